What follows belongs to an exercise in optimizing a design on an open flow for small area; a production flow would make more cautious choices. Function was checked by simulation only, so behaviour that the tests miss may differ from the original. Runs are listed by start time; runs that overlapped did not see each other's results, and the first one shown may already differ from the original design. Not every run is shown, and edits may drop behaviour that the tests do not exercise. Power and IR drop assume default switching activity.

==> flow/design.v <==
package issue_pkg;
  typedef struct packed {
    logic [32-1:0]           inst;
    logic [64-1:0]           npc;
    logic [6-1:0]      opa_idx;
    logic [6-1:0]      opb_idx;
    logic [6-1:0]      dest_idx;
    logic [1:0]                 opa_select;
    logic [1:0]                 opb_select;
    logic [5-1:0]  alu_func;
    logic                       rd_mem;
    logic                       wr_mem;
    logic                       cond_branch;
    logic                       uncond_branch;
    logic [3-1:0] br_marker;
    logic [4-1:0]       bmask;
  } rs_entry_t;
  typedef struct packed {
    logic                    valid;
    logic [4-1:0] idx;
  } rs_grant_t;
  typedef struct packed {
    logic                       valid;
    logic [3-1:0] marker;
  } br_resolve_t;
  typedef struct packed {
    logic                  en;
    logic [6-1:0] idx;
    logic [64-1:0]      data;
  } wb_port_t;
  typedef struct packed {
    logic                       valid;
    logic [32-1:0]           inst;
    logic [64-1:0]           npc;
    logic [64-1:0]           rega;
    logic [64-1:0]           regb;
    logic [6-1:0]      dest_idx;
    logic [1:0]                 opa_select;
    logic [1:0]                 opb_select;
    logic [5-1:0]  alu_func;
    logic                       rd_mem;
    logic                       wr_mem;
    logic                       cond_branch;
    logic                       uncond_branch;
    logic [3-1:0] br_marker;
    logic [4-1:0]       bmask;
  } unit_issue_t;
endpackage
`timescale 1ns/1ps
module issue_select (
  input  logic [16-1:0] rs_ready,
  input  logic                 exec_ready,
  output issue_pkg::rs_grant_t grant_1,
  output issue_pkg::rs_grant_t grant_2
);
  logic                    first_found;
  logic                    second_found;
  logic [4-1:0] first_idx;
  logic [4-1:0] second_idx;
  always_comb
  begin
    first_found  = 1'b0;
    second_found = 1'b0;
    first_idx    = '0;
    second_idx   = '0;
    for (int i = 0; i < 16; i++)
    begin
      if (rs_ready[i])
      begin
        if (!first_found)
        begin
          first_found = 1'b1;
          first_idx   = i[4-1:0];
        end
        else if (!second_found)
        begin
          second_found = 1'b1;
          second_idx   = i[4-1:0];
        end
      end
    end
  end
  always_comb
  begin
    grant_1.valid = first_found && exec_ready;
    grant_1.idx   = grant_1.valid ? first_idx : '0;
    grant_2.valid = second_found && exec_ready;
    grant_2.idx   = grant_2.valid ? second_idx : '0;
  end
endmodule
`timescale 1ns/1ps
module issue_regfile (
  input  logic                  clk,
  input  logic                  rst_n,
  input  logic [6-1:0] rda_idx_1,
  input  logic [6-1:0] rdb_idx_1,
  input  logic [6-1:0] rda_idx_2,
  input  logic [6-1:0] rdb_idx_2,
  input  issue_pkg::wb_port_t   wb_1,
  input  issue_pkg::wb_port_t   wb_2,
  output logic [64-1:0]      rda_1,
  output logic [64-1:0]      rdb_1,
  output logic [64-1:0]      rda_2,
  output logic [64-1:0]      rdb_2
);
  logic [64-1:0] regs [64];
  assign rda_1 = (rda_idx_1 == 6'd31) ? '0 : regs[rda_idx_1];
  assign rdb_1 = (rdb_idx_1 == 6'd31) ? '0 : regs[rdb_idx_1];
  assign rda_2 = (rda_idx_2 == 6'd31) ? '0 : regs[rda_idx_2];
  assign rdb_2 = (rdb_idx_2 == 6'd31) ? '0 : regs[rdb_idx_2];
  always_ff @(posedge clk)
  begin
    if (!rst_n)
    begin
      for (int i = 0; i < 64; i++)
      begin
        regs[i] <= '0;
      end
    end
    else
    begin
      if (wb_1.en && (wb_1.idx != 6'd31))
      begin
        regs[wb_1.idx] <= wb_1.data;
      end
      if (wb_2.en && (wb_2.idx != 6'd31))
      begin
        regs[wb_2.idx] <= wb_2.data;
      end
    end
  end
endmodule
`timescale 1ns/1ps
module issue_slot (
  input  logic                   clk,
  input  logic                   rst_n,
  input  logic                   grant_valid,
  input  issue_pkg::rs_entry_t   entry,
  input  logic [64-1:0]       rega,
  input  logic [64-1:0]       regb,
  input  issue_pkg::br_resolve_t br_resolve_1,
  input  issue_pkg::br_resolve_t br_resolve_2,
  output issue_pkg::unit_issue_t alu,
  output issue_pkg::unit_issue_t mul
);
  logic [4-1:0] bmask_clr;
  logic                 is_mul;
  issue_pkg::unit_issue_t issue_bundle;
  issue_pkg::unit_issue_t alu_d;
  issue_pkg::unit_issue_t mul_d;
  localparam int UNIT_BITS = 1 + 32 + 3 * 64 + 6 + 4 + 5 + 4 +
                             3 + 4;
  localparam logic [UNIT_BITS-1:0] IDLE_UNIT =
    {1'b0, 32'h47ff041f, {(UNIT_BITS-1-32-3-4){1'b0}},
     3'd7, {4{1'b0}}};
  always_comb
  begin
    bmask_clr = entry.bmask;
    for (int b = 0; b < 4; b++)
    begin
      if (br_resolve_1.valid && (br_resolve_1.marker == 3'(b)))
      begin
        bmask_clr[b] = 1'b0;
      end
      if (br_resolve_2.valid && (br_resolve_2.marker == 3'(b)))
      begin
        bmask_clr[b] = 1'b0;
      end
    end
  end
  always_comb
  begin
    issue_bundle.valid         = 1'b1;
    issue_bundle.inst          = entry.inst;
    issue_bundle.npc           = entry.npc;
    issue_bundle.rega          = rega;
    issue_bundle.regb          = regb;
    issue_bundle.dest_idx      = entry.dest_idx;
    issue_bundle.opa_select    = entry.opa_select;
    issue_bundle.opb_select    = entry.opb_select;
    issue_bundle.alu_func      = entry.alu_func;
    issue_bundle.rd_mem        = entry.rd_mem;
    issue_bundle.wr_mem        = entry.wr_mem;
    issue_bundle.cond_branch   = entry.cond_branch;
    issue_bundle.uncond_branch = entry.uncond_branch;
    issue_bundle.br_marker     = entry.br_marker;
    issue_bundle.bmask         = bmask_clr;
  end
  assign is_mul = (entry.alu_func == 5'h0b);
  assign alu_d  = (grant_valid && !is_mul) ? issue_bundle : IDLE_UNIT;
  assign mul_d  = (grant_valid && is_mul) ? issue_bundle : IDLE_UNIT;
  always_ff @(posedge clk)
  begin
    if (!rst_n)
    begin
      alu <= IDLE_UNIT;
      mul <= IDLE_UNIT;
    end
    else
    begin
      alu <= alu_d;
      mul <= mul_d;
    end
  end
endmodule
`timescale 1ns/1ps
module issue_stage (
  input  logic                   clk,
  input  logic                   rst_n,
  input  logic [16-1:0]   rs_ready,
  input  logic                   exec_ready,
  input  issue_pkg::rs_entry_t   entry_1,
  input  issue_pkg::rs_entry_t   entry_2,
  input  issue_pkg::br_resolve_t br_resolve_1,
  input  issue_pkg::br_resolve_t br_resolve_2,
  input  issue_pkg::wb_port_t    wb_1,
  input  issue_pkg::wb_port_t    wb_2,
  output issue_pkg::rs_grant_t   grant_1,
  output issue_pkg::rs_grant_t   grant_2,
  output issue_pkg::unit_issue_t alu0,
  output issue_pkg::unit_issue_t mul0,
  output issue_pkg::unit_issue_t alu1,
  output issue_pkg::unit_issue_t mul1
);
  logic [64-1:0] rega_1;
  logic [64-1:0] regb_1;
  logic [64-1:0] rega_2;
  logic [64-1:0] regb_2;
  issue_select u_select (
    .rs_ready   (rs_ready),
    .exec_ready (exec_ready),
    .grant_1    (grant_1),
    .grant_2    (grant_2)
  );
  issue_regfile u_regfile (
    .clk       (clk),
    .rst_n     (rst_n),
    .rda_idx_1 (entry_1.opa_idx),
    .rdb_idx_1 (entry_1.opb_idx),
    .rda_idx_2 (entry_2.opa_idx),
    .rdb_idx_2 (entry_2.opb_idx),
    .wb_1      (wb_1),
    .wb_2      (wb_2),
    .rda_1     (rega_1),
    .rdb_1     (regb_1),
    .rda_2     (rega_2),
    .rdb_2     (regb_2)
  );
  issue_slot u_slot_1 (
    .clk          (clk),
    .rst_n        (rst_n),
    .grant_valid  (grant_1.valid),
    .entry        (entry_1),
    .rega         (rega_1),
    .regb         (regb_1),
    .br_resolve_1 (br_resolve_1),
    .br_resolve_2 (br_resolve_2),
    .alu          (alu0),
    .mul          (mul0)
  );
  issue_slot u_slot_2 (
    .clk          (clk),
    .rst_n        (rst_n),
    .grant_valid  (grant_2.valid),
    .entry        (entry_2),
    .rega         (rega_2),
    .regb         (regb_2),
    .br_resolve_1 (br_resolve_1),
    .br_resolve_2 (br_resolve_2),
    .alu          (alu1),
    .mul          (mul1)
  );
endmodule
`timescale 1ns/1ps
module issue_top (
  input  logic           clk,
  input  logic           rst_n,
  input  logic [15:0]    rs_ready,
  input  logic           exec_ready,
  input  logic [133:0]   entry_1,
  input  logic [133:0]   entry_2,
  input  logic [3:0]     br_resolve_1,
  input  logic [3:0]     br_resolve_2,
  input  logic [70:0]    wb_1,
  input  logic [70:0]    wb_2,
  output logic [4:0]     grant_1,
  output logic [4:0]     grant_2,
  output logic [250:0]   alu0,
  output logic [250:0]   mul0,
  output logic [250:0]   alu1,
  output logic [250:0]   mul1
);
  issue_pkg::rs_grant_t   grant_1_s;
  issue_pkg::rs_grant_t   grant_2_s;
  issue_pkg::unit_issue_t alu0_s;
  issue_pkg::unit_issue_t mul0_s;
  issue_pkg::unit_issue_t alu1_s;
  issue_pkg::unit_issue_t mul1_s;
  issue_stage u_stage (
    .clk          (clk),
    .rst_n        (rst_n),
    .rs_ready     (rs_ready),
    .exec_ready   (exec_ready),
    .entry_1      (issue_pkg::rs_entry_t'(entry_1)),
    .entry_2      (issue_pkg::rs_entry_t'(entry_2)),
    .br_resolve_1 (issue_pkg::br_resolve_t'(br_resolve_1)),
    .br_resolve_2 (issue_pkg::br_resolve_t'(br_resolve_2)),
    .wb_1         (issue_pkg::wb_port_t'(wb_1)),
    .wb_2         (issue_pkg::wb_port_t'(wb_2)),
    .grant_1      (grant_1_s),
    .grant_2      (grant_2_s),
    .alu0         (alu0_s),
    .mul0         (mul0_s),
    .alu1         (alu1_s),
    .mul1         (mul1_s)
  );
  assign grant_1 = grant_1_s;
  assign grant_2 = grant_2_s;
  assign alu0    = alu0_s;
  assign mul0    = mul0_s;
  assign alu1    = alu1_s;
  assign mul1    = mul1_s;
endmodule
==> flow/run.sh <==
#!/bin/bash
# synth_recipe.tcl (not shown) runs the flow's synth.tcl, then flattens the netlist and writes it again
# the make line also repeats each setting of config.mk as NAME=value (left out here)
make -C /OpenROAD-flow-scripts/flow DESIGN_CONFIG=/design/flow/config.mk WORK_HOME=/design/flow/orfs CLKGATE_MAP_FILE= SYNTH_SCRIPT=/design/flow/synth_recipe.tcl finish
==> flow/config.mk <==
export PLATFORM = sky130hd
export DESIGN_NAME = issue_top
export DESIGN_NICKNAME = issue_top
export VERILOG_FILES = /design/flow/design.v
export SDC_FILE = /design/flow/constraint.sdc
export NUM_CORES = 8
export LEC_CHECK = 0
export CAP_MARGIN = 20
export CORE_MARGIN = 2
export CORE_UTILIZATION = 25
export PLACE_DENSITY = 0.3
export SLEW_MARGIN = 40
==> flow/constraint.sdc <==
create_clock -name core_clock -period 8.0 [get_ports {clk}]
set_input_delay 1.6000 -clock core_clock [delete_from_list [all_inputs] [get_ports {clk}]]
set_output_delay 1.6000 -clock core_clock [all_outputs]
set_load 0.01 [all_outputs]
==> results of run 1 <==
## power by group
part	switching (mW)	internal (mW)
Clock	14.2	18.5
Combinational	8.79	6.22
Sequential	1.27	30.0
Total	24.2	54.7
## final timing paths
check | from | endpoint | slack, ps | cells after the start
setup reg to reg | u_stage.u_regfile.regs[47][50]$_DFFE_PP_ | u_stage.u_slot_1.mul[76]$_SDFF_PN0_ | 5110 | 5
setup / recovery | rs_ready[1] | grant_2[0] | 830 | 11
hold / removal | wb_2[48] | u_stage.u_regfile.regs[42][48]$_DFFE_PP_ | 570 | 2
hold reg to reg | u_stage.u_regfile.regs[36][1]$_DFFE_PP_ | u_stage.u_slot_2.mul[91]$_SDFF_PN0_ | 1250 | 4
## cell families after synthesis
kind of cell    synth area share (%)
flops                           44.7
fa+ha+maj                     0.0348
xor+xnor                     0.00273
mux                             37.8
other cells                  0.00117
compound gates                  11.2
buf+inv                         3.84
simple gates                    2.44
## worst reg2reg max path, cell delays in order, from the launching register on
cell and delay (ps):
sky130_fd_sc_hd__edfxtp_1 450, sky130_fd_sc_hd__mux4_2 520, sky130_fd_sc_hd__mux4_2 540, sky130_fd_sc_hd__mux4_2 490
sky130_fd_sc_hd__nand2_1 640, sky130_fd_sc_hd__nor2_1 140
## state kept, by name, indices dropped and copies added (netlist names)
signal	flops
u_stage.u_slot_1.mul	251
u_stage.u_slot_1.alu	251
u_stage.u_regfile.regs	4096
u_stage.u_slot_2.mul	251
u_stage.u_slot_2.alu	251
## per-layer routing
| layer | global-route usage, % | vias up |
|---|---|---|
| li1 | - | 85643 |
| met1 | 43.9 | 139081 |
| met2 | 53.3 | 17296 |
| met3 | 8.19 | 3966 |
| met4 | 18.8 | 68 |
| met5 | 0.147 | - |
## cells in the mapped netlist (5+ instances only)
cell type	n	area share, %
sky130_fd_sc_hd__and3_1	101	0.20
sky130_fd_sc_hd__and2_1	345	0.67
sky130_fd_sc_hd__inv_1	25	0.029
sky130_fd_sc_hd__nor3b_1	6	0.014
sky130_fd_sc_hd__nor3_1	15	0.023
sky130_fd_sc_hd__buf_6	11	0.039
sky130_fd_sc_hd__maj3_1	5	0.016
sky130_fd_sc_hd__o31ai_1	5	0.012
sky130_fd_sc_hd__a21oi_1	18	0.028
sky130_fd_sc_hd__clkbuf_1	2385	2.8
sky130_fd_sc_hd__or2_2	22	0.043
sky130_fd_sc_hd__buf_1	327	0.38
sky130_fd_sc_hd__nand3b_1	44	0.10
sky130_fd_sc_hd__o211ai_1	25	0.059
sky130_fd_sc_hd__nand2b_1	33	0.064
sky130_fd_sc_hd__edfxtp_1	4096	38
sky130_fd_sc_hd__nand3_1	15	0.023
sky130_fd_sc_hd__buf_2	342	0.53
sky130_fd_sc_hd__buf_4	24	0.056
sky130_fd_sc_hd__or3_1	44	0.086
sky130_fd_sc_hd__o21ai_0	9	0.014
sky130_fd_sc_hd__nor2_1	549	0.64
sky130_fd_sc_hd__nor2b_1	63	0.12
sky130_fd_sc_hd__a31oi_1	5	0.0098
sky130_fd_sc_hd__a22o_1	4033	11
sky130_fd_sc_hd__mux4_2	5376	38
sky130_fd_sc_hd__nand2_1	291	0.34
sky130_fd_sc_hd__dfxtp_1	1004	6.3
## cell type report
class,count,area (sq um),share of cell area (%)
clock inverter,326,2980,0.772
inverter,29,118,0.0305
clock buffer,959,19900,5.17
sequential,5100,143000,37.1
timing repair buffer,2782,31400,8.15
multi-input combinational,11144,166000,43.2
antenna,183,458,0.119
tap,16888,21100,5.48
## cell usage in the layout (no fill, tap or decap), types with 10 or more instances in the layout
master | netlist | layout
sky130_fd_sc_hd__a21oi_1 | 18 | 18
sky130_fd_sc_hd__a22o_1 | 4033 | 4033
sky130_fd_sc_hd__and2_1 | 345 | 345
sky130_fd_sc_hd__and3_1 | 101 | 101
sky130_fd_sc_hd__buf_12 | 0 | 410
sky130_fd_sc_hd__buf_16 | 0 | 93
sky130_fd_sc_hd__buf_2 | 342 | 102
sky130_fd_sc_hd__buf_4 | 24 | 756
sky130_fd_sc_hd__buf_6 | 11 | 98
sky130_fd_sc_hd__buf_8 | 0 | 25
sky130_fd_sc_hd__bufinv_16 | 0 | 30
sky130_fd_sc_hd__clkbuf_1 | 2385 | 161
sky130_fd_sc_hd__clkbuf_16 | 0 | 741
sky130_fd_sc_hd__clkbuf_8 | 0 | 55
sky130_fd_sc_hd__clkdlybuf4s50_1 | 0 | 1297
sky130_fd_sc_hd__clkinv_1 | 0 | 105
sky130_fd_sc_hd__clkinv_16 | 0 | 12
sky130_fd_sc_hd__clkinv_2 | 0 | 107
sky130_fd_sc_hd__clkinv_8 | 0 | 12
sky130_fd_sc_hd__clkinvlp_4 | 0 | 18
sky130_fd_sc_hd__conb_1 | 1 | 68
sky130_fd_sc_hd__dfxtp_1 | 1004 | 1004
sky130_fd_sc_hd__diode_2 | 0 | 183
sky130_fd_sc_hd__edfxtp_1 | 4096 | 4096
sky130_fd_sc_hd__inv_1 | 25 | 23
sky130_fd_sc_hd__inv_16 | 0 | 10
sky130_fd_sc_hd__inv_4 | 0 | 12
sky130_fd_sc_hd__inv_6 | 0 | 14
sky130_fd_sc_hd__mux4_2 | 5376 | 5376
sky130_fd_sc_hd__nand2_1 | 291 | 287
sky130_fd_sc_hd__nand2b_1 | 33 | 32
sky130_fd_sc_hd__nand3_1 | 15 | 12
sky130_fd_sc_hd__nand3b_1 | 44 | 44
sky130_fd_sc_hd__nor2_1 | 549 | 421
sky130_fd_sc_hd__nor2_4 | 1 | 128
sky130_fd_sc_hd__nor2b_1 | 63 | 63
sky130_fd_sc_hd__nor3_1 | 15 | 14
sky130_fd_sc_hd__o211ai_1 | 25 | 25
sky130_fd_sc_hd__or2_2 | 22 | 22
sky130_fd_sc_hd__or3_1 | 44 | 44
## per-stage QoR
stage,power (mW),instances,hold slack (ps)
detailed placement,46.6,35916,1260
floorplan,39.3,19362,1120
finish,78.9,37411,565
CTS,79.4,37201,569
global route,80.6,37275,563
global placement,46.6,35796,1260
==> impl_results.md, run 1 <==
* Result of the run: no timing/DRC/antenna violations
* Power per unit of standard cell area at 205 nW/um^2
* Crit path required time at 6400 ps
* Setup WS post-layout at 834 ps
* Cell repeated most along the worst path: sky130_fd_sc_hd__clkdlybuf4s50_1
* CTS sink count at 5100
* Highest net fanout along the worst path at 9
* Average instance area after synthesis at 16.6 sq um
* Hold Path Class: primary input to register
* WL per Instance at 60.8 microns
* Final-report setup violation count at 0
* Area growth syn-to-layout at 20.3%
* Via count at 246054
* Sum of negative setup slack at 0 ps
* Final Hold Fails at 0
* Worst vdd ir at 0.000178 V
* Initial core utilization at 25.1%
* Detailed placer's ending HPWL at 1420000 microns
* Max-Cap Viols at 0
* Worst clock skew at 91.9 ps
* Number of slew-limit violations in the final report at 0
* Average vias per placed instance at 6.58
* CTS clk-pin slew, worst paths at 60 ps
* Number of buffers between clock root and the deepest sink at 5
* Maximum number of pins on one net before global-route repair at 96
* Total clock buffers created by CTS at 708
* Buffers on Ports at 1450
* Transition time at the pin with the least slew margin at 1100 ps
* Clock latency at the later pin of the worst-skew pair at 1360 ps
* Post-Layout Inst Area at 385000 sq um
* Kind of launch point of the worst setup path: primary input
* Post CTS Setup Buffer Count at 0
* Number of global-route vias before repair at 236769
* Max Used Layer: met5
* Number of enable flip-flop cells after synthesis at 4096
* Final design utilization at 30.2%
* Synthesized cell area at 320000 sq um
* Fillcell total at 124483
* Global-route wire length before repair at 2860000 microns
* Count of routing violations after the opening detailed-route iteration at 36498
* Number of cells upsized or downsized after cts at 0
* Width of the die at 1140 microns
* Placer's final routability congestion estimate at 0.835
* Die Outline Area at 1290000 sq um
* Number of rows created at floorplan at 415
* Number of flip-flops and latches in the synthesized netlist at 5100
* TritonCTS clock tree: built
* CP Buf/Inv Count at 3
* Wl on met1 at 904000 microns
* Fraction of layout cells with a size suffix above 1 at 39.7%
* Slowest CP cell: sky130_fd_sc_hd__a2111oi_1
* Most frequently used flop master after synthesis: sky130_fd_sc_hd__edfxtp_1
* TritonRoute pass-1 iters at 8
* Number of DRC violations after detailed routing at 0
* Depth of the CTS H-tree at 6
* Die outline height at 1140 microns
* CP max stage delay at 670 ps
* DP Worst Slack at 749 ps
* I/O pin count at 1451
* Worst rel slew slack at 27.0%
* Period utilisation layout at 89.6%
* Final worst path period need at 7170 ps
* Static Leak at 125 nW
* Number of instances in the synthesized netlist at 19295
* Count of warnings emitted by yosys at 3
* Highest attainable clock frequency at 0.140 GHz
* Standard cell core area at 1280000 sq um
* Number of antenna violations at the first check in global routing at 363
* GR Overflow Total at 0
* Nature of the critical path endpoint: output pin
* Distinct cells, synth at 75
* Endpoint arrival time on the critical path at 5570 ps
* Total met3 wirelength after detailed routing at 192000 microns
* Cell class contributing the biggest share of worst-path delay: compound AO/OA/AOI/OAI gates
* Path type of the worst setup path: primary input to output pin
* Root buffer selected by CTS: sky130_fd_sc_hd__clkbuf_16
* GR Util All Layers at 34.2%
* Met2 routed wirelength at 1030000 microns
* CP cell instances: clkdlybuf4s50_1 > inv_1 > ha_1 > nor3b_4 > nand2_1 > o22a_1 > o21ai_1 > and2_1 > o31ai_1 > a2111oi_1 > clkdlybuf4s50_1
* Post-place instance area at 361000 sq um
* RSZ-0062 raised after global routing: false
* Synth async-reset ratio at 0%
* Layout Nets at 20206
* Share of the yosys chip area belonging to registers at 44.7%
* Remaining antenna violation count after routing at 0
* Routed WL at 2270000 microns
* Number of buffers added to fix hold violations after cts at 0
==> run 2: changes to the inputs <==
==> flow/design.v (replaced) <==
package issue_pkg;
  typedef struct packed {
    logic [32-1:0]           inst;
    logic [64-1:0]           npc;
    logic [6-1:0]      opa_idx;
    logic [6-1:0]      opb_idx;
    logic [6-1:0]      dest_idx;
    logic [1:0]                 opa_select;
    logic [1:0]                 opb_select;
    logic [5-1:0]  alu_func;
    logic                       rd_mem;
    logic                       wr_mem;
    logic                       cond_branch;
    logic                       uncond_branch;
    logic [3-1:0] br_marker;
    logic [4-1:0]       bmask;
  } rs_entry_t;
  typedef struct packed {
    logic                    valid;
    logic [4-1:0] idx;
  } rs_grant_t;
  typedef struct packed {
    logic                       valid;
    logic [3-1:0] marker;
  } br_resolve_t;
  typedef struct packed {
    logic                  en;
    logic [6-1:0] idx;
    logic [64-1:0]      data;
  } wb_port_t;
  typedef struct packed {
    logic                       valid;
    logic [32-1:0]           inst;
    logic [64-1:0]           npc;
    logic [64-1:0]           rega;
    logic [64-1:0]           regb;
    logic [6-1:0]      dest_idx;
    logic [1:0]                 opa_select;
    logic [1:0]                 opb_select;
    logic [5-1:0]  alu_func;
    logic                       rd_mem;
    logic                       wr_mem;
    logic                       cond_branch;
    logic                       uncond_branch;
    logic [3-1:0] br_marker;
    logic [4-1:0]       bmask;
  } unit_issue_t;
endpackage
`timescale 1ns/1ps
module issue_select (
  input  logic [16-1:0] rs_ready,
  input  logic                 exec_ready,
  output issue_pkg::rs_grant_t grant_1,
  output issue_pkg::rs_grant_t grant_2
);
  logic                    first_found;
  logic                    second_found;
  logic [4-1:0] first_idx;
  logic [4-1:0] second_idx;
  always_comb
  begin
    first_found  = 1'b0;
    second_found = 1'b0;
    first_idx    = '0;
    second_idx   = '0;
    for (int i = 0; i < 16; i++)
    begin
      if (rs_ready[i])
      begin
        if (!first_found)
        begin
          first_found = 1'b1;
          first_idx   = i[4-1:0];
        end
        else if (!second_found)
        begin
          second_found = 1'b1;
          second_idx   = i[4-1:0];
        end
      end
    end
  end
  always_comb
  begin
    grant_1.valid = first_found && exec_ready;
    grant_1.idx   = grant_1.valid ? first_idx : '0;
    grant_2.valid = second_found && exec_ready;
    grant_2.idx   = grant_2.valid ? second_idx : '0;
  end
endmodule
`timescale 1ns/1ps
module issue_rf_wbit (
  input  logic q,
  input  logic hold,
  input  logic s1,
  input  logic s2,
  input  logic nd1,
  input  logic nd2,
  output logic d
);
  assign d = ~((~q & hold) | (nd1 & s1) | (nd2 & s2));
endmodule
module issue_rf_rd3 (
  input  logic [2:0] a,
  input  logic [2:0] s,
  output logic       y_n
);
  assign y_n = ~|(a & s);
endmodule
module issue_rf_rdor (
  input  logic [20:0] x_n,
  output logic        y
);
  assign y = ~&x_n;
endmodule
`timescale 1ns/1ps
module issue_slot (
  input  logic                   alu_v,
  input  logic                   mul_v,
  input  issue_pkg::rs_entry_t   held,
  input  logic [64-1:0]       rega,
  input  logic [64-1:0]       regb,
  input  logic                   rega_ok,
  input  logic                   regb_ok,
  output issue_pkg::unit_issue_t alu,
  output issue_pkg::unit_issue_t mul
);
  always_comb
  begin
    alu.valid         = alu_v;
    alu.inst          = alu_v ? held.inst : 32'h47ff041f;
    alu.npc           = alu_v ? held.npc : '0;
    alu.rega          = rega & {64{alu_v && rega_ok}};
    alu.regb          = regb & {64{alu_v && regb_ok}};
    alu.dest_idx      = alu_v ? held.dest_idx : '0;
    alu.opa_select    = alu_v ? held.opa_select : '0;
    alu.opb_select    = alu_v ? held.opb_select : '0;
    alu.alu_func      = alu_v ? held.alu_func : '0;
    alu.rd_mem        = alu_v && held.rd_mem;
    alu.wr_mem        = alu_v && held.wr_mem;
    alu.cond_branch   = alu_v && held.cond_branch;
    alu.uncond_branch = alu_v && held.uncond_branch;
    alu.br_marker     = alu_v ? held.br_marker : 3'd7;
    alu.bmask         = alu_v ? held.bmask : '0;
    mul.valid         = mul_v;
    mul.inst          = mul_v ? held.inst : 32'h47ff041f;
    mul.npc           = mul_v ? held.npc : '0;
    mul.rega          = rega & {64{mul_v && rega_ok}};
    mul.regb          = regb & {64{mul_v && regb_ok}};
    mul.dest_idx      = mul_v ? held.dest_idx : '0;
    mul.opa_select    = mul_v ? held.opa_select : '0;
    mul.opb_select    = mul_v ? held.opb_select : '0;
    mul.alu_func      = mul_v ? held.alu_func : '0;
    mul.rd_mem        = mul_v && held.rd_mem;
    mul.wr_mem        = mul_v && held.wr_mem;
    mul.cond_branch   = mul_v && held.cond_branch;
    mul.uncond_branch = mul_v && held.uncond_branch;
    mul.br_marker     = mul_v ? held.br_marker : 3'd7;
    mul.bmask         = mul_v ? held.bmask : '0;
  end
endmodule
`timescale 1ns/1ps
module issue_rf_rdport (
  input  logic [63*(64+1)-1:0] rows,
  input  logic [62:0]       sel,
  output logic [64:0]    y
);
  genvar b, k;
  generate
    for (b = 0; b <= 64; b++)
    begin : g_bit
      logic [20:0] grp_n;
      for (k = 0; k < 21; k++)
      begin : g_grp
        issue_rf_rd3 u_rd3 (
          .a   ({rows[(3*k+2)*(64+1)+b], rows[(3*k+1)*(64+1)+b], rows[(3*k)*(64+1)+b]}),
          .s   (sel[3*k+2:3*k]),
          .y_n (grp_n[k])
        );
      end
      issue_rf_rdor u_or (.x_n(grp_n), .y(y[b]));
    end
  endgenerate
endmodule
`timescale 1ns/1ps
module issue_top (
  input  logic           clk,
  input  logic           rst_n,
  input  logic [15:0]    rs_ready,
  input  logic           exec_ready,
  input  logic [133:0]   entry_1,
  input  logic [133:0]   entry_2,
  input  logic [3:0]     br_resolve_1,
  input  logic [3:0]     br_resolve_2,
  input  logic [70:0]    wb_1,
  input  logic [70:0]    wb_2,
  output logic [4:0]     grant_1,
  output logic [4:0]     grant_2,
  output logic [250:0]   alu0,
  output logic [250:0]   mul0,
  output logic [250:0]   alu1,
  output logic [250:0]   mul1
);
  localparam int W  = 64;
  localparam int RW = 64 + 1;    
  issue_pkg::rs_grant_t   g1, g2;
  issue_pkg::br_resolve_t br1, br2;
  issue_pkg::wb_port_t    wb1, wb2;
  issue_pkg::rs_entry_t   e1, e2;
  assign br1 = br_resolve_1;
  assign br2 = br_resolve_2;
  assign wb1 = wb_1;
  assign wb2 = wb_2;
  assign e1  = entry_1;
  assign e2  = entry_2;
  issue_select u_select (
    .rs_ready   (rs_ready),
    .exec_ready (exec_ready),
    .grant_1    (g1),
    .grant_2    (g2)
  );
  assign grant_1 = g1;
  assign grant_2 = g2;
  function automatic logic [4-1:0] clear_bmask (input logic [4-1:0] m);
    logic [4-1:0] r;
    r = m;
    for (int b = 0; b < 4; b++)
    begin
      if (br1.valid && (br1.marker == 3'(b)))
        r[b] = 1'b0;
      if (br2.valid && (br2.marker == 3'(b)))
        r[b] = 1'b0;
    end
    clear_bmask = r;
  endfunction
  issue_pkg::rs_entry_t held_1, held_2;
  logic                 alu_v_1, mul_v_1, alu_v_2, mul_v_2;
  logic                 is_mul_1, is_mul_2;
  assign is_mul_1 = (e1.alu_func == 5'h0b);
  assign is_mul_2 = (e2.alu_func == 5'h0b);
  always_ff @(posedge clk)
  begin
    alu_v_1 <= rst_n && g1.valid && !is_mul_1;
    mul_v_1 <= rst_n && g1.valid && is_mul_1;
    alu_v_2 <= rst_n && g2.valid && !is_mul_2;
    mul_v_2 <= rst_n && g2.valid && is_mul_2;
    held_1  <= {e1[133:4], clear_bmask(e1.bmask)};
    held_2  <= {e2[133:4], clear_bmask(e2.bmask)};
  end
  logic                  p1_en, p2_en;
  logic [6-1:0] p1_idx, p2_idx;
  logic [W-1:0]          p1_nd, p2_nd;
  always_ff @(posedge clk)
  begin
    p1_en  <= rst_n && wb1.en;
    p2_en  <= rst_n && wb2.en;
    p1_idx <= wb1.idx;
    p2_idx <= wb2.idx;
    p1_nd  <= ~wb1.data;
    p2_nd  <= ~wb2.data;
  end
  logic [W-1:0]  regs  [63];
  logic [62:0]   valid;
  logic [62:0]   s1, s2, hold;
  logic [63*RW-1:0] rows;
  function automatic logic [6-1:0] row_reg (input int r);
    row_reg = (r < 31) ? r[6-1:0] : 6'(r + 1);
  endfunction
  always_comb
  begin
    for (int r = 0; r < 63; r++)
    begin
      s2[r]   = p2_en && (p2_idx == row_reg(r));
      s1[r]   = p1_en && (p1_idx == row_reg(r)) && !s2[r];
      hold[r] = !(s1[r] || s2[r]);
    end
  end
  genvar gr, gb;
  generate
    for (gr = 0; gr < 63; gr++)
    begin : g_row
      logic [W-1:0] nxt;
      for (gb = 0; gb < W; gb++)
      begin : g_bit
        issue_rf_wbit u_wbit (
          .q    (regs[gr][gb]),
          .hold (hold[gr]),
          .s1   (s1[gr]),
          .s2   (s2[gr]),
          .nd1  (p1_nd[gb]),
          .nd2  (p2_nd[gb]),
          .d    (nxt[gb])
        );
      end
      always_ff @(posedge clk)
      begin
        regs[gr]  <= nxt;
        valid[gr] <= rst_n && (valid[gr] || !hold[gr]);
      end
      assign rows[gr*RW +: RW] = {valid[gr], regs[gr]};
    end
  endgenerate
  function automatic logic [62:0] row_sel (input logic [6-1:0] idx);
    for (int r = 0; r < 63; r++)
      row_sel[r] = (idx == row_reg(r));
  endfunction
  logic [RW-1:0] rda_1, rdb_1, rda_2, rdb_2;
  issue_rf_rdport u_rda_1 (.rows(rows), .sel(row_sel(held_1.opa_idx)), .y(rda_1));
  issue_rf_rdport u_rdb_1 (.rows(rows), .sel(row_sel(held_1.opb_idx)), .y(rdb_1));
  issue_rf_rdport u_rda_2 (.rows(rows), .sel(row_sel(held_2.opa_idx)), .y(rda_2));
  issue_rf_rdport u_rdb_2 (.rows(rows), .sel(row_sel(held_2.opb_idx)), .y(rdb_2));
  issue_pkg::unit_issue_t alu0_s, mul0_s, alu1_s, mul1_s;
  issue_slot u_slot_1 (
    .alu_v   (alu_v_1),
    .mul_v   (mul_v_1),
    .held    (held_1),
    .rega    (rda_1[W-1:0]),
    .regb    (rdb_1[W-1:0]),
    .rega_ok (rda_1[W]),
    .regb_ok (rdb_1[W]),
    .alu     (alu0_s),
    .mul     (mul0_s)
  );
  issue_slot u_slot_2 (
    .alu_v   (alu_v_2),
    .mul_v   (mul_v_2),
    .held    (held_2),
    .rega    (rda_2[W-1:0]),
    .regb    (rdb_2[W-1:0]),
    .rega_ok (rda_2[W]),
    .regb_ok (rdb_2[W]),
    .alu     (alu1_s),
    .mul     (mul1_s)
  );
  assign alu0 = alu0_s;
  assign mul0 = mul0_s;
  assign alu1 = alu1_s;
  assign mul1 = mul1_s;
endmodule
--- a/flow/config.mk
+++ b/flow/config.mk
@@ -11,2 +11,3 @@
 export PLACE_DENSITY = 0.3
 export SLEW_MARGIN = 40
+export SYNTH_HIERARCHICAL = 1
==> run 2 against run 1 <==
Compared with the run above: the layout now fails its checks (antenna violations, max-slew violations, negative setup slack); fmax decreased by 15%; critical path depth unchanged; combinational power decreased by 9%; routed wire length increased by 13%; largest cell class unchanged; worst hold slack got worse by 65 ps; utilization increased by 3.7 points; final cell count increased by 6.2%; clock skew decreased by 33 ps; register-to-register slack got worse by 1700 ps; sequential share of layout area decreased by 7.4 points; total power decreased by 5.7%.
==> impl_results.md, run 2 <==
* Standard cell core area at 902000 sq um (-29%)
* Count of routing violations after the opening detailed-route iteration at 120937 (+230%)
* Depth of the CTS H-tree at 6 (unchanged)
* Layout Nets at 26948 (+33%)
* CTS sink count at 4509 (-12%)
* Via count at 331067 (+35%)
* Main area contributors after synthesis: sky130_fd_sc_hd__a222oi_1 (42%), sky130_fd_sc_hd__dfxtp_1 (40%), sky130_fd_sc_hd__inv_1 (6.9%)
* Final-report setup violation count at 91 (+91)
* Total clock buffers created by CTS at 622 (-12%)
* Worst hold slack after final layout at 501 ps (-64.7 ps)
* Number of rows created at floorplan at 349 (-16%)
* Width of the die at 955 microns (-16%)
* CP max stage delay at 1020 ps (+350 ps)
* Hold Path Class: register to register
* Share of the yosys chip area belonging to registers at 40.0% (-4.7 points)
* TritonRoute pass-1 iters at 21 (+13)
* Global-route wire length before repair at 3180000 microns (+11%)
* Average instance area after synthesis at 9.95 sq um (-40%)
* Initial core utilization at 25.0% (-0.034 points)
* Number of instances in the synthesized netlist at 22696 (+18%)
* Crit path required time at 6400 ps (about the same)
* Die Outline Area at 911000 sq um (-29%)
* Cell repeated most along the worst path: sky130_fd_sc_hd__nand2_1
* Worst rel slew slack at -6.16% (-33 points)
* R2R cell count at 6 (+1)
* Detailed placer's ending HPWL at 1690000 microns (+19%)
* GR Util All Layers at 52.5% (+18 points)
* CTS clk-pin slew, worst paths at 60 ps (about the same)
* Synth async-reset ratio at 0% (unchanged)
* Static Leak at 138 nW (+10%)
* Distinct cells, synth at 66 (-12%)
* WL per Instance at 64.5 microns (+6.0%)
* Power per unit of standard cell area at 244 nW/um^2 (+19%)
* Final worst path period need at 8430 ps (+1260 ps)
* Slack of the worst reg-to-reg path at 3420 ps (-1690 ps)
* Hold path endpoint: regs[31][14]$_DFF_P_
* Count of warnings emitted by yosys at 11 (+8)
* Average vias per placed instance at 8.33 (+27%)
* DP Worst Slack at 698 ps (-51.6 ps)
* Number of antenna violations at the first check in global routing at 434 (+20%)
* Highest attainable clock frequency at 0.119 GHz (-15%)
* Post-layout power at 74.5 mW (-5.7%)
* Fraction of layout cells with a size suffix above 1 at 15.0% (-25 points)
* Max FFs per register at 4032 (-1.6%)
* Max-Cap Viols at 0 (unchanged)
* Number of buffers between clock root and the deepest sink at 5 (unchanged)
* Routed WL at 2560000 microns (+13%)
* Buffers on Ports at 1450 (unchanged)
* Number of flip-flops and latches in the synthesized netlist at 4509 (-12%)
* Number of global-route vias before repair at 290269 (+23%)
* Worst clock skew at 59.2 ps (-32.7 ps)
* Reg with most FFs: regs
* Most common cell after layout, fill and taps aside: sky130_fd_sc_hd__a222oi_1
* Most repeated cell in the gate-level netlist after synthesis: sky130_fd_sc_hd__a222oi_1
* Cell depth of the worst min-delay path at 1 (-1)
* Number of DRC violations after detailed routing at 0 (unchanged)
* Result of the run: failed layout checks
* Kind of launch point of the worst setup path: register
* Number of enable flip-flop cells after synthesis at 0 (-100%)
* Slowest CP cell: sky130_fd_sc_hd__a222oi_1
* Number of buffers added to fix hold violations after cts at 0 (unchanged)
* Hold wc startpoint: p1_nd[14]$_DFF_P_
* Clock latency at the later pin of the worst-skew pair at 1120 ps (-240 ps)
* I/O pin count at 1451 (unchanged)
* Transition time at the pin with the least slew margin at 1590 ps (+497 ps)
* Leading post-synthesis cells by instance count: sky130_fd_sc_hd__a222oi_1 (9492), sky130_fd_sc_hd__dfxtp_1 (4509), sky130_fd_sc_hd__inv_1 (4175)
* Placer's final routability congestion estimate at 1.04 (+24%)
* Synthesized cell area at 226000 sq um (-30%)
* CP cell instances: nor2_1 > nand2_1 > nor2_4 > buf_4 > a222oi_1 > nand4_1 > nor4_4 > buf_6 > nand2_1 > and3_1 > clkdlybuf4s50_1
* Area growth syn-to-layout at 35.1%
* TritonCTS clock tree: built
* Number of slew-limit violations in the final report at 18 (+18)
* GR Overflow Total at 0 (unchanged)
* Failed layout checks: antenna violations, max-slew violations, negative setup slack
* Worst reg2reg path startpoint: p2_idx[0]$_DFF_P_
* Die outline height at 955 microns (-16%)
* Highest net fanout along the worst path at 27 (+18)
* Endpoint arrival time on the critical path at 6830 ps (+1260 ps)
* Setup WS post-layout at -427 ps (-1260 ps)
* Path type of the worst setup path: register to output pin
* Worst vdd ir at 0.000144 V (-19%)
* Fraction of synthesized cell area taken by the top area cell type at 42.1% (+3.7 points)
* Final design utilization at 33.8% (+3.7 points)
* RR Endpoint: regs[17][46]$_DFF_P_
* Root buffer selected by CTS: sky130_fd_sc_hd__clkbuf_16
* Fillcell total at 92159 (-26%)
* Most frequently used flop master after synthesis: sky130_fd_sc_hd__dfxtp_1
* Cell type with the highest aggregate area in the netlist: sky130_fd_sc_hd__a222oi_1
* Final Hold Fails at 0 (unchanged)
* Period utilisation layout at 105% (+16 points)
* Commonest cells after routing, fill and taps aside: sky130_fd_sc_hd__a222oi_1 (9492), sky130_fd_sc_hd__dfxtp_1 (4368), sky130_fd_sc_hd__inv_1 (4174)
* Maximum number of pins on one net before global-route repair at 131 (+36%)
* Remaining antenna violation count after routing at 7 (+7)
* Nature of the critical path endpoint: output pin
* Largest registers: regs (4032), held_1 (134), held_2 (134)
-- run 2: final cells by class --
class | count | area [sq um] | share of cell area [%]
inverter | 4176 | 15700 | 5.14
multi-input combinational | 13750 | 125000 | 40.9
sequential | 4509 | 90700 | 29.7
antenna | 833 | 2080 | 0.683
timing repair buffer | 3448 | 36500 | 12.0
clock buffer | 907 | 18300 | 6.00
tap | 11934 | 14900 | 4.89
clock inverter | 174 | 2160 | 0.706
-- run 2: worst max path at each step --
stage | from | end | slack [ps] | cells past startpoint
after floorplan | held_1[37]$_DFF_P_ | mul0[100] | 2310 | 11
after global placement | held_2[30]$_DFF_P_ | mul1[77] | 170 | 10
after detailed placement | held_2[31]$_DFF_P_ | mul1[77] | 700 | 10
after CTS | held_2[28]$_DFF_P_ | mul1[77] | 7 | 11
after global routing | held_2[32]$_DFF_P_ | mul1[132] | -8 | 11
final | held_2[32]$_DFF_P_ | mul1[132] | -430 | 11
-- run 2: kinds of logic after synthesis --
kind of cell	share of synthesized area, %
xor gates and xnor gates	0.00388
muxes	0.00499
DFF	40.0
buffers and inverters	7.47
AOI/OAI and AO/OA	42.9
and+or+nand+nor	9.67
adders and majority gates	0.0310
-- run 2: report_power, final --
group	internal [mW]	switching, mW	total (mW)
Sequential	25.7	5.29	31.0
Clock	17.3	12.5	29.7
Combinational	4.54	9.20	13.7
Total	47.5	27.0	74.5
-- run 2: worst max-delay path: cells and delay by family (launching register included) --
| kind | cells | cell delay, ps |
|---|---|---|
| AOI/OAI and AO/OA | 1 | 1020 |
| DFF | 1 | 470 |
| buffers and inverters | 3 | 1210 |
| and+or+nand+nor | 7 | 2920 |
-- run 2: per-layer routing --
| layer | vias to the layer above | share of wire (%) | global-route usage [%] |
|---|---|---|---|
| met2 | 37848 | 38 | 69.3 |
| li1 | 115392 | - | - |
| met4 | 207 | 9.4 | 40.8 |
| met1 | 167241 | 35 | 60.0 |
| met3 | 10379 | 17 | 31.6 |
| met5 | - | 0.25 | 7.81 |
-- run 2: stage by stage --
stage	instances	cell area (sq um)	TNS, ps
after floorplan	22696	226000	0
after global placement	37576	277000	0
final	39731	305000	-10870
after CTS	38830	302000	0
after detailed placement	37747	281000	0
after global routing	39353	304000	-8.61
-- run 2: what timing repair did --
item                                    CTS  global route
pin swaps                                 7             6
gates resized for setup                   8             6
endpoints found under the setup margin    9            23
setup buffers                             2             5
-- run 2: per-module statistics from Yosys (local to each module, per instance), a selection --
module         cells  times used  flip-flops and latches  area, sq um
issue_rf_rd3       1        5460                       0         10.0
issue_rf_rdor      9         260                       0         47.5
issue_rf_wbit      2        4032                       0         13.8
issue_select     163           1                       0          988
issue_slot       584           2                       0         3630
issue_top       5501           1                    4509        95100
==> run 3: changes to the inputs <==
==> flow/flow/run.sh (new file) <==
#!/bin/bash
# Standard ORFS layout, except that:
#  - after the floorplan, flow/place_array.py places the register-file array
#    in a regular grid of fixed cells (the rest is placed by ORFS as usual);
#  - ports are buffered with the smallest buffer;
#  - clock-tree synthesis clusters more sinks per leaf buffer and inserts no
#    dummy loads.
set -eo pipefail
export BUFFER_PORTS_ARGS="-buffer_cell sky130_fd_sc_hd__buf_1"
export CTS_ARGS="-sink_clustering_enable -repair_clock_nets -sink_clustering_size 20 -buf_list sky130_fd_sc_hd__clkbuf_8 -dont_use_dummy_load"
bash standard.sh synth floorplan > standard_floorplan.log 2>&1
openroad -python -no_init -exit flow/place_array.py \
  orfs/results/sky130hd/issue_top/base/2_floorplan.odb 56 > place_array.log 2>&1
bash standard.sh finish > standard.log 2>&1
==> flow/flow/place_array.py (new file) <==
# Places the register-file array in a regular grid of tiles and marks those
# cells FIRM, so that global placement arranges only the rest of the design.
#
# A tile holds three registers' bits of one bit column: for each, the flop,
# the inverter and the AOI that form its next value, and the four read-port
# AOIs that select among the tile's three rows. Tiles stack 21 high (63
# registers) in a band; bit columns run across the band, and the 65 columns
# (64 data bits and the valid bit) fill four bands stacked vertically.
import odb, sys, re, collections

path = sys.argv[1]
TW = int(sys.argv[2]) if len(sys.argv) > 2 else 56       # tile width, sites
PER_BAND = 17
GAP_ROWS = 4
CELL_GAP = 1

db = odb.dbDatabase.create()
odb.read_db(db, path)
block = db.getChip().getBlock()
rows = sorted(block.getRows(), key=lambda r: r.getOrigin()[1])
site_w = rows[0].getSite().getWidth()
row_x0 = rows[0].getOrigin()[0]
nsites = rows[0].getSiteCount()

occ = collections.defaultdict(set)     # row index -> occupied site indices
row_of_y = {r.getOrigin()[1]: i for i, r in enumerate(rows)}
for inst in block.getInsts():
    if inst.getPlacementStatus() in ("FIRM", "LOCKED", "COVER", "PLACED") and \
       'tap' in inst.getMaster().getName():
        x, y = inst.getLocation()
        ri = row_of_y[y]
        s0 = (x - row_x0) // site_w
        for s in range(s0, s0 + inst.getMaster().getWidth() // site_w):
            occ[ri].add(s)

flops = {}
valid = {}
for inst in block.getInsts():
    n = inst.getName()
    m = re.match(r'regs\\?\[(\d+)\\?\]\\?\[(\d+)\\?\]', n)
    if m and 'df' in inst.getMaster().getName():
        flops[(int(m.group(1)), int(m.group(2)))] = inst
        continue
    m = re.match(r'valid\\?\[(\d+)\\?\]', n)
    if m and 'df' in inst.getMaster().getName():
        valid[int(m.group(1))] = inst
assert len(flops) == 63 * 64, len(flops)
assert len(valid) == 63, len(valid)

def out_net(inst):
    for it in inst.getITerms():
        if it.isOutputSignal():
            return it.getNet()
def in_nets(inst):
    return [it.getNet() for it in inst.getITerms() if it.isInputSignal() and it.getNet()]
def loads(net):
    return [it.getInst() for it in net.getITerms() if it.isInputSignal()]
def driver(net):
    for it in net.getITerms():
        if it.isOutputSignal():
            return it.getInst()

def parts(f):
    """inverter, write AOI and read AOIs of one flop"""
    q = out_net(f)
    d = [it.getNet() for it in f.getITerms() if it.getMTerm().getName() == 'D'][0]
    w = driver(d)
    inv = None
    reads = []
    for l in loads(q):
        mn = l.getMaster().getName()
        if 'inv' in mn and inv is None and driver_in_of(l, w):
            inv = l
        elif "a222oi" in mn and l.getId() != w.getId():
            reads.append(l)
    return inv, w, reads

def driver_in_of(inv, w):
    o = out_net(inv)
    return o is not None and any(l.getId() == w.getId() for l in loads(o))

def place(inst, ri, lo, hi):
    """place inst in row ri at the first free sites in [lo, hi), keeping a
    gap of CELL_GAP free sites after it"""
    w = inst.getMaster().getWidth() // site_w
    s = lo
    while s + w <= hi:
        if not any(x in occ[ri] for x in range(s, s + w + CELL_GAP)):
            break
        s += 1
    else:
        raise SystemExit("tile overflow at row %d sites %d..%d" % (ri, lo, hi))
    for x in range(s, s + w + CELL_GAP):
        occ[ri].add(x)
    r = rows[ri]
    inst.setOrient(r.getOrient())
    inst.setLocation(row_x0 + s * site_w, r.getOrigin()[1])
    inst.setPlacementStatus("FIRM")

ncol = 65
nband = (ncol + PER_BAND - 1) // PER_BAND
band_rows = 63
tot_rows = nband * band_rows + (nband - 1) * GAP_ROWS
tot_sites = PER_BAND * TW
base_row = (len(rows) - tot_rows) // 2
base_site = (nsites - tot_sites) // 2
assert base_row >= 0 and base_site >= 0, "array does not fit in the core"

nfix = 0
for col in range(ncol):
    band, c = divmod(col, PER_BAND)
    for k in range(21):
        r0 = base_row + band * (band_rows + GAP_ROWS) + 3 * k
        s0 = base_site + c * TW
        rds = []
        seen = set()
        lines = []
        for j in range(3):
            reg = 3 * k + j
            if col < 64:
                f = flops[(reg, col)]
                inv, w, reads = parts(f)
                assert inv is not None and w is not None, f.getName()
                lines.append([f, inv, w])
            else:
                f = valid[reg]
                reads = [l for l in loads(out_net(f)) if 'a222oi' in l.getMaster().getName()]
                lines.append([f])
            for rd in reads:
                if rd.getName() not in seen:
                    seen.add(rd.getName())
                    rds.append(rd)
        assert len(rds) == 4, (col, k, len(rds))
        lines[0].append(rds[0])
        lines[1].append(rds[1])
        lines[2].extend(rds[2:])
        for j in range(3):
            for inst in sorted(lines[j], key=lambda i: -i.getMaster().getWidth()):
                place(inst, r0 + j, s0, s0 + TW)
                nfix += 1

print("fixed", nfix, "cells; array rows", base_row, "..", base_row + tot_rows,
      "sites", base_site, "..", base_site + tot_sites)
odb.write_db(db, path)
==> flow/standard.sh (new file) <==
#!/bin/bash
# synth_recipe.tcl (not shown) runs the flow's synth.tcl, then flattens the netlist and writes it again
# the make line also repeats each setting of config.mk as NAME=value (left out here)
make -C /OpenROAD-flow-scripts/flow DESIGN_CONFIG=/design/flow/config.mk WORK_HOME=/design/flow/orfs CLKGATE_MAP_FILE= SYNTH_SCRIPT=/design/flow/synth_recipe.tcl "${@:-finish}"
--- a/flow/config.mk
+++ b/flow/config.mk
@@ -10,4 +10,4 @@
 export CORE_UTILIZATION = 25
 export PLACE_DENSITY = 0.3
-export SLEW_MARGIN = 40
+export SLEW_MARGIN = 20
 export SYNTH_HIERARCHICAL = 1
removed: flow/run.sh
==> run 3 against run 2 <==
Compared with the run above: the run now fails in global routing; area after synthesis did not move; synthesized cell count stayed put.
==> impl_results.md, run 3 <==
* Root buffer selected by CTS: sky130_fd_sc_hd__clkbuf_8
* CTS sink count at 4509 (unchanged)
* Most frequently used flop master after synthesis: sky130_fd_sc_hd__dfxtp_1
* Number of buffers between clock root and the deepest sink at 5 (unchanged)
* Post CTS Setup Buffer Count at 0 (-2)
* Average instance area after synthesis at 9.95 sq um (unchanged)
* Count of warnings emitted by yosys at 11 (unchanged)
* Number of instances in the synthesized netlist at 22696 (unchanged)
* Number of buffers added to fix hold violations after cts at 0 (unchanged)
* Total clock buffers created by CTS at 750 (+21%)
* Result of the run: stopped before the end
* I/O pin count at 1451 (unchanged)
* Stage where the flow stopped: global routing
* Detailed placer's ending HPWL at 1470000 microns (-13%)
* Number of rows created at floorplan at 349 (unchanged)
* Width of the die at 955 microns (unchanged)
* Placer's final routability congestion estimate at 1.53 (+47%)
* GR Util All Layers at 75.5%
* Number of enable flip-flop cells after synthesis at 0 (unchanged)
* Synth async-reset ratio at 0% (unchanged)
* Cell type with the highest aggregate area in the netlist: sky130_fd_sc_hd__a222oi_1
* Maximum number of pins on one net before global-route repair at 144
* Number of cells in the design after placement at 37003 (-2.0%)
* Leading post-synthesis cells by instance count: sky130_fd_sc_hd__a222oi_1 (9492), sky130_fd_sc_hd__dfxtp_1 (4509), sky130_fd_sc_hd__inv_1 (4175)
* Main area contributors after synthesis: sky130_fd_sc_hd__a222oi_1 (42%), sky130_fd_sc_hd__dfxtp_1 (40%), sky130_fd_sc_hd__inv_1 (6.9%)
* Share of the yosys chip area belonging to registers at 40.0% (unchanged)
* Fraction of synthesized cell area taken by the top area cell type at 42.1% (unchanged)
* Depth of the CTS H-tree at 6 (unchanged)
* Global-route wire length before repair at 4550000 microns
* Error that halted the flow: [ERROR GRT-0116] Global routing finished with congestion. Check the congestion regions in the DRC Viewer.
* Die outline height at 955 microns (unchanged)
* Initial core utilization at 25.0% (unchanged)
* Buffers on Ports at 1450 (unchanged)
* Distinct cells, synth at 66 (unchanged)
* Number of global-route vias before repair at 353051
* Number of flip-flops and latches in the synthesized netlist at 4509 (unchanged)
* GR Overflow Total at 8562
* Synthesized cell area at 226000 sq um (unchanged)
* Most repeated cell in the gate-level netlist after synthesis: sky130_fd_sc_hd__a222oi_1
## run 3: layer usage
| layer | track usage (%) | GRT overflow |
|---|---|---|
| met3 | 68.2 | 1865 |
| met4 | 58.3 | 983 |
| met5 | 60.5 | 371 |
| met2 | 86.8 | 1743 |
| met1 | 78.5 | 3600 |
## run 3: repair_timing
| item | 4_1_cts |
|---|---|
| pin swaps | 1 |
| gates resized for setup | 1 |
| setup endpoints to repair | 2 |
| cloned | 0 |
## run 3: power by group through the flow
stage	sequential (mW)	combinational, mW	clock, mW
CTS	29.8	9.38	16.7
detailed placement	30.2	9.37	0
global placement	30.2	9.38	0
floorplan	29.5	5.25	0
## run 3: worst min-delay path by stage
| stage | startpoint | end | slack [ps] | depth (start not counted) |
|---|---|---|---|---|
| after floorplan | regs[10][0]$_DFF_P_ | regs[10][0]$_DFF_P_ | 500 | 2 |
| after global placement | regs[10][38]$_DFF_P_ | regs[10][38]$_DFF_P_ | 530 | 2 |
| after detailed placement | regs[10][38]$_DFF_P_ | regs[10][38]$_DFF_P_ | 530 | 2 |
| after CTS | entry_2[80] | held_2[80]$_DFF_P_ | 280 | 1 |
## run 3: logic make-up after synthesis
| family | Yosys count | synth area share, % |
|---|---|---|
| compound gates | 9751 | 42.9 |
| simple gates | 3991 | 9.67 |
| mux | 1 | 0.00499 |
| buf+inv | 4437 | 7.47 |
| xor+xnor | 1 | 0.00388 |
| flops | 4509 | 40.0 |
| fa+ha+maj | 6 | 0.0310 |
## run 3: modules after synthesis, one instance, submodules excluded, excerpt
module,flops+latches,copies in the design,cells
issue_rf_rd3,0,5460,1
issue_rf_rdor,0,260,9
issue_rf_wbit,0,4032,2
issue_select,0,1,163
issue_slot,0,2,584
issue_top,4509,1,5501
## run 3: metrics by stage
step | power, mW | setup WS [ps] | utilization [%] | hold WS (ps) | instance area (sq um)
4_1_cts | 55.9 | 4.42 | 29.9 | 279 | 269000
2_1_floorplan | 34.7 | 2310 | - | 498 | 226000
3_5_place_dp | 39.6 | 1270 | 28.7 | 528 | 259000
3_3_place_gp | 39.6 | 710 | 28.6 | 528 | 258000
==> run 4: changes to the inputs <==
--- a/flow/flow/run.sh
+++ b/flow/flow/run.sh
@@ -8,7 +8,7 @@
 set -eo pipefail
 export BUFFER_PORTS_ARGS="-buffer_cell sky130_fd_sc_hd__buf_1"
-export CTS_ARGS="-sink_clustering_enable -repair_clock_nets -sink_clustering_size 20 -buf_list sky130_fd_sc_hd__clkbuf_8 -dont_use_dummy_load"
+export CTS_ARGS="-sink_clustering_enable -repair_clock_nets -sink_clustering_size 20 -sink_clustering_max_diameter 80 -sink_buffer_max_cap_derate 1.0 -buf_list sky130_fd_sc_hd__clkbuf_16 -dont_use_dummy_load"
 bash standard.sh synth floorplan > standard_floorplan.log 2>&1
 openroad -python -no_init -exit flow/place_array.py \
-  orfs/results/sky130hd/issue_top/base/2_floorplan.odb 56 > place_array.log 2>&1
+  orfs/results/sky130hd/issue_top/base/2_floorplan.odb 36 6 33 > place_array.log 2>&1
 bash standard.sh finish > standard.log 2>&1
--- a/flow/flow/place_array.py
+++ b/flow/flow/place_array.py
@@ -11,7 +11,16 @@
 path = sys.argv[1]
 TW = int(sys.argv[2]) if len(sys.argv) > 2 else 56       # tile width, sites
-PER_BAND = 17
+TH = int(sys.argv[3]) if len(sys.argv) > 3 else 6        # tile height, rows
+PER_BAND = int(sys.argv[4]) if len(sys.argv) > 4 else 33  # bit columns per band
 GAP_ROWS = 4
 CELL_GAP = 1
+# cells of each tile row: register j's flop F, inverter I and write AOI W,
+# and read AOIs R (one per read port)
+if TH == 6:
+    PLAN = [["F0", "I0", "W0"], ["R0", "R1"], ["F1", "I1", "W1"], ["R2"],
+            ["F2", "I2", "W2"], ["R3"]]
+else:
+    PLAN = [["F0", "I0", "W0", "R0"], ["F1", "I1", "W1", "R1"],
+            ["F2", "I2", "W2", "R2", "R3"]]
 
 db = odb.dbDatabase.create()
@@ -100,5 +109,5 @@
 ncol = 65
 nband = (ncol + PER_BAND - 1) // PER_BAND
-band_rows = 63
+band_rows = 21 * TH
 tot_rows = nband * band_rows + (nband - 1) * GAP_ROWS
 tot_sites = PER_BAND * TW
@@ -111,9 +120,9 @@
     band, c = divmod(col, PER_BAND)
     for k in range(21):
-        r0 = base_row + band * (band_rows + GAP_ROWS) + 3 * k
+        r0 = base_row + band * (band_rows + GAP_ROWS) + TH * k
         s0 = base_site + c * TW
         rds = []
         seen = set()
-        lines = []
+        role = {}
         for j in range(3):
             reg = 3 * k + j
@@ -122,9 +131,9 @@
                 inv, w, reads = parts(f)
                 assert inv is not None and w is not None, f.getName()
-                lines.append([f, inv, w])
+                role["F%d" % j], role["I%d" % j], role["W%d" % j] = f, inv, w
             else:
                 f = valid[reg]
                 reads = [l for l in loads(out_net(f)) if 'a222oi' in l.getMaster().getName()]
-                lines.append([f])
+                role["F%d" % j] = f
             for rd in reads:
                 if rd.getName() not in seen:
@@ -132,11 +141,63 @@
                     rds.append(rd)
         assert len(rds) == 4, (col, k, len(rds))
-        lines[0].append(rds[0])
-        lines[1].append(rds[1])
-        lines[2].extend(rds[2:])
-        for j in range(3):
-            for inst in sorted(lines[j], key=lambda i: -i.getMaster().getWidth()):
+        for p in range(4):
+            role["R%d" % p] = rds[p]
+        for j, names in enumerate(PLAN):
+            cells = [role[n] for n in names if n in role]
+            for inst in sorted(cells, key=lambda i: -i.getMaster().getWidth()):
                 place(inst, r0 + j, s0, s0 + TW)
                 nfix += 1
+
+# The read ports' OR trees: put each gate fed by the read AOIs (and then each
+# gate fed by those) at the centroid of its already placed drivers.
+def place_near(inst, x, y):
+    w = inst.getMaster().getWidth() // site_w
+    ty = min(range(len(rows)), key=lambda i: abs(rows[i].getOrigin()[1] - y))
+    ts = (x - row_x0) // site_w
+    for d in range(0, 40):
+        for ri in ([ty - d, ty + d] if d else [ty]):
+            if not (0 <= ri < len(rows)):
+                continue
+            for ds in range(0, 60):
+                for s in ([ts - ds, ts + ds] if ds else [ts]):
+                    if s < 0 or s + w > nsites:
+                        continue
+                    if not any(v in occ[ri] for v in range(s, s + w)):
+                        for v in range(s, s + w):
+                            occ[ri].add(v)
+                        r = rows[ri]
+                        inst.setOrient(r.getOrient())
+                        inst.setLocation(row_x0 + s * site_w, r.getOrigin()[1])
+                        inst.setPlacementStatus("FIRM")
+                        return
+    raise SystemExit("no room near %d %d" % (x, y))
+
+def is_fixed(inst):
+    return inst.getPlacementStatus() == "FIRM"
+
+frontier = {}
+for inst in block.getInsts():
+    if is_fixed(inst) and 'a222oi' in inst.getMaster().getName():
+        o = out_net(inst)
+        for l in loads(o):
+            if not is_fixed(l) and 'df' not in l.getMaster().getName():
+                frontier[l.getName()] = l
+nor = 0
+for level in range(2):
+    nxt = {}
+    for name, g in sorted(frontier.items()):
+        drv = [driver(n) for n in in_nets(g)]
+        pts = [d.getLocation() for d in drv if d is not None and is_fixed(d)]
+        if len(pts) < 2:
+            continue
+        x = sum(p[0] for p in pts) // len(pts)
+        y = sum(p[1] for p in pts) // len(pts)
+        place_near(g, x, y)
+        nor += 1
+        for l in loads(out_net(g)):
+            if not is_fixed(l) and 'df' not in l.getMaster().getName():
+                nxt[l.getName()] = l
+    frontier = nxt
+print("placed", nor, "OR-tree gates")
 
 print("fixed", nfix, "cells; array rows", base_row, "..", base_row + tot_rows,
--- a/flow/config.mk
+++ b/flow/config.mk
@@ -9,5 +9,5 @@
 export CORE_MARGIN = 2
 export CORE_UTILIZATION = 25
-export PLACE_DENSITY = 0.3
+export PLACE_DENSITY = 0.55
 export SLEW_MARGIN = 20
 export SYNTH_HIERARCHICAL = 1
==> run 4 against run 3 <==
Compared with the run above: the flow stops in global placement; area after synthesis is the same; synthesized cell count is the same.
==> impl_results.md, run 4 <==
* Result of the run: stopped before the end
* Stage where the flow stopped: global placement
* Error that halted the flow: [ERROR GPL-0305] RePlAce diverged during gradient descent calculation, resulting in an invalid step length (Inf or NaN). This is often caused by numerical instability ...
* Proportion of synthesized area in mux cells at 0.00499% (unchanged)
* Most frequently used flop master after synthesis: sky130_fd_sc_hd__dfxtp_1
* Distinct cells, synth at 66 (unchanged)
* Width of the die at 955 microns (unchanged)
* Fraction of synthesized cell area taken by the top area cell type at 42.1% (unchanged)
* Synth async-reset ratio at 0% (unchanged)
* Area fraction in compound gates after synthesis at 42.9% (unchanged)
* Post-synthesis xor/xnor area fraction at 0.00388% (unchanged)
* Fraction of the mapped netlist area in adder cells at 0.0310% (unchanged)
* Initial core utilization at 25.0% (unchanged)
* Number of rows created at floorplan at 349 (unchanged)
* Average instance area after synthesis at 9.95 sq um (unchanged)
* Number of instances in the synthesized netlist at 22696 (unchanged)
* Share of the yosys chip area belonging to registers at 40.0% (unchanged)
* Cell type with the highest aggregate area in the netlist: sky130_fd_sc_hd__a222oi_1
* Synthesized cell area at 226000 sq um (unchanged)
* Number of flip-flops and latches in the synthesized netlist at 4509 (unchanged)
* Count of warnings emitted by yosys at 11 (unchanged)
* Fraction of the mapped netlist area in simple logic gates at 9.67% (unchanged)
* Die outline height at 955 microns (unchanged)
* I/O pin count at 1451 (unchanged)
* Main area contributors after synthesis: sky130_fd_sc_hd__a222oi_1 (42%), sky130_fd_sc_hd__dfxtp_1 (40%), sky130_fd_sc_hd__inv_1 (6.9%)
* Leading post-synthesis cells by instance count: sky130_fd_sc_hd__a222oi_1 (9492), sky130_fd_sc_hd__dfxtp_1 (4509), sky130_fd_sc_hd__inv_1 (4175)
* Buffers on Ports at 1450 (unchanged)
* Number of enable flip-flop cells after synthesis at 0 (unchanged)
* Main combinational cell family by area after synthesis: compound AO/OA/AOI/OAI gates
* Most repeated cell in the gate-level netlist after synthesis: sky130_fd_sc_hd__a222oi_1
==> run 4: cells by family after synthesis <==
group | after synthesis
AND/OR/NAND/NOR | 3991
buffers and inverters | 4437
adder cells (fa/ha/maj) | 6
XOR/XNOR | 1
multiplexers | 1
flip-flops | 4509
AO/OA/AOI/OAI | 9751
==> run 4: Yosys stat by module, one instance, submodules excluded, a selection <==
module	times used	cells inside
issue_select	1	163
issue_rf_rdor	260	9
issue_slot	2	584
issue_top	1	5501
issue_rf_wbit	4032	2
issue_rf_rd3	5460	1
==> run 5: changes to the inputs <==
--- a/flow/config.mk
+++ b/flow/config.mk
@@ -9,5 +9,6 @@
 export CORE_MARGIN = 2
 export CORE_UTILIZATION = 25
-export PLACE_DENSITY = 0.55
+export GPL_ROUTABILITY_DRIVEN = 0
+export PLACE_DENSITY = 0.3
 export SLEW_MARGIN = 20
 export SYNTH_HIERARCHICAL = 1
==> run 5 against run 4 <==
Compared with the run above: the run fails in global routing; area after synthesis is the same; synthesized cell count is the same.
==> impl_results.md, run 5 <==
* Critical endpoint after global-route timing repair: alu0[79]
* I/O pin count at 1451 (unchanged)
* Width of the die at 955 microns (unchanged)
* Distinct cells, synth at 66 (unchanged)
* Number of enable flip-flop cells after synthesis at 0 (unchanged)
* Number of flip-flops and latches in the synthesized netlist at 4509 (unchanged)
* Error that halted the flow: [ERROR DPL-0033] detailed placement checks failed during check placement.
* Cell type with the highest aggregate area in the netlist: sky130_fd_sc_hd__a222oi_1
* Classification of the worst endpoint: primary output
* Buffers on Ports at 1450 (unchanged)
* Most repeated cell in the gate-level netlist after synthesis: sky130_fd_sc_hd__a222oi_1
* Die outline height at 955 microns (unchanged)
* Total clock buffers created by CTS at 308
* Number of cells in the design after placement at 36657
* CTS sink count at 4509
* Post-place instance area at 257000 sq um
* Stage where the flow stopped: global routing
* Fraction of synthesized cell area taken by the top area cell type at 42.1% (unchanged)
* Most frequently used flop master after synthesis: sky130_fd_sc_hd__dfxtp_1
* Depth of the CTS H-tree at 5
* Synthesized cell area at 226000 sq um (unchanged)
* Post CTS Setup Buffer Count at 0
* Initial core utilization at 25.0% (unchanged)
* Root buffer selected by CTS: sky130_fd_sc_hd__clkbuf_16
* Number of antenna violations at the first check in global routing at 395
* Result of the run: stopped before the end
* Number of rows created at floorplan at 349 (unchanged)
* Number of buffers added to fix hold violations after cts at 0
* Share of the yosys chip area belonging to registers at 40.0% (unchanged)
* Number of instances in the synthesized netlist at 22696 (unchanged)
* Maximum number of pins on one net before global-route repair at 176
* Main area contributors after synthesis: sky130_fd_sc_hd__a222oi_1 (42%), sky130_fd_sc_hd__dfxtp_1 (40%), sky130_fd_sc_hd__inv_1 (6.9%)
* Number of buffers between clock root and the deepest sink at 4
* Synth async-reset ratio at 0% (unchanged)
* Count of warnings emitted by yosys at 11 (unchanged)
* Detailed placer's ending HPWL at 1500000 microns
* Average instance area after synthesis at 9.95 sq um (unchanged)
* Leading post-synthesis cells by instance count: sky130_fd_sc_hd__a222oi_1 (9492), sky130_fd_sc_hd__dfxtp_1 (4509), sky130_fd_sc_hd__inv_1 (4175)
==> run 5: cell counts after synthesis <==
Identical to the previous run, type by type.
==> run 5: power groups by stage <==
stage / Sequential (mW) / Clock [mW] / Combinational, mW
2_1_floorplan: 29.5 / 0 / 5.25
3_3_place_gp: 30.5 / 0 / 9.12
3_5_place_dp: 30.5 / 0 / 9.13
4_1_cts: 30.0 / 14.8 / 9.14
==> run 5: how the worst min path moves through the flow <==
stage                               startpoint              endpoint
after CTS                 regs[59][31]$_DFF_P_  regs[59][31]$_DFF_P_
after global placement    regs[11][11]$_DFF_P_  regs[11][11]$_DFF_P_
after floorplan            regs[10][0]$_DFF_P_   regs[10][0]$_DFF_P_
after detailed placement  regs[11][11]$_DFF_P_  regs[11][11]$_DFF_P_
==> run 5: Yosys stat by module, one instance, submodules excluded, a selection <==
module         flip-flops and latches  cells
issue_rf_rd3                        0      1
issue_slot                          0    584
issue_select                        0    163
issue_top                        4509   5501
issue_rf_rdor                       0      9
issue_rf_wbit                       0      2
==> run 5: cells by family after synthesis <==
group	synth area share (%)
adder cells (fa/ha/maj)	0.0310
flip-flops	40.0
XOR/XNOR	0.00388
buffers and inverters	7.47
AND/OR/NAND/NOR	9.67
AO/OA/AOI/OAI	42.9
multiplexers	0.00499
==> run 5: what timing repair did <==
item / in CTS
cloned: 0
setup endpoints to repair: 3
resized for setup: 1
==> run 5: per-stage QoR <==
step,worst slack (ps),util [%],power (mW)
after floorplan,2310,-,34.7
after global placement,191,28.4,39.6
after detailed placement,892,28.5,39.6
after CTS,15.3,29.4,53.9
==> run 6: changes to the inputs <==
--- a/flow/design.v
+++ b/flow/design.v
@@ -237,27 +237,29 @@
   logic                 alu_v_1, mul_v_1, alu_v_2, mul_v_2;
   logic                 is_mul_1, is_mul_2;
+  logic [W-1:0]         rega_1, regb_1, rega_2, regb_2;
+  logic                 rega_ok_1, regb_ok_1, rega_ok_2, regb_ok_2;
+  logic [RW-1:0]        rda_1, rdb_1, rda_2, rdb_2;
   assign is_mul_1 = (e1.alu_func == 5'h0b);
   assign is_mul_2 = (e2.alu_func == 5'h0b);
   always_ff @(posedge clk)
   begin
-    alu_v_1 <= rst_n && g1.valid && !is_mul_1;
-    mul_v_1 <= rst_n && g1.valid && is_mul_1;
-    alu_v_2 <= rst_n && g2.valid && !is_mul_2;
-    mul_v_2 <= rst_n && g2.valid && is_mul_2;
-    held_1  <= {e1[133:4], clear_bmask(e1.bmask)};
-    held_2  <= {e2[133:4], clear_bmask(e2.bmask)};
-  end
-  logic                  p1_en, p2_en;
-  logic [6-1:0] p1_idx, p2_idx;
-  logic [W-1:0]          p1_nd, p2_nd;
-  always_ff @(posedge clk)
-  begin
-    p1_en  <= rst_n && wb1.en;
-    p2_en  <= rst_n && wb2.en;
-    p1_idx <= wb1.idx;
-    p2_idx <= wb2.idx;
-    p1_nd  <= ~wb1.data;
-    p2_nd  <= ~wb2.data;
+    alu_v_1   <= rst_n && g1.valid && !is_mul_1;
+    mul_v_1   <= rst_n && g1.valid && is_mul_1;
+    alu_v_2   <= rst_n && g2.valid && !is_mul_2;
+    mul_v_2   <= rst_n && g2.valid && is_mul_2;
+    held_1    <= {e1[133:38], 12'd0, e1[25:4], clear_bmask(e1.bmask)};
+    held_2    <= {e2[133:38], 12'd0, e2[25:4], clear_bmask(e2.bmask)};
+    rega_1    <= rda_1[W-1:0];
+    regb_1    <= rdb_1[W-1:0];
+    rega_2    <= rda_2[W-1:0];
+    regb_2    <= rdb_2[W-1:0];
+    rega_ok_1 <= rda_1[W];
+    regb_ok_1 <= rdb_1[W];
+    rega_ok_2 <= rda_2[W];
+    regb_ok_2 <= rdb_2[W];
   end
+  logic [W-1:0] nd1, nd2;
+  assign nd1 = ~wb1.data;
+  assign nd2 = ~wb2.data;
   logic [W-1:0]  regs  [63];
   logic [62:0]   valid;
@@ -271,6 +273,6 @@
     for (int r = 0; r < 63; r++)
     begin
-      s2[r]   = p2_en && (p2_idx == row_reg(r));
-      s1[r]   = p1_en && (p1_idx == row_reg(r)) && !s2[r];
+      s2[r]   = wb2.en && (wb2.idx == row_reg(r));
+      s1[r]   = wb1.en && (wb1.idx == row_reg(r)) && !s2[r];
       hold[r] = !(s1[r] || s2[r]);
     end
@@ -288,6 +290,6 @@
           .s1   (s1[gr]),
           .s2   (s2[gr]),
-          .nd1  (p1_nd[gb]),
-          .nd2  (p2_nd[gb]),
+          .nd1  (nd1[gb]),
+          .nd2  (nd2[gb]),
           .d    (nxt[gb])
         );
@@ -305,9 +307,8 @@
       row_sel[r] = (idx == row_reg(r));
   endfunction
-  logic [RW-1:0] rda_1, rdb_1, rda_2, rdb_2;
-  issue_rf_rdport u_rda_1 (.rows(rows), .sel(row_sel(held_1.opa_idx)), .y(rda_1));
-  issue_rf_rdport u_rdb_1 (.rows(rows), .sel(row_sel(held_1.opb_idx)), .y(rdb_1));
-  issue_rf_rdport u_rda_2 (.rows(rows), .sel(row_sel(held_2.opa_idx)), .y(rda_2));
-  issue_rf_rdport u_rdb_2 (.rows(rows), .sel(row_sel(held_2.opb_idx)), .y(rdb_2));
+  issue_rf_rdport u_rda_1 (.rows(rows), .sel(row_sel(e1.opa_idx)), .y(rda_1));
+  issue_rf_rdport u_rdb_1 (.rows(rows), .sel(row_sel(e1.opb_idx)), .y(rdb_1));
+  issue_rf_rdport u_rda_2 (.rows(rows), .sel(row_sel(e2.opa_idx)), .y(rda_2));
+  issue_rf_rdport u_rdb_2 (.rows(rows), .sel(row_sel(e2.opb_idx)), .y(rdb_2));
   issue_pkg::unit_issue_t alu0_s, mul0_s, alu1_s, mul1_s;
   issue_slot u_slot_1 (
@@ -315,8 +316,8 @@
     .mul_v   (mul_v_1),
     .held    (held_1),
-    .rega    (rda_1[W-1:0]),
-    .regb    (rdb_1[W-1:0]),
-    .rega_ok (rda_1[W]),
-    .regb_ok (rdb_1[W]),
+    .rega    (rega_1),
+    .regb    (regb_1),
+    .rega_ok (rega_ok_1),
+    .regb_ok (regb_ok_1),
     .alu     (alu0_s),
     .mul     (mul0_s)
@@ -326,8 +327,8 @@
     .mul_v   (mul_v_2),
     .held    (held_2),
-    .rega    (rda_2[W-1:0]),
-    .regb    (rdb_2[W-1:0]),
-    .rega_ok (rda_2[W]),
-    .regb_ok (rdb_2[W]),
+    .rega    (rega_2),
+    .regb    (regb_2),
+    .rega_ok (rega_ok_2),
+    .regb_ok (regb_ok_2),
     .alu     (alu1_s),
     .mul     (mul1_s)
--- a/flow/flow/place_array.py
+++ b/flow/flow/place_array.py
@@ -106,4 +106,5 @@
     inst.setLocation(row_x0 + s * site_w, r.getOrigin()[1])
     inst.setPlacementStatus("FIRM")
+    inst.setDoNotTouch(True)
 
 ncol = 65
@@ -170,4 +171,5 @@
                         inst.setLocation(row_x0 + s * site_w, r.getOrigin()[1])
                         inst.setPlacementStatus("FIRM")
+                        inst.setDoNotTouch(True)
                         return
     raise SystemExit("no room near %d %d" % (x, y))
==> run 6 against run 5 <==
Compared with the run above: the run fails in global placement; area after synthesis increased by 0.83%; synthesized cell count rose by 0.41%.
==> impl_results.md, run 6 <==
* Number of instances in the synthesized netlist at 22788 (+0.41%)
* Stage where the flow stopped: global placement
* Synthesized cell area at 228000 sq um (+0.83%)
* Width of the die at 958 microns (+0.41%)
* Number of rows created at floorplan at 350 (+0.29%)
* Buffers on Ports at 1450 (unchanged)
* Count of warnings emitted by yosys at 11 (unchanged)
* Die outline height at 958 microns (+0.41%)
* Initial core utilization at 25.1% (+0.025 points)
* I/O pin count at 1451 (unchanged)
* Error that halted the flow: [ERROR RSZ-3006] Failed to insert buffer before loads for net g_row\[62\].g_bit\[0\].u_wbit.hold
* Average instance area after synthesis at 9.99 sq um (+0.42%)
* Result of the run: stopped before the end
==> run 7: changes to the inputs <==
--- a/flow/flow/place_array.py
+++ b/flow/flow/place_array.py
@@ -106,5 +106,4 @@
     inst.setLocation(row_x0 + s * site_w, r.getOrigin()[1])
     inst.setPlacementStatus("FIRM")
-    inst.setDoNotTouch(True)
 
 ncol = 65
@@ -171,5 +170,4 @@
                         inst.setLocation(row_x0 + s * site_w, r.getOrigin()[1])
                         inst.setPlacementStatus("FIRM")
-                        inst.setDoNotTouch(True)
                         return
     raise SystemExit("no room near %d %d" % (x, y))
==> run 7 against run 6 <==
Compared with the run above: the run fails in global routing; synthesized cell count did not move; area after synthesis did not move.
==> impl_results.md, run 7 <==
* Result of the run: stopped before the end
* Stage where the flow stopped: global routing
* Error that halted the flow: [ERROR GRT-0116] Global routing finished with congestion. Check the congestion regions in the DRC Viewer.
* Number of global-route vias before repair at 260930
* Number of cells in the design after placement at 36870
* Buffers on Ports at 1450 (unchanged)
* Average instance area after synthesis at 9.99 sq um (unchanged)
* Die outline height at 958 microns (unchanged)
* Post CTS Setup Buffer Count at 0
* Width of the die at 958 microns (unchanged)
* Initial core utilization at 25.1% (unchanged)
* GR Util All Layers at 42.6%
* Number of buffers between clock root and the deepest sink at 4
* Number of instances in the synthesized netlist at 22788 (unchanged)
* CTS sink count at 4603
* Number of cells upsized or downsized after cts at 0
* Number of rows created at floorplan at 350 (unchanged)
* Number of buffers added to fix hold violations after cts at 0
* Root buffer selected by CTS: sky130_fd_sc_hd__clkbuf_16
* Detailed placer's ending HPWL at 1470000 microns
* Synthesized cell area at 228000 sq um (unchanged)
* GR Overflow Total at 118
* I/O pin count at 1451 (unchanged)
* Maximum number of pins on one net before global-route repair at 107
* Global-route wire length before repair at 2640000 microns
* Count of warnings emitted by yosys at 11 (unchanged)
* Total clock buffers created by CTS at 296
* Depth of the CTS H-tree at 5
## run 7: through the flow
step | setup WS, ps | util, % | area, sq um
after floorplan | 1200 | - | 228000
after CTS | 1820 | 29.2 | 265000
after global placement | 1520 | 28.2 | 256000
after detailed placement | 1740 | 28.4 | 258000
## run 7: metal layers
metal	GRT overflow	track usage, %
met5	0	14.0
met4	36	28.4
met3	5	35.0
met2	77	54.2
met1	0	45.8
## run 7: worst max-delay path by stage
stage	from	to	slack, ps	cells after the start
after CTS	rs_ready[1]	grant_2[3]	1820	11
after detailed placement	entry_1[30]	regb_1[45]$_DFF_P_	1740	9
after global placement	rs_ready[1]	grant_2[1]	1520	10
after floorplan	wb_2[69]	regs[14][0]$_DFF_P_	1200	6
## run 7: power by group through the flow
stage / Sequential, mW / Clock [mW] / Combinational, mW
after CTS: 34.4 / 14.5 / 10.6
after detailed placement: 35.0 / 0 / 10.5
after floorplan: 32.7 / 0 / 7.32
after global placement: 35.0 / 0 / 10.5
==> run 8: changes to the inputs <==
--- a/flow/flow/run.sh
+++ b/flow/flow/run.sh
@@ -11,4 +11,4 @@
 bash standard.sh synth floorplan > standard_floorplan.log 2>&1
 openroad -python -no_init -exit flow/place_array.py \
-  orfs/results/sky130hd/issue_top/base/2_floorplan.odb 36 6 33 > place_array.log 2>&1
+  orfs/results/sky130hd/issue_top/base/2_floorplan.odb 36 6 33 0 > place_array.log 2>&1
 bash standard.sh finish > standard.log 2>&1
--- a/flow/flow/place_array.py
+++ b/flow/flow/place_array.py
@@ -184,5 +184,5 @@
                 frontier[l.getName()] = l
 nor = 0
-for level in range(2):
+for level in range(int(sys.argv[5]) if len(sys.argv) > 5 else 2):
     nxt = {}
     for name, g in sorted(frontier.items()):
--- a/flow/config.mk
+++ b/flow/config.mk
@@ -9,5 +9,4 @@
 export CORE_MARGIN = 2
 export CORE_UTILIZATION = 25
-export GPL_ROUTABILITY_DRIVEN = 0
 export PLACE_DENSITY = 0.3
 export SLEW_MARGIN = 20
==> run 8 against run 7 <==
Compared with the run above: the flow again stops in global routing; synthesized cell count stayed put; area after synthesis is the same.
==> impl_results.md, run 8 <==
* Post-place instance area at 262000 sq um (+1.8%)
* Depth of the CTS H-tree at 5 (unchanged)
* GR Util All Layers at 54.9%
* Root buffer selected by CTS: sky130_fd_sc_hd__clkbuf_16
* Number of rows created at floorplan at 350 (unchanged)
* Count of warnings emitted by yosys at 11 (unchanged)
* Result of the run: stopped before the end
* I/O pin count at 1451 (unchanged)
* Maximum number of pins on one net before global-route repair at 129
* Width of the die at 958 microns (unchanged)
* Detailed placer's ending HPWL at 2120000 microns (+45%)
* CTS sink count at 4603 (unchanged)
* Average instance area after synthesis at 9.99 sq um (unchanged)
* Synthesized cell area at 228000 sq um (unchanged)
* Number of instances in the synthesized netlist at 22788 (unchanged)
* Buffers on Ports at 1450 (unchanged)
* Number of buffers between clock root and the deepest sink at 4 (unchanged)
* Placer's final routability congestion estimate at 1.28
* GR Overflow Total at 35
* Number of buffers added to fix hold violations after cts at 0 (unchanged)
* Error that halted the flow: [ERROR GRT-0116] Global routing finished with congestion. Check the congestion regions in the DRC Viewer.
* Die outline height at 958 microns (unchanged)
* Number of global-route vias before repair at 281828
* Total clock buffers created by CTS at 344 (+16%)
* Initial core utilization at 25.1% (unchanged)
* Stage where the flow stopped: global routing
* Global-route wire length before repair at 3310000 microns
run 8: routing by layer:
| layer | GRT overflow | global-route usage, % |
|---|---|---|
| met5 | 0 | 9.31 |
| met3 | 1 | 40.1 |
| met4 | 21 | 51.0 |
| met1 | 0 | 57.9 |
| met2 | 13 | 69.0 |
run 8: timing repair:
item,CTS
endpoints found under the setup margin,5
setup buffers,3
pin swaps,2
gates resized for setup,10
run 8: worst max-delay path by stage:
stage / start / end / slack (ps) / depth (start not counted)
after floorplan: wb_2[69] / regs[14][0]$_DFF_P_ / 1200 / 6
after detailed placement: rs_ready[1] / grant_2[1] / -830 / 11
after global placement: rs_ready[1] / grant_2[1] / -2560 / 10
after CTS: rs_ready[1] / grant_2[1] / 10 / 11
run 8: through the flow:
| stage | total power [mW] | setup TNS, ps | std cells | hold WS, ps | setup slack [ps] |
|---|---|---|---|---|---|
| after floorplan | 40.0 | 0 | 22788 | 498 | 1200 |
| after global placement | 47.9 | -32500 | 37209 | 533 | -2560 |
| after detailed placement | 47.7 | -2840 | 37450 | 533 | -825 |
| after CTS | 63.2 | 0 | 37797 | 537 | 9.89 |
run 8: power by group through the flow:
stage               clock network (mW)  registers, mW  logic (mW)
floorplan                            0           32.7        7.32
global placement                     0           35.4        12.6
detailed placement                   0           35.3        12.4
CTS                               16.1           34.7        12.4
==> run 9: changes to the inputs <==
==> flow/design.v (replaced) <==
package issue_pkg;
  typedef struct packed {
    logic [32-1:0]           inst;
    logic [64-1:0]           npc;
    logic [6-1:0]      opa_idx;
    logic [6-1:0]      opb_idx;
    logic [6-1:0]      dest_idx;
    logic [1:0]                 opa_select;
    logic [1:0]                 opb_select;
    logic [5-1:0]  alu_func;
    logic                       rd_mem;
    logic                       wr_mem;
    logic                       cond_branch;
    logic                       uncond_branch;
    logic [3-1:0] br_marker;
    logic [4-1:0]       bmask;
  } rs_entry_t;
  typedef struct packed {
    logic                    valid;
    logic [4-1:0] idx;
  } rs_grant_t;
  typedef struct packed {
    logic                       valid;
    logic [3-1:0] marker;
  } br_resolve_t;
  typedef struct packed {
    logic                  en;
    logic [6-1:0] idx;
    logic [64-1:0]      data;
  } wb_port_t;
  typedef struct packed {
    logic                       valid;
    logic [32-1:0]           inst;
    logic [64-1:0]           npc;
    logic [64-1:0]           rega;
    logic [64-1:0]           regb;
    logic [6-1:0]      dest_idx;
    logic [1:0]                 opa_select;
    logic [1:0]                 opb_select;
    logic [5-1:0]  alu_func;
    logic                       rd_mem;
    logic                       wr_mem;
    logic                       cond_branch;
    logic                       uncond_branch;
    logic [3-1:0] br_marker;
    logic [4-1:0]       bmask;
  } unit_issue_t;
endpackage
`timescale 1ns/1ps
module issue_select (
  input  logic [16-1:0] rs_ready,
  input  logic                 exec_ready,
  output issue_pkg::rs_grant_t grant_1,
  output issue_pkg::rs_grant_t grant_2
);
  logic                    first_found;
  logic                    second_found;
  logic [4-1:0] first_idx;
  logic [4-1:0] second_idx;
  always_comb
  begin
    first_found  = 1'b0;
    second_found = 1'b0;
    first_idx    = '0;
    second_idx   = '0;
    for (int i = 0; i < 16; i++)
    begin
      if (rs_ready[i])
      begin
        if (!first_found)
        begin
          first_found = 1'b1;
          first_idx   = i[4-1:0];
        end
        else if (!second_found)
        begin
          second_found = 1'b1;
          second_idx   = i[4-1:0];
        end
      end
    end
  end
  always_comb
  begin
    grant_1.valid = first_found && exec_ready;
    grant_1.idx   = grant_1.valid ? first_idx : '0;
    grant_2.valid = second_found && exec_ready;
    grant_2.idx   = grant_2.valid ? second_idx : '0;
  end
endmodule
`timescale 1ns/1ps
module issue_regfile (
  input  logic                  clk,
  input  logic                  rst_n,
  input  logic [6-1:0] rda_idx_1,
  input  logic [6-1:0] rdb_idx_1,
  input  logic [6-1:0] rda_idx_2,
  input  logic [6-1:0] rdb_idx_2,
  input  issue_pkg::wb_port_t   wb_1,
  input  issue_pkg::wb_port_t   wb_2,
  output logic [64-1:0]      rda_1,
  output logic [64-1:0]      rdb_1,
  output logic [64-1:0]      rda_2,
  output logic [64-1:0]      rdb_2
);
  logic [64-1:0] regs [64];
  assign rda_1 = (rda_idx_1 == 6'd31) ? '0 : regs[rda_idx_1];
  assign rdb_1 = (rdb_idx_1 == 6'd31) ? '0 : regs[rdb_idx_1];
  assign rda_2 = (rda_idx_2 == 6'd31) ? '0 : regs[rda_idx_2];
  assign rdb_2 = (rdb_idx_2 == 6'd31) ? '0 : regs[rdb_idx_2];
  always_ff @(posedge clk)
  begin
    if (!rst_n)
    begin
      for (int i = 0; i < 64; i++)
      begin
        regs[i] <= '0;
      end
    end
    else
    begin
      if (wb_1.en && (wb_1.idx != 6'd31))
      begin
        regs[wb_1.idx] <= wb_1.data;
      end
      if (wb_2.en && (wb_2.idx != 6'd31))
      begin
        regs[wb_2.idx] <= wb_2.data;
      end
    end
  end
endmodule
`timescale 1ns/1ps
module issue_slot (
  input  logic                   clk,
  input  logic                   rst_n,
  input  logic                   grant_valid,
  input  issue_pkg::rs_entry_t   entry,
  input  logic [64-1:0]       rega,
  input  logic [64-1:0]       regb,
  input  issue_pkg::br_resolve_t br_resolve_1,
  input  issue_pkg::br_resolve_t br_resolve_2,
  output issue_pkg::unit_issue_t alu,
  output issue_pkg::unit_issue_t mul
);
  logic [4-1:0] bmask_clr;
  logic                 is_mul;
  issue_pkg::unit_issue_t issue_bundle;
  localparam int UNIT_BITS = 1 + 32 + 3 * 64 + 6 + 4 + 5 + 4 +
                             3 + 4;
  localparam logic [UNIT_BITS-1:0] IDLE_UNIT =
    {1'b0, 32'h47ff041f, {(UNIT_BITS-1-32-3-4){1'b0}},
     3'd7, {4{1'b0}}};
  always_comb
  begin
    bmask_clr = entry.bmask;
    for (int b = 0; b < 4; b++)
    begin
      if (br_resolve_1.valid && (br_resolve_1.marker == 3'(b)))
      begin
        bmask_clr[b] = 1'b0;
      end
      if (br_resolve_2.valid && (br_resolve_2.marker == 3'(b)))
      begin
        bmask_clr[b] = 1'b0;
      end
    end
  end
  always_comb
  begin
    issue_bundle.valid         = 1'b1;
    issue_bundle.inst          = entry.inst;
    issue_bundle.npc           = entry.npc;
    issue_bundle.rega          = rega;
    issue_bundle.regb          = regb;
    issue_bundle.dest_idx      = entry.dest_idx;
    issue_bundle.opa_select    = entry.opa_select;
    issue_bundle.opb_select    = entry.opb_select;
    issue_bundle.alu_func      = entry.alu_func;
    issue_bundle.rd_mem        = entry.rd_mem;
    issue_bundle.wr_mem        = entry.wr_mem;
    issue_bundle.cond_branch   = entry.cond_branch;
    issue_bundle.uncond_branch = entry.uncond_branch;
    issue_bundle.br_marker     = entry.br_marker;
    issue_bundle.bmask         = bmask_clr;
  end
  logic alu_v, mul_v;
  issue_pkg::unit_issue_t held;
  assign is_mul = (entry.alu_func == 5'h0b);
  always_ff @(posedge clk)
  begin
    alu_v <= rst_n && grant_valid && !is_mul;
    mul_v <= rst_n && grant_valid && is_mul;
    held  <= issue_bundle;
  end
  assign alu = alu_v ? held : IDLE_UNIT;
  assign mul = mul_v ? held : IDLE_UNIT;
endmodule
`timescale 1ns/1ps
module issue_stage (
  input  logic                   clk,
  input  logic                   rst_n,
  input  logic [16-1:0]   rs_ready,
  input  logic                   exec_ready,
  input  issue_pkg::rs_entry_t   entry_1,
  input  issue_pkg::rs_entry_t   entry_2,
  input  issue_pkg::br_resolve_t br_resolve_1,
  input  issue_pkg::br_resolve_t br_resolve_2,
  input  issue_pkg::wb_port_t    wb_1,
  input  issue_pkg::wb_port_t    wb_2,
  output issue_pkg::rs_grant_t   grant_1,
  output issue_pkg::rs_grant_t   grant_2,
  output issue_pkg::unit_issue_t alu0,
  output issue_pkg::unit_issue_t mul0,
  output issue_pkg::unit_issue_t alu1,
  output issue_pkg::unit_issue_t mul1
);
  logic [64-1:0] rega_1;
  logic [64-1:0] regb_1;
  logic [64-1:0] rega_2;
  logic [64-1:0] regb_2;
  issue_select u_select (
    .rs_ready   (rs_ready),
    .exec_ready (exec_ready),
    .grant_1    (grant_1),
    .grant_2    (grant_2)
  );
  issue_regfile u_regfile (
    .clk       (clk),
    .rst_n     (rst_n),
    .rda_idx_1 (entry_1.opa_idx),
    .rdb_idx_1 (entry_1.opb_idx),
    .rda_idx_2 (entry_2.opa_idx),
    .rdb_idx_2 (entry_2.opb_idx),
    .wb_1      (wb_1),
    .wb_2      (wb_2),
    .rda_1     (rega_1),
    .rdb_1     (regb_1),
    .rda_2     (rega_2),
    .rdb_2     (regb_2)
  );
  issue_slot u_slot_1 (
    .clk          (clk),
    .rst_n        (rst_n),
    .grant_valid  (grant_1.valid),
    .entry        (entry_1),
    .rega         (rega_1),
    .regb         (regb_1),
    .br_resolve_1 (br_resolve_1),
    .br_resolve_2 (br_resolve_2),
    .alu          (alu0),
    .mul          (mul0)
  );
  issue_slot u_slot_2 (
    .clk          (clk),
    .rst_n        (rst_n),
    .grant_valid  (grant_2.valid),
    .entry        (entry_2),
    .rega         (rega_2),
    .regb         (regb_2),
    .br_resolve_1 (br_resolve_1),
    .br_resolve_2 (br_resolve_2),
    .alu          (alu1),
    .mul          (mul1)
  );
endmodule
`timescale 1ns/1ps
module issue_top (
  input  logic           clk,
  input  logic           rst_n,
  input  logic [15:0]    rs_ready,
  input  logic           exec_ready,
  input  logic [133:0]   entry_1,
  input  logic [133:0]   entry_2,
  input  logic [3:0]     br_resolve_1,
  input  logic [3:0]     br_resolve_2,
  input  logic [70:0]    wb_1,
  input  logic [70:0]    wb_2,
  output logic [4:0]     grant_1,
  output logic [4:0]     grant_2,
  output logic [250:0]   alu0,
  output logic [250:0]   mul0,
  output logic [250:0]   alu1,
  output logic [250:0]   mul1
);
  issue_pkg::rs_grant_t   grant_1_s;
  issue_pkg::rs_grant_t   grant_2_s;
  issue_pkg::unit_issue_t alu0_s;
  issue_pkg::unit_issue_t mul0_s;
  issue_pkg::unit_issue_t alu1_s;
  issue_pkg::unit_issue_t mul1_s;
  issue_stage u_stage (
    .clk          (clk),
    .rst_n        (rst_n),
    .rs_ready     (rs_ready),
    .exec_ready   (exec_ready),
    .entry_1      (issue_pkg::rs_entry_t'(entry_1)),
    .entry_2      (issue_pkg::rs_entry_t'(entry_2)),
    .br_resolve_1 (issue_pkg::br_resolve_t'(br_resolve_1)),
    .br_resolve_2 (issue_pkg::br_resolve_t'(br_resolve_2)),
    .wb_1         (issue_pkg::wb_port_t'(wb_1)),
    .wb_2         (issue_pkg::wb_port_t'(wb_2)),
    .grant_1      (grant_1_s),
    .grant_2      (grant_2_s),
    .alu0         (alu0_s),
    .mul0         (mul0_s),
    .alu1         (alu1_s),
    .mul1         (mul1_s)
  );
  assign grant_1 = grant_1_s;
  assign grant_2 = grant_2_s;
  assign alu0    = alu0_s;
  assign mul0    = mul0_s;
  assign alu1    = alu1_s;
  assign mul1    = mul1_s;
endmodule
==> flow/flow/run.sh (replaced) <==
#!/bin/bash
# Standard ORFS layout, except that ports are buffered with the smallest
# buffer, and clock-tree synthesis clusters more sinks per leaf buffer and
# inserts no dummy loads.
set -eo pipefail
export BUFFER_PORTS_ARGS="-buffer_cell sky130_fd_sc_hd__buf_1"
export CTS_ARGS="-sink_clustering_enable -repair_clock_nets -sink_clustering_size 20 -sink_clustering_max_diameter 80 -sink_buffer_max_cap_derate 1.0 -buf_list sky130_fd_sc_hd__clkbuf_16 -dont_use_dummy_load"
bash standard.sh finish > standard.log 2>&1
--- a/flow/config.mk
+++ b/flow/config.mk
@@ -10,4 +10,3 @@
 export CORE_UTILIZATION = 25
 export PLACE_DENSITY = 0.3
-export SLEW_MARGIN = 20
-export SYNTH_HIERARCHICAL = 1
+export SLEW_MARGIN = 40
removed: flow/flow/place_array.py
==> run 9 against run 8 <==
Compared with the run above: area after synthesis increased by 37%; now clean on timing, DRC and antenna; synthesized cell count fell by 17%.
==> impl_results.md, run 9 <==
* Routed WL at 2270000 microns
* Commonest cells after routing, fill and taps aside: sky130_fd_sc_hd__mux4_2 (5311), sky130_fd_sc_hd__edfxtp_1 (4096), sky130_fd_sc_hd__a22o_1 (4033)
* Worst vdd ir at 0.000156 V
* Leading post-synthesis cells by instance count: sky130_fd_sc_hd__mux4_2 (5311), sky130_fd_sc_hd__edfxtp_1 (4096), sky130_fd_sc_hd__a22o_1 (4033)
* Fraction of layout cells with a size suffix above 1 at 39.2%
* Highest net fanout along the worst path at 13
* Global-route wire length before repair at 2840000 microns
* Area growth syn-to-layout at 15.4%
* R2R cell count at 5
* Number of buffers between clock root and the deepest sink at 5 (+1)
* Maximum number of pins on one net before global-route repair at 131
* TritonCTS clock tree: built
* Average instance area after synthesis at 16.4 sq um (+64%)
* Clock latency at the later pin of the worst-skew pair at 1200 ps
* Largest registers: u_stage.u_regfile.regs (4096), u_stage.u_slot_1.held (250), u_stage.u_slot_2.held (250)
* Final design utilization at 28.9%
* Final worst path period need at 6790 ps
* Count of routing violations after the opening detailed-route iteration at 38010
* GR Util All Layers at 35.0%
* CP max stage delay at 710 ps
* Most repeated cell in the gate-level netlist after synthesis: sky130_fd_sc_hd__mux4_2
* Share of the yosys chip area belonging to registers at 42.6%
* Post-place instance area at 345000 sq um (+32%)
* Cell repeated most along the worst path: sky130_fd_sc_hd__buf_1
* Number of instances in the synthesized netlist at 18996 (-17%)
* Distinct cells, synth at 69
* Via count at 244139
* RSZ-0062 raised after global routing: false
* Max-Cap Viols at 0
* WL per Instance at 62.7 microns
* Number of cells in the design after placement at 35221 (-6.0%)
* Total area of multi-input combinational cells at 168000 sq um
* Slowest CP cell: sky130_fd_sc_hd__or4b_1
* Remaining antenna violation count after routing at 0
* Number of enable flip-flop cells after synthesis at 4096
* Depth of the CTS H-tree at 6 (+1)
* Final-report setup violation count at 0
* Number of global-route vias before repair at 232091
* Synth async-reset ratio at 0%
* GR Overflow Total at 0
* CP cell instances: buf_1 > inv_1 > ha_1 > or4b_1 > nor4_1 > a211oi_1 > or3_4 > or3_1 > and4_1 > nor4_2 > buf_1
* Critical path destination: grant_2[0]
* Die Outline Area at 1260000 sq um
* Total clock buffers created by CTS at 537 (+56%)
* Power per unit of standard cell area at 186 nW/um^2
* Fraction of synthesized cell area taken by the top area cell type at 39.4%
* Worst rel slew slack at 22.9%
* Hold Path Class: primary input to register
* Number of slew-limit violations in the final report at 0
* Crit path required time at 6400 ps
* CTS sink count at 4600 (-0.065%)
* Sum of negative setup slack at 0 ps
* Max FFs per register at 4096
* Result of the run: no timing/DRC/antenna violations
* Width of the die at 1120 microns (+17%)
* Most common cell after layout, fill and taps aside: sky130_fd_sc_hd__mux4_2
* Placer's final routability congestion estimate at 0.886 (-31%)
* Count of warnings emitted by yosys at 3 (-8)
* RR Endpoint: u_stage.u_slot_2.held[117]$_SDFF_PN0_
* Worst reg2reg path startpoint: u_stage.u_regfile.regs[7][27]$_DFFE_PP_
* Standard cell core area at 1250000 sq um
* Highest attainable clock frequency at 0.147 GHz
* Transition time at the pin with the least slew margin at 1160 ps
* Synthesized cell area at 312000 sq um (+37%)
* Sequential cell area at 133000 sq um
* Number of DRC violations after detailed routing at 0
* Number of flip-flops and latches in the synthesized netlist at 4600
* Static Leak at 113 nW
* Root buffer selected by CTS: sky130_fd_sc_hd__clkbuf_16
* Start point of the critical path: rs_ready[1]
* Final Hold Fails at 0
* Endpoint arrival time on the critical path at 5190 ps
* I/O pin count at 1451 (unchanged)
* Number of rows created at floorplan at 410 (+17%)
* Average vias per placed instance at 6.75
* Path type of the worst setup path: primary input to output pin
* Reg with most FFs: u_stage.u_regfile.regs
* Number of cells upsized or downsized after cts at 0 (-10)
* Cell depth of the worst min-delay path at 1
* Buffers on Ports at 1450 (unchanged)
* Worst clock skew at 90.8 ps
* Slack of the worst reg-to-reg path at 4990 ps
* Layout Nets at 19741
* Cell type with the highest aggregate area in the netlist: sky130_fd_sc_hd__edfxtp_1
* Post-Layout Inst Area at 360000 sq um
* Number of non-filler instances in the completed layout at 36155
* Number of antenna violations at the first check in global routing at 407
* Initial core utilization at 25.1% (about the same)
* Main area contributors after synthesis: sky130_fd_sc_hd__edfxtp_1 (39%), sky130_fd_sc_hd__mux4_2 (38%), sky130_fd_sc_hd__a22o_1 (11%)
* Most frequently used flop master after synthesis: sky130_fd_sc_hd__edfxtp_1
* Post CTS Setup Buffer Count at 0 (-3)
* Nature of the critical path endpoint: output pin
* TritonRoute pass-1 iters at 6
* Period utilisation layout at 84.8%
* Die outline height at 1120 microns (+17%)
* Number of buffers added to fix hold violations after cts at 0 (unchanged)
* CTS clk-pin slew, worst paths at 100 ps
* Fillcell total at 122740
* Kind of launch point of the worst setup path: primary input
* Detailed placer's ending HPWL at 1400000 microns (-34%)
[run 9: where the power goes]
group          internal (mW)  total (mW)  switching [mW]
clock                   11.8        23.0            11.2
combinational           5.99        14.5            8.52
sequential              27.7        29.4            1.66
total                   45.5        66.8            21.4
[run 9: cell type report]
cell class	count	share of cell area, %
Multi-Input combinational cell	11332	46.8
Sequential cell	4600	37.0
Timing Repair Buffer	2814	6.55
Tap cell	16480	5.72
Clock buffer	537	3.73
Antenna cell	377	0.262
Inverter	15	0.0177
[run 9: cells by family (layout without fill, tap and decap cells)]
logic type,after synthesis,in the layout,synth area share (%)
buf+inv,3127,3366,3.86
simple gates,1633,1633,3.11
xor+xnor,1,1,0.00281
compound gates,4249,4249,11.8
mux,5378,5378,38.5
flops,4600,4600,42.6
fa+ha+maj,7,7,0.0257
other cells,1,441,0.00120
[run 9: critical path: cells and delay by family]
kind / cells / cell delay (ps)
buf+inv: 3 / 550
simple gates: 6 / 2420
compound gates: 1 / 150
fa+ha+maj: 1 / 450
[run 9: how the worst min path moves through the flow]
| stage | slack, ps | from | end |
|---|---|---|---|
| 2_1_floorplan | 1050 | u_stage.u_regfile.regs[2][62]$_DFFE_PP_ | u_stage.u_slot_1.held[88]$_SDFF_PN0_ |
| 3_3_place_gp | 1150 | u_stage.u_regfile.regs[62][62]$_DFFE_PP_ | u_stage.u_slot_1.held[88]$_SDFF_PN0_ |
| 3_5_place_dp | 1160 | u_stage.u_regfile.regs[58][62]$_DFFE_PP_ | u_stage.u_slot_1.held[88]$_SDFF_PN0_ |
| 4_1_cts | 410 | entry_1[41] | u_stage.u_slot_1.held[157]$_DFF_P_ |
| 5_1_grt | 450 | entry_2[38] | u_stage.u_slot_2.held[154]$_DFF_P_ |
| 6_report | 480 | entry_2[22] | u_stage.u_slot_2.held[22]$_DFF_P_ |
[run 9: routing by layer]
| metal | GRT usage (%) | vias up | share of wire (%) |
|---|---|---|---|
| met5 | 0.105 | - | 0.045 |
| met4 | 19.6 | 96 | 5.9 |
| met3 | 9.29 | 4108 | 9.1 |
| met2 | 53.0 | 18166 | 45 |
| met1 | 45.4 | 137778 | 40 |
| li1 | - | 83991 | - |
[run 9: metrics by stage]
stage	hold WS (ps)	total power [mW]	worst slack, ps
floorplan	1050	37.0	923
global placement	1150	44.0	908
detailed placement	1160	44.1	1010
CTS	410	67.0	992
global route	449	68.1	1060
finish	481	66.8	1210
==> run 10: changes to the inputs <==
==> flow/flow/run.sh (replaced) <==
#!/bin/bash
# Standard ORFS layout, except that ports are buffered with the smallest
# buffer, and clock-tree synthesis clusters more sinks per leaf buffer and
# inserts no dummy loads.
set -eo pipefail
export BUFFER_PORTS_ARGS="-buffer_cell sky130_fd_sc_hd__buf_1"
export CTS_ARGS="-sink_clustering_enable -repair_clock_nets -sink_clustering_size 25 -sink_clustering_max_diameter 100 -sink_buffer_max_cap_derate 1.0 -buf_list sky130_fd_sc_hd__clkbuf_16 -dont_use_dummy_load"
bash standard.sh finish > standard.log 2>&1
==> run 10 against run 9 <==
Compared with the run above: now fails the layout checks on antenna violations; worst hold slack worse by 110 ps; utilization shrank 0.26 points; clock skew increased by 39 ps; total power decreased by 5.2%; non-clock buffer count increased by 2; design area is 0.90% lower; first-iteration DRC count down 0.29%; fmax is 0.12% lower; combinational power hardly changed; worst setup slack lost 8.1 ps; sequential power is essentially flat; largest cell class unchanged.
==> impl_results.md, run 10 <==
* Post CTS Setup Buffer Count at 0 (unchanged)
* DP Worst Slack at 1010 ps (unchanged)
* Final-report setup violation count at 0 (unchanged)
* Initial core utilization at 25.1% (unchanged)
* Number of global-route vias before repair at 231326 (-0.33%)
* Area growth syn-to-layout at 14.4%
* Final worst path period need at 6800 ps (+8.09 ps)
* Cell type with the highest aggregate area in the netlist: sky130_fd_sc_hd__edfxtp_1
* Average vias per placed instance at 6.78 (+0.36%)
* Clock latency at the later pin of the worst-skew pair at 1350 ps (+150 ps)
* Power per unit of standard cell area at 178 nW/um^2 (-4.3%)
* Crit path required time at 6400 ps (about the same)
* Number of cells upsized or downsized after cts at 0 (unchanged)
* Root buffer selected by CTS: sky130_fd_sc_hd__clkbuf_16
* Die outline height at 1120 microns (unchanged)
* Number of buffers added to fix hold violations after cts at 0 (unchanged)
* Worst rel slew slack at 24.0% (+1.2 points)
* Count of routing violations after the opening detailed-route iteration at 37901 (-0.29%)
* Number of slew-limit violations in the final report at 0 (unchanged)
* RR Endpoint: u_stage.u_slot_2.held[117]$_SDFF_PN0_
* Final design utilization at 28.7% (-0.26 points)
* Maximum number of pins on one net before global-route repair at 131 (unchanged)
* Routed WL at 2270000 microns (about the same)
* Number of enable flip-flop cells after synthesis at 4096 (unchanged)
* CP max stage delay at 710 ps (about the same)
* Share of the yosys chip area belonging to registers at 42.6% (unchanged)
* Depth of the CTS H-tree at 5 (-1)
* Number of antenna violations at the first check in global routing at 424 (+4.2%)
* Hold wc startpoint: entry_1[113]
* Number of flip-flops and latches in the synthesized netlist at 4600 (unchanged)
* Hold path endpoint: u_stage.u_slot_1.held[229]$_DFF_P_
* Worst vdd ir at 0.000174 V (+12%)
* Standard cell core area at 1250000 sq um (unchanged)
* Most repeated cell in the gate-level netlist after synthesis: sky130_fd_sc_hd__mux4_2
* Nature of the critical path endpoint: output pin
* Number of rows created at floorplan at 410 (unchanged)
* Cell depth of the worst min-delay path at 1 (unchanged)
* Hold Path Class: primary input to register
* Period utilisation layout at 84.9% (+0.10 points)
* Buffers on Ports at 1450 (unchanged)
* Fraction of layout cells with a size suffix above 1 at 38.8% (-0.42 points)
* Sum of negative setup slack at 0 ps (unchanged)
* Setup WS post-layout at 1200 ps (-8.09 ps)
* Failed layout checks: antenna violations
* Transition time at the pin with the least slew margin at 1140 ps (-17.7 ps)
* Synthesized cell area at 312000 sq um (unchanged)
* RSZ-0062 raised after global routing: false
* Number of instances in the synthesized netlist at 18996 (unchanged)
* Detailed placer's ending HPWL at 1400000 microns (unchanged)
* Most frequently used flop master after synthesis: sky130_fd_sc_hd__edfxtp_1
* GR Util All Layers at 34.9% (about the same)
* I/O pin count at 1451 (unchanged)
* Highest attainable clock frequency at 0.147 GHz (-0.12%)
* Width of the die at 1120 microns (unchanged)
* Cell repeated most along the worst path: sky130_fd_sc_hd__buf_1
* WL per Instance at 62.9 microns (+0.29%)
* CP Buf/Inv Count at 3 (unchanged)
* Commonest cells after routing, fill and taps aside: sky130_fd_sc_hd__mux4_2 (5311), sky130_fd_sc_hd__edfxtp_1 (4096), sky130_fd_sc_hd__a22o_1 (4033)
* Remaining antenna violation count after routing at 3 (+3)
* CTS sink count at 4600 (unchanged)
* Fillcell total at 122959 (+0.18%)
* Number of DRC violations after detailed routing at 0 (unchanged)
* Reg with most FFs: u_stage.u_regfile.regs
* Die Outline Area at 1260000 sq um (unchanged)
* Distinct cells, synth at 69 (unchanged)
* Total clock buffers created by CTS at 405 (-25%)
* Placer's final routability congestion estimate at 0.886 (unchanged)
* R2R cell count at 5 (unchanged)
* Final Hold Fails at 0 (unchanged)
* Synth async-reset ratio at 0% (unchanged)
* Endpoint arrival time on the critical path at 5200 ps (about the same)
* Static Leak at 112 nW (-1.4%)
* Average instance area after synthesis at 16.4 sq um (unchanged)
* Max FFs per register at 4096 (unchanged)
* Slowest CP cell: sky130_fd_sc_hd__or4b_1
* Largest registers: u_stage.u_regfile.regs (4096), u_stage.u_slot_1.held (250), u_stage.u_slot_2.held (250)
* TritonRoute pass-1 iters at 6 (unchanged)
* Via count at 244188 (+0.020%)
* Fraction of synthesized cell area taken by the top area cell type at 39.4% (unchanged)
* Highest net fanout along the worst path at 13 (unchanged)
* Count of warnings emitted by yosys at 3 (unchanged)
* CTS clk-pin slew, worst paths at 90 ps (about the same)
* Slack of the worst reg-to-reg path at 5010 ps (+20 ps)
* Max-Cap Viols at 0 (unchanged)
* Most common cell after layout, fill and taps aside: sky130_fd_sc_hd__mux4_2
* TritonCTS clock tree: built
* Worst clock skew at 130 ps (+39.1 ps)
* Path type of the worst setup path: primary input to output pin
* Global-route wire length before repair at 2830000 microns (-0.14%)
* Worst reg2reg path startpoint: u_stage.u_regfile.regs[15][27]$_DFFE_PP_
* Leading post-synthesis cells by instance count: sky130_fd_sc_hd__mux4_2 (5311), sky130_fd_sc_hd__edfxtp_1 (4096), sky130_fd_sc_hd__a22o_1 (4033)
* Main area contributors after synthesis: sky130_fd_sc_hd__edfxtp_1 (39%), sky130_fd_sc_hd__mux4_2 (38%), sky130_fd_sc_hd__a22o_1 (11%)
* GR Overflow Total at 0 (unchanged)
* Kind of launch point of the worst setup path: primary input
* CP cell instances: buf_1 > inv_1 > ha_1 > or4b_1 > nor4_1 > a211oi_1 > or3_4 > or3_1 > and4_1 > nor4_2 > buf_1
* Cell class contributing the biggest share of worst-path delay: simple AND/OR/NAND/NOR gates
* Number of buffers between clock root and the deepest sink at 5 (unchanged)
* Layout Nets at 19611 (-0.66%)
* Result of the run: failed layout checks
==> run 10: logic make-up (layout without fill, tap and decap cells) <==
logic type / count (synthesis) / after routing / share of synthesized area [%]
compound gates: 4249 / 4249 / 11.8
simple gates: 1633 / 1633 / 3.11
xor+xnor: 1 / 1 / 0.00281
other cells: 1 / 449 / 0.00120
buf+inv: 3127 / 3236 / 3.86
flops: 4600 / 4600 / 42.6
mux: 5378 / 5378 / 38.5
fa+ha+maj: 7 / 7 / 0.0257
==> run 10: area by class of cell <==
type	count	area, sq um	area share (%)
timing repair buffer	2816	23600	6.62
inverter	15	63.8	0.0179
sequential	4600	133000	37.3
antenna	385	963	0.270
multi-input combinational	11332	168000	47.2
clock buffer	405	10100	2.84
tap	16480	20600	5.78
==> run 10: metrics by stage <==
step           cells  hold WS, ps  cell area (sq um)  total power [mW]
6_report       36033          366             357000              63.4
2_1_floorplan  19059         1050             312000              37.0
3_3_place_gp   35106         1150             342000              44.0
5_1_grt        35856          355             357000              64.6
3_5_place_dp   35221         1160             345000              44.1
4_1_cts        35626          379             355000              63.5
==> run 10: how the worst max path moves through the flow <==
stage | cells after the start | end | slack [ps] | startpoint
global route | 11 | grant_2[0] | 1060 | rs_ready[0]
detailed placement | 10 | grant_2[1] | 1010 | rs_ready[1]
global placement | 10 | grant_2[1] | 910 | rs_ready[0]
CTS | 10 | grant_2[1] | 990 | rs_ready[1]
floorplan | 6 | u_stage.u_regfile.regs[13][0]$_DFFE_PP_ | 920 | rst_n
finish | 11 | grant_2[0] | 1200 | rs_ready[0]
==> run 10: worst reg2reg max path, delay by kind of cell (launching register included) <==
kind	cells	cell delay, ps
mux	2	1050
compound gates	2	990
flops	1	430
simple gates	1	230
==> run 10: where the power goes <==
part | internal [mW] | switching [mW] | total, mW
logic | 5.99 | 8.52 | 14.5
clock network | 8.89 | 10.6 | 19.5
registers | 27.7 | 1.66 | 29.3
total | 42.6 | 20.8 | 63.4
==> run 10: routing by layer <==
metal	global-route usage [%]	routed length (microns)
met5	0	528
met1	45.4	906000
met4	19.0	130000
met2	53.1	1020000
met3	9.37	208000
==> run 11: changes to the inputs <==
==> flow/flow/run.sh (replaced) <==
#!/bin/bash
# Standard ORFS layout, except that ports are buffered with the smallest
# buffer, and clock-tree synthesis clusters more sinks per leaf buffer and
# inserts no dummy loads; after detailed routing, antenna repair may take
# more rounds.
set -eo pipefail
export BUFFER_PORTS_ARGS="-buffer_cell sky130_fd_sc_hd__buf_1"
export MAX_REPAIR_ANTENNAS_ITER_DRT=12
export CTS_ARGS="-sink_clustering_enable -repair_clock_nets -sink_clustering_size 25 -sink_clustering_max_diameter 100 -sink_buffer_max_cap_derate 1.0 -buf_list sky130_fd_sc_hd__clkbuf_16 -dont_use_dummy_load"
bash standard.sh finish > standard.log 2>&1
==> run 11 against run 10 <==
Compared with the run above: highest routed layer unchanged; total power about the same; largest power group unchanged; worst setup slack unchanged; routed wire length about the same; the run now finishes clean; area after synthesis unchanged; clock skew increased by 1.3 ps; critical endpoint unchanged; largest cell class unchanged.
==> impl_results.md, run 11 <==
* Max-Cap Viols at 0 (unchanged)
* Average instance area after synthesis at 16.4 sq um (unchanged)
* Cell class contributing the biggest share of worst-path delay: simple AND/OR/NAND/NOR gates
* Crit path depth at 11 (unchanged)
* Main area contributors after synthesis: sky130_fd_sc_hd__edfxtp_1 (39%), sky130_fd_sc_hd__mux4_2 (38%), sky130_fd_sc_hd__a22o_1 (11%)
* Number of DRC violations after detailed routing at 0 (unchanged)
* TritonRoute pass-1 iters at 6 (unchanged)
* Most common cell after layout, fill and taps aside: sky130_fd_sc_hd__mux4_2
* Number of buffers added to fix hold violations after cts at 0 (unchanged)
* Reg with most FFs: u_stage.u_regfile.regs
* Final-report setup violation count at 0 (unchanged)
* Sum of negative setup slack at 0 ps (unchanged)
* Placer's final routability congestion estimate at 0.886 (unchanged)
* Die outline height at 1120 microns (unchanged)
* I/O pin count at 1451 (unchanged)
* Max FFs per register at 4096 (unchanged)
* Routed WL at 2260000 microns (about the same)
* Via count at 244330 (+0.058%)
* WL per Instance at 62.9 microns (about the same)
* Count of routing violations after the opening detailed-route iteration at 37901 (unchanged)
* Worst clock skew at 131 ps (+1.34 ps)
* Result of the run: no timing/DRC/antenna violations
* Static Leak at 112 nW (unchanged)
* Share of the yosys chip area belonging to registers at 42.6% (unchanged)
* Synth async-reset ratio at 0% (unchanged)
* Initial core utilization at 25.1% (unchanged)
* Fraction of synthesized cell area taken by the top area cell type at 39.4% (unchanged)
* Standard cell core area at 1250000 sq um (unchanged)
* Highest attainable clock frequency at 0.147 GHz (unchanged)
* Clock latency at the later pin of the worst-skew pair at 1360 ps (about the same)
* CP cell instances: buf_1 > inv_1 > ha_1 > or4b_1 > nor4_1 > a211oi_1 > or3_4 > or3_1 > and4_1 > nor4_2 > buf_1
* Area growth syn-to-layout at 14.4% (about the same)
* Distinct cells, synth at 69 (unchanged)
* Fraction of layout cells with a size suffix above 1 at 38.8% (unchanged)
* Number of flip-flops and latches in the synthesized netlist at 4600 (unchanged)
* Period utilisation layout at 84.9% (unchanged)
* Slowest CP cell: sky130_fd_sc_hd__or4b_1
* GR Overflow Total at 0 (unchanged)
* Number of antenna violations at the first check in global routing at 424 (unchanged)
* Largest registers: u_stage.u_regfile.regs (4096), u_stage.u_slot_1.held (250), u_stage.u_slot_2.held (250)
* CP Buf/Inv Count at 3 (unchanged)
* Count of warnings emitted by yosys at 3 (unchanged)
* Global-route wire length before repair at 2830000 microns (unchanged)
* Hold Path Class: primary input to register
* Number of buffers between clock root and the deepest sink at 5 (unchanged)
* Transition time at the pin with the least slew margin at 1140 ps (+1.49 ps)
* Remaining antenna violation count after routing at 0 (-3)
* Number of instances in the synthesized netlist at 18996 (unchanged)
* Number of rows created at floorplan at 410 (unchanged)
* Path type of the worst setup path: primary input to output pin
* Number of slew-limit violations in the final report at 0 (unchanged)
* RSZ-0062 raised after global routing: false
* TritonCTS clock tree: built
* Most repeated cell in the gate-level netlist after synthesis: sky130_fd_sc_hd__mux4_2
* Worst vdd ir at 0.000174 V (about the same)
* CTS clk-pin slew, worst paths at 90 ps (about the same)
* R2R cell count at 5 (unchanged)
* Final worst path period need at 6800 ps (unchanged)
* Worst hold slack after final layout at 366 ps (-0.0500 ps)
* Worst rel slew slack at 23.9% (-0.10 points)
* GR Util All Layers at 34.9% (unchanged)
* Cell type with the highest aggregate area in the netlist: sky130_fd_sc_hd__edfxtp_1
* Crit path required time at 6400 ps (about the same)
* Cell repeated most along the worst path: sky130_fd_sc_hd__buf_1
* Leading post-synthesis cells by instance count: sky130_fd_sc_hd__mux4_2 (5311), sky130_fd_sc_hd__edfxtp_1 (4096), sky130_fd_sc_hd__a22o_1 (4033)
* Root buffer selected by CTS: sky130_fd_sc_hd__clkbuf_16
* Maximum number of pins on one net before global-route repair at 131 (unchanged)
* Cell depth of the worst min-delay path at 1 (unchanged)
* CP max stage delay at 710 ps (about the same)
* Post CTS Setup Buffer Count at 0 (unchanged)
* Commonest cells after routing, fill and taps aside: sky130_fd_sc_hd__mux4_2 (5311), sky130_fd_sc_hd__edfxtp_1 (4096), sky130_fd_sc_hd__a22o_1 (4033)
* Nature of the critical path endpoint: output pin
* CTS sink count at 4600 (unchanged)
* Endpoint arrival time on the critical path at 5200 ps (about the same)
* Power per unit of standard cell area at 178 nW/um^2 (about the same)
* Layout Nets at 19611 (unchanged)
* Average vias per placed instance at 6.78 (about the same)
* Kind of launch point of the worst setup path: primary input
* Die Outline Area at 1260000 sq um (unchanged)
* Width of the die at 1120 microns (unchanged)
* Synthesized cell area at 312000 sq um (unchanged)
* Most frequently used flop master after synthesis: sky130_fd_sc_hd__edfxtp_1
* Detailed placer's ending HPWL at 1400000 microns (unchanged)
* Final Hold Fails at 0 (unchanged)
* Total clock buffers created by CTS at 405 (unchanged)
* Depth of the CTS H-tree at 5 (unchanged)
* Number of global-route vias before repair at 231326 (unchanged)
* Highest net fanout along the worst path at 13 (unchanged)
* Number of enable flip-flop cells after synthesis at 4096 (unchanged)
* Buffers on Ports at 1450 (unchanged)
* Number of cells upsized or downsized after cts at 0 (unchanged)
run 11: cell counts after synthesis:
No cell type changed its count.
run 11: worst paths after layout:
| check | to | slack [ps] | startpoint |
|---|---|---|---|
| min reg2reg | u_stage.u_slot_1.held[88]$_SDFF_PN0_ | 1140 | u_stage.u_regfile.regs[62][62]$_DFFE_PP_ |
| max | grant_2[0] | 1200 | rs_ready[0] |
| max reg2reg | u_stage.u_slot_2.held[117]$_SDFF_PN0_ | 5010 | u_stage.u_regfile.regs[15][27]$_DFFE_PP_ |
| min | u_stage.u_slot_1.held[229]$_DFF_P_ | 370 | entry_1[113] |
run 11: cell families after synthesis:
kind of cell	share of synthesized area [%]
other	0.00120
AND/OR/NAND/NOR	3.11
multiplexers	38.5
buffers and inverters	3.86
adder cells (fa/ha/maj)	0.0257
flip-flops	42.6
AO/OA/AOI/OAI	11.8
XOR/XNOR	0.00281
run 11: power breakdown:
part	internal, mW	leakage [nW]	switching [mW]
Clock	8.89	4.99	10.6
Combinational	5.99	63.6	8.52
Sequential	27.7	43.2	1.66
Total	42.6	112	20.8
run 11: final cells by class:
cell class / instances / area (sq um)
Antenna cell: 388 / 971
Tap cell: 16480 / 20600
Fill cell: 122959 / 889000
Timing Repair Buffer: 2816 / 23600
Sequential cell: 4600 / 133000
Clock buffer: 405 / 10100
Inverter: 15 / 63.8
Multi-Input combinational cell: 11332 / 168000
run 11: routing by layer:
| layer | vias up | share of wire, % | track usage [%] |
|---|---|---|---|
| li1 | 83697 | - | - |
| met1 | 138129 | 40 | 45.4 |
| met2 | 18493 | 45 | 53.1 |
| met3 | 3937 | 9.2 | 9.37 |
| met4 | 74 | 5.8 | 19.0 |
| met5 | - | 0.032 | 0 |
run 11: through the flow:
step | total power, mW | setup WS [ps] | cell area, sq um | util (%) | cells
floorplan | 37.0 | 923 | 312000 | - | 19059
global placement | 44.0 | 908 | 342000 | 27.4 | 35106
detailed placement | 44.1 | 1010 | 345000 | 27.7 | 35221
CTS | 63.5 | 992 | 355000 | 28.5 | 35626
global route | 64.6 | 1060 | 357000 | 28.6 | 35856
finish | 63.4 | 1200 | 357000 | 28.7 | 36036

-- re-timing with driven ports --
Ports are ideal in the flow. The routed layouts listed here were re-timed in OpenROAD.
Step 1, drivers: a clkbuf_16 drives clk and a buf_2 each remaining input, both assumed.
Step 2 also shifts input and output timing later by t, the mid clock arrival at the registers, as if the neighbouring blocks saw the same clock.
Slacks: no drivers / after step 1 / after step 2; pairs: no drivers / after step 1.
run | shift t [ns] | slack for setup (ns) | worst setup path at the end
run 1 | 1.427 | 0.834 / 0.800 / 0.800 | input to output
run 2 | 1.276 | -0.427 / -0.606 / 0.670 | register to output
run 9 | 1.373 | 1.212 / 1.191 / 1.191 | input to output
run 10 | 1.401 | 1.204 / 1.177 / 1.177 | input to output
run 11 | 1.401 | 1.204 / 1.177 / 1.177 | input to output
For run 1, which loses most, drivers alone change the setup slack by -0.034 ns; drivers and shift together by -0.034 ns.
